This is an optimization exercise on Yosys and OpenROAD, whose aim is small area and a short achievable clock period, not a production implementation.
At most, simulation tests tie the RTL to the original design; equivalence was not proved.
Runs are listed by start time; runs that overlapped did not see each other's results, and the first one shown may already differ from the original design.
Not every run is shown, and edits may drop behaviour that the tests do not exercise.
The RTL of runs 1 and 2 was laid out without a check of its function.
Power and IR drop assume default switching activity.

$ cat run.sh
#!/bin/bash
# synth_recipe.tcl (not shown) runs the flow's synth.tcl, then flattens the netlist and writes it again
# the make line also repeats each setting of config.mk as NAME=value (left out here)
make -C /OpenROAD-flow-scripts/flow DESIGN_CONFIG=/design/flow/config.mk WORK_HOME=/design/flow/orfs CLKGATE_MAP_FILE= SYNTH_SCRIPT=/design/flow/synth_recipe.tcl finish
$ cat constraint.sdc
create_clock -name core_clock -period 8.0 [get_ports {clk_sys}]
set_input_delay 1.6000 -clock core_clock [delete_from_list [all_inputs] [get_ports {clk_sys}]]
set_output_delay 1.6000 -clock core_clock [all_outputs]
set_load 0.01 [all_outputs]
$ cat config.mk
export PLATFORM = sky130hd
export DESIGN_NAME = hdmi_recv
export DESIGN_NICKNAME = hdmi_recv
export VERILOG_FILES = /design/flow/design.v
export SDC_FILE = /design/flow/constraint.sdc
export NUM_CORES = 4
export LEC_CHECK = 0
export CAP_MARGIN = 20
export CORE_MARGIN = 2
export CORE_UTILIZATION = 40
export SLEW_MARGIN = 20
$ cat design.v
package hdmi_recv_pkg;
    typedef logic [23:0] pixel_t;        
    typedef logic [31:0] word_t;
    typedef logic [31:0] axi_addr_t;
    typedef logic [7:0]  ctrl_addr_t;
    typedef logic [31:0] stat_cnt_t;
    typedef logic [6:0]  fifo_cnt_t;     
    localparam int BURST_LEN   = 16;     
    localparam int BURST_BYTES = 64;     
    localparam int FIFO_DEPTH  = 64;
    localparam logic [2:0] AXI_SIZE_WORD  = 3'b010;
    localparam logic [1:0] AXI_BURST_INCR = 2'b01;
    localparam ctrl_addr_t REG_START_ADDR   = 8'h00;
    localparam ctrl_addr_t REG_CONTROL      = 8'h04;     
    localparam ctrl_addr_t REG_LINE_PIXELS  = 8'h08;
    localparam ctrl_addr_t REG_FRAME_LINES  = 8'h0C;
    localparam ctrl_addr_t REG_FRAME_PIXELS = 8'h10;
    localparam ctrl_addr_t REG_STATUS       = 8'h14;     
    localparam int STAT_FRAME_DONE = 0;
    localparam int STAT_OVERFLOW   = 1;
endpackage
module video_input_sync (
    input  logic                  clk_sys,
    input  logic                  hdmi_rst_n,
    input  hdmi_recv_pkg::pixel_t hdmi_data,
    input  logic                  hdmi_hs,
    input  logic                  hdmi_vs,
    input  logic                  hdmi_de,
    output hdmi_recv_pkg::pixel_t pixel,
    output logic                  de,
    output logic                  hs_rise,
    output logic                  vs_rise,
    output logic                  vs_fall
);
    logic hs_q;
    logic vs_q;
    always_ff @(posedge clk_sys or negedge hdmi_rst_n) begin
        if (!hdmi_rst_n) begin
            hs_q    <= 1'b0;
            vs_q    <= 1'b0;
            de      <= 1'b0;
            hs_rise <= 1'b0;
            vs_rise <= 1'b0;
            vs_fall <= 1'b0;
        end else begin
            hs_q    <= hdmi_hs;
            vs_q    <= hdmi_vs;
            de      <= hdmi_de;
            hs_rise <= hdmi_hs & ~hs_q;      
            vs_rise <= hdmi_vs & ~vs_q;
            vs_fall <= ~hdmi_vs & vs_q;
        end
    end
    always_ff @(posedge clk_sys) begin
        pixel <= hdmi_data;                  
    end
endmodule
module pixel_repacker (
    input  logic                  clk_sys,
    input  logic                  hdmi_rst_n,
    input  hdmi_recv_pkg::pixel_t pixel,
    input  logic                  de,
    output hdmi_recv_pkg::word_t  word,
    output logic                  word_valid
);
    logic [1:0]  phase;         
    logic [23:0] hold;          
    hdmi_recv_pkg::word_t       stage_word;
    logic        stage_valid;
    always_ff @(posedge clk_sys or negedge hdmi_rst_n) begin
        if (!hdmi_rst_n) begin
            phase       <= 2'd0;
            stage_valid <= 1'b0;
            word_valid  <= 1'b0;
        end else begin
            phase       <= de ? phase + 2'd1 : 2'd0;
            stage_valid <= de && (phase != 2'd0);    
            word_valid  <= stage_valid;
        end
    end
    always_ff @(posedge clk_sys) begin
        case (phase)
            2'd0: begin
                hold <= pixel;
            end
            2'd1: begin
                stage_word <= {pixel[7:0], hold[23:0]};
                hold[15:0] <= pixel[23:8];
            end
            2'd2: begin
                stage_word <= {pixel[15:0], hold[15:0]};
                hold[7:0]  <= pixel[23:16];
            end
            default: begin
                stage_word <= {pixel, hold[7:0]};
            end
        endcase
        word <= stage_word;
    end
endmodule
module video_stats (
    input  logic                     clk_sys,
    input  logic                     hdmi_rst_n,
    input  logic                     de,
    input  logic                     hs_rise,
    input  logic                     vs_rise,
    input  logic                     vs_fall,
    output hdmi_recv_pkg::stat_cnt_t line_pixels,
    output hdmi_recv_pkg::stat_cnt_t frame_lines,
    output hdmi_recv_pkg::stat_cnt_t frame_pixels,
    output logic                     frame_done
);
    hdmi_recv_pkg::stat_cnt_t line_cnt;        
    hdmi_recv_pkg::stat_cnt_t line_total;      
    hdmi_recv_pkg::stat_cnt_t pix_total;       
    always_ff @(posedge clk_sys or negedge hdmi_rst_n) begin
        if (!hdmi_rst_n) begin
            line_cnt     <= '0;
            line_total   <= '0;
            pix_total    <= '0;
            line_pixels  <= '0;
            frame_lines  <= '0;
            frame_pixels <= '0;
            frame_done   <= 1'b0;
        end else begin
            frame_done <= vs_fall;
            if (hs_rise) begin
                if (line_cnt != '0)
                    line_pixels <= line_cnt;     
                line_cnt <= hdmi_recv_pkg::stat_cnt_t'(de);
            end else if (de) begin
                line_cnt <= line_cnt + 1'b1;
            end
            if (vs_rise) begin
                frame_lines  <= line_total;
                frame_pixels <= pix_total;
                line_total   <= hdmi_recv_pkg::stat_cnt_t'(hs_rise);
                pix_total    <= hdmi_recv_pkg::stat_cnt_t'(de);
            end else begin
                if (hs_rise)
                    line_total <= line_total + 1'b1;
                if (de)
                    pix_total <= pix_total + 1'b1;
            end
        end
    end
endmodule
module pixel_fifo #(
    parameter int DEPTH = hdmi_recv_pkg::FIFO_DEPTH
) (
    input  logic                     clk_sys,
    input  logic                     hdmi_rst_n,
    input  hdmi_recv_pkg::word_t     wr_data,
    input  logic                     wr_en,
    input  logic                     rd_en,
    output hdmi_recv_pkg::word_t     rd_data,
    output logic                     empty,
    output hdmi_recv_pkg::fifo_cnt_t count,
    output logic                     overflow
);
    hdmi_recv_pkg::word_t                    mem [DEPTH];
    logic [$clog2(DEPTH)-1:0] wr_ptr;
    logic [$clog2(DEPTH)-1:0] rd_ptr;
    logic                     full;
    logic                     do_wr;
    logic                     do_rd;
    assign full    = (count == hdmi_recv_pkg::fifo_cnt_t'(DEPTH));
    assign empty   = (count == '0);
    assign do_wr   = wr_en & ~full;
    assign do_rd   = rd_en & ~empty;
    assign rd_data = mem[rd_ptr];                    
    always_ff @(posedge clk_sys or negedge hdmi_rst_n) begin
        if (!hdmi_rst_n) begin
            wr_ptr   <= '0;
            rd_ptr   <= '0;
            count    <= '0;
            overflow <= 1'b0;
        end else begin
            overflow <= wr_en & full;                
            if (do_wr)
                wr_ptr <= (wr_ptr == DEPTH - 1) ? '0 : wr_ptr + 1'b1;
            if (do_rd)
                rd_ptr <= (rd_ptr == DEPTH - 1) ? '0 : rd_ptr + 1'b1;
            count <= count + hdmi_recv_pkg::fifo_cnt_t'(do_wr) - hdmi_recv_pkg::fifo_cnt_t'(do_rd);
        end
    end
    always_ff @(posedge clk_sys) begin
        if (do_wr)
            mem[wr_ptr] <= wr_data;
    end
endmodule
module axi_burst_writer (
    input  logic                     clk_sys,
    input  logic                     hdmi_rst_n,
    input  logic                     dma_enable,
    input  hdmi_recv_pkg::axi_addr_t start_addr,
    input  logic                     start_addr_written,
    input  logic                     vs_rise,
    input  hdmi_recv_pkg::word_t     fifo_data,
    input  logic                     fifo_empty,
    input  hdmi_recv_pkg::fifo_cnt_t fifo_count,
    output logic                     fifo_rd_en,
    output hdmi_recv_pkg::axi_addr_t awaddr,
    output logic [7:0]               awlen,
    output logic [2:0]               awsize,
    output logic [1:0]               awburst,
    output logic                     awvalid,
    input  logic                     awready,
    output hdmi_recv_pkg::word_t     wdata,
    output logic [3:0]               wstrb,
    output logic                     wlast,
    output logic                     wvalid,
    input  logic                     wready,
    input  logic                     bvalid,
    input  logic [1:0]               bresp,
    output logic                     bready
);
    typedef enum logic [1:0] {S_IDLE, S_ADDR, S_DATA, S_RESP} state_t;
    state_t                       state;
    logic [$clog2(hdmi_recv_pkg::BURST_LEN)-1:0] beat_cnt;
    hdmi_recv_pkg::axi_addr_t                    addr_ptr;      
    logic                         err_hold;      
    logic                         w_fire;
    assign awlen      = 8'(hdmi_recv_pkg::BURST_LEN - 1);
    assign awsize     = hdmi_recv_pkg::AXI_SIZE_WORD;
    assign awburst    = hdmi_recv_pkg::AXI_BURST_INCR;
    assign awvalid    = (state == S_ADDR);
    assign wdata      = fifo_data;
    assign wstrb      = 4'hf;
    assign wvalid     = (state == S_DATA) & ~fifo_empty;
    assign wlast      = (beat_cnt == hdmi_recv_pkg::BURST_LEN - 1);
    assign w_fire     = wvalid & wready;
    assign fifo_rd_en = w_fire;
    assign bready     = 1'b1;
    always_ff @(posedge clk_sys or negedge hdmi_rst_n) begin
        if (!hdmi_rst_n) begin
            state    <= S_IDLE;
            beat_cnt <= '0;
            addr_ptr <= '0;
            awaddr   <= '0;
            err_hold <= 1'b0;
        end else begin
            if (start_addr_written || vs_rise)
                err_hold <= 1'b0;
            else if (state == S_RESP && bvalid && bresp[1])
                err_hold <= 1'b1;
            if (start_addr_written || vs_rise)
                addr_ptr <= start_addr;
            else if (state == S_IDLE && dma_enable && !err_hold && fifo_count >= hdmi_recv_pkg::BURST_LEN)
                addr_ptr <= addr_ptr + hdmi_recv_pkg::BURST_BYTES;
            case (state)
                S_IDLE: begin
                    if (dma_enable && !err_hold && fifo_count >= hdmi_recv_pkg::BURST_LEN) begin
                        awaddr <= addr_ptr;
                        state  <= S_ADDR;
                    end
                end
                S_ADDR: begin
                    beat_cnt <= '0;
                    if (awready)
                        state <= S_DATA;
                end
                S_DATA: begin
                    if (w_fire) begin
                        beat_cnt <= beat_cnt + 1'b1;
                        if (wlast)
                            state <= S_RESP;
                    end
                end
                default: begin
                    if (bvalid)
                        state <= S_IDLE;
                end
            endcase
        end
    end
endmodule
module ctrl_regs (
    input  logic                      clk_sys,
    input  logic                      hdmi_rst_n,
    input  hdmi_recv_pkg::ctrl_addr_t ctrl_address,
    input  logic                      ctrl_read,
    input  logic                      ctrl_write,
    input  hdmi_recv_pkg::word_t      ctrl_writedata,
    input  logic [3:0]                ctrl_byteenable,
    output hdmi_recv_pkg::word_t      ctrl_readdata,
    output logic [1:0]                ctrl_response,
    output logic                      ctrl_waitrequest,
    input  hdmi_recv_pkg::stat_cnt_t  line_pixels,
    input  hdmi_recv_pkg::stat_cnt_t  frame_lines,
    input  hdmi_recv_pkg::stat_cnt_t  frame_pixels,
    input  logic                      frame_done,
    input  logic                      fifo_overflow,
    output hdmi_recv_pkg::axi_addr_t  start_addr,
    output logic                      start_addr_written,
    output logic                      dma_enable
);
    logic       rd_ack;         
    logic [1:0] status;         
    logic       status_rd;      
    assign ctrl_waitrequest = ctrl_read & ~rd_ack;
    assign ctrl_response    = 2'b00;
    assign status_rd        = ctrl_read & ~rd_ack & (ctrl_address == hdmi_recv_pkg::REG_STATUS);
    always_ff @(posedge clk_sys or negedge hdmi_rst_n) begin
        if (!hdmi_rst_n) begin
            rd_ack             <= 1'b0;
            start_addr         <= '0;
            start_addr_written <= 1'b0;
            dma_enable         <= 1'b0;
            status             <= '0;
        end else begin
            rd_ack             <= ctrl_read & ~rd_ack;
            start_addr_written <= ctrl_write & (ctrl_address == hdmi_recv_pkg::REG_START_ADDR);
            if (ctrl_write && ctrl_address == hdmi_recv_pkg::REG_START_ADDR) begin
                for (int i = 0; i < 4; i++) begin
                    if (ctrl_byteenable[i])
                        start_addr[8*i +: 8] <= ctrl_writedata[8*i +: 8];
                end
            end
            if (ctrl_write && ctrl_address == hdmi_recv_pkg::REG_CONTROL && ctrl_byteenable[0])
                dma_enable <= ctrl_writedata[0];
            status[hdmi_recv_pkg::STAT_FRAME_DONE] <= frame_done | (status[hdmi_recv_pkg::STAT_FRAME_DONE] & ~status_rd);
            status[hdmi_recv_pkg::STAT_OVERFLOW]   <= fifo_overflow | (status[hdmi_recv_pkg::STAT_OVERFLOW] & ~status_rd);
        end
    end
    always_ff @(posedge clk_sys) begin
        if (ctrl_read && !rd_ack) begin
            case (ctrl_address)
                hdmi_recv_pkg::REG_START_ADDR:   ctrl_readdata <= start_addr;
                hdmi_recv_pkg::REG_CONTROL:      ctrl_readdata <= {31'd0, dma_enable};
                hdmi_recv_pkg::REG_LINE_PIXELS:  ctrl_readdata <= line_pixels;
                hdmi_recv_pkg::REG_FRAME_LINES:  ctrl_readdata <= frame_lines;
                hdmi_recv_pkg::REG_FRAME_PIXELS: ctrl_readdata <= frame_pixels;
                hdmi_recv_pkg::REG_STATUS:       ctrl_readdata <= {30'd0, status};
                default:          ctrl_readdata <= '0;      
            endcase
        end
    end
endmodule
module hdmi_recv (
    input  logic                      clk_sys,
    input  logic                      hdmi_rst_n,
    input  hdmi_recv_pkg::pixel_t     hdmi_data,
    input  logic                      hdmi_hs,
    input  logic                      hdmi_vs,
    input  logic                      hdmi_de,
    input  hdmi_recv_pkg::ctrl_addr_t ctrl_address,
    input  logic                      ctrl_read,
    input  logic                      ctrl_write,
    input  hdmi_recv_pkg::word_t      ctrl_writedata,
    input  logic [3:0]                ctrl_byteenable,
    output hdmi_recv_pkg::word_t      ctrl_readdata,
    output logic [1:0]                ctrl_response,
    output logic                      ctrl_waitrequest,
    output hdmi_recv_pkg::axi_addr_t  awaddr,
    output logic [7:0]                awlen,
    output logic [2:0]                awsize,
    output logic [1:0]                awburst,
    output logic                      awvalid,
    input  logic                      awready,
    output hdmi_recv_pkg::word_t      wdata,
    output logic [3:0]                wstrb,
    output logic                      wlast,
    output logic                      wvalid,
    input  logic                      wready,
    input  logic                      bvalid,
    input  logic [1:0]                bresp,
    output logic                      bready
);
    hdmi_recv_pkg::pixel_t    pixel;
    logic      de;
    logic      hs_rise;
    logic      vs_rise;
    logic      vs_fall;
    hdmi_recv_pkg::word_t     word;
    logic      word_valid;
    hdmi_recv_pkg::word_t     fifo_data;
    logic      fifo_empty;
    hdmi_recv_pkg::fifo_cnt_t fifo_count;
    logic      fifo_overflow;
    logic      fifo_rd_en;
    hdmi_recv_pkg::axi_addr_t start_addr;
    logic      start_addr_written;
    logic      dma_enable;
    hdmi_recv_pkg::stat_cnt_t line_pixels;
    hdmi_recv_pkg::stat_cnt_t frame_lines;
    hdmi_recv_pkg::stat_cnt_t frame_pixels;
    logic      frame_done;
    video_input_sync video_input_sync_i (
        .clk_sys    (clk_sys),
        .hdmi_rst_n (hdmi_rst_n),
        .hdmi_data  (hdmi_data),
        .hdmi_hs    (hdmi_hs),
        .hdmi_vs    (hdmi_vs),
        .hdmi_de    (hdmi_de),
        .pixel      (pixel),
        .de         (de),
        .hs_rise    (hs_rise),
        .vs_rise    (vs_rise),
        .vs_fall    (vs_fall)
    );
    pixel_repacker pixel_repacker_i (
        .clk_sys    (clk_sys),
        .hdmi_rst_n (hdmi_rst_n),
        .pixel      (pixel),
        .de         (de),
        .word       (word),
        .word_valid (word_valid)
    );
    video_stats video_stats_i (
        .clk_sys      (clk_sys),
        .hdmi_rst_n   (hdmi_rst_n),
        .de           (de),
        .hs_rise      (hs_rise),
        .vs_rise      (vs_rise),
        .vs_fall      (vs_fall),
        .line_pixels  (line_pixels),
        .frame_lines  (frame_lines),
        .frame_pixels (frame_pixels),
        .frame_done   (frame_done)
    );
    pixel_fifo #(
        .DEPTH (hdmi_recv_pkg::FIFO_DEPTH)
    ) pixel_fifo_i (
        .clk_sys    (clk_sys),
        .hdmi_rst_n (hdmi_rst_n),
        .wr_data    (word),
        .wr_en      (word_valid),        
        .rd_en      (fifo_rd_en),
        .rd_data    (fifo_data),
        .empty      (fifo_empty),
        .count      (fifo_count),
        .overflow   (fifo_overflow)
    );
    axi_burst_writer axi_burst_writer_i (
        .clk_sys            (clk_sys),
        .hdmi_rst_n         (hdmi_rst_n),
        .dma_enable         (dma_enable),
        .start_addr         (start_addr),
        .start_addr_written (start_addr_written),
        .vs_rise            (vs_rise),
        .fifo_data          (fifo_data),
        .fifo_empty         (fifo_empty),
        .fifo_count         (fifo_count),
        .fifo_rd_en         (fifo_rd_en),
        .awaddr             (awaddr),
        .awlen              (awlen),
        .awsize             (awsize),
        .awburst            (awburst),
        .awvalid            (awvalid),
        .awready            (awready),
        .wdata              (wdata),
        .wstrb              (wstrb),
        .wlast              (wlast),
        .wvalid             (wvalid),
        .wready             (wready),
        .bvalid             (bvalid),
        .bresp              (bresp),
        .bready             (bready)
    );
    ctrl_regs ctrl_regs_i (
        .clk_sys            (clk_sys),
        .hdmi_rst_n         (hdmi_rst_n),
        .ctrl_address       (ctrl_address),
        .ctrl_read          (ctrl_read),
        .ctrl_write         (ctrl_write),
        .ctrl_writedata     (ctrl_writedata),
        .ctrl_byteenable    (ctrl_byteenable),
        .ctrl_readdata      (ctrl_readdata),
        .ctrl_response      (ctrl_response),
        .ctrl_waitrequest   (ctrl_waitrequest),
        .line_pixels        (line_pixels),
        .frame_lines        (frame_lines),
        .frame_pixels       (frame_pixels),
        .frame_done         (frame_done),
        .fifo_overflow      (fifo_overflow),
        .start_addr         (start_addr),
        .start_addr_written (start_addr_written),
        .dma_enable         (dma_enable)
    );
endmodule
==> results of run 1 <==
## how the worst max path moves through the flow
stage	start	end	slack, ps	depth (start not counted)
after floorplan	ctrl_read	ctrl_waitrequest	3170	1
after global placement	pixel_fifo_i.rd_ptr[1]	wdata[7]	2200	7
after detailed placement	pixel_fifo_i.rd_ptr[1]	wdata[7]	2190	7
after CTS	pixel_fifo_i.rd_ptr[1]	wdata[7]	1210	7
after global routing	pixel_fifo_i.rd_ptr[0]	wdata[26]	1070	8
final	pixel_fifo_i.rd_ptr[1]	wdata[7]	1260	7
## cell families after synthesis
family | synth area share
flip-flops | 0.747
AO/OA/AOI/OAI | 0.0324
XOR/XNOR | 0.00791
adder cells (fa/ha/maj) | 0.00351
other | 0.0000763
multiplexers | 0.147
AND/OR/NAND/NOR | 0.0444
buffers and inverters | 0.0178
## layout make-up
cell class,count,share of cell area
antenna,11,0.000243
clock buffer,345,0.0650
clock inverter,124,0.0105
inverter,45,0.00149
multi-input combinational,2382,0.210
sequential,2523,0.650
tap,3220,0.0356
timing repair buffer,329,0.0272
## layout by cell type, fill, tap and decap left out, types with 51 or more instances in the layout
| master | Yosys | final |
|---|---|---|
| sky130_fd_sc_hd__edfxtp_1 | 2136 | 2136 |
| sky130_fd_sc_hd__clkdlybuf4s50_1 | 0 | 177 |
| sky130_fd_sc_hd__a22oi_1 | 65 | 65 |
| sky130_fd_sc_hd__buf_4 | 58 | 137 |
| sky130_fd_sc_hd__mux2_2 | 199 | 199 |
| sky130_fd_sc_hd__xor2_1 | 51 | 51 |
| sky130_fd_sc_hd__mux4_2 | 442 | 442 |
| sky130_fd_sc_hd__nand2_1 | 300 | 300 |
| sky130_fd_sc_hd__clkbuf_1 | 125 | 55 |
| sky130_fd_sc_hd__nand3_1 | 73 | 73 |
| sky130_fd_sc_hd__o21ai_0 | 65 | 65 |
| sky130_fd_sc_hd__nor2_1 | 252 | 184 |
| sky130_fd_sc_hd__mux2i_1 | 219 | 219 |
| sky130_fd_sc_hd__clkbuf_16 | 0 | 281 |
| sky130_fd_sc_hd__dfrtp_1 | 331 | 325 |
| sky130_fd_sc_hd__nor2_4 | 0 | 65 |
| sky130_fd_sc_hd__o22ai_1 | 86 | 86 |
| sky130_fd_sc_hd__a21oi_1 | 68 | 68 |
## synthesized netlist by cell type, drive strengths merged (24+ instances only)
library cell,n,share of area
o21ai,88,0.0045
nand3,75,0.0039
mux2,208,0.024
a31oi,34,0.0022
ha,26,0.0033
edfxtp,2136,0.65
a21oi,68,0.0035
xor2,51,0.0045
nor3,29,0.0016
dfxtp,56,0.011
clkbuf,125,0.0048
o22ai,86,0.0055
nor4,32,0.0026
dfrtp,331,0.084
inv,45,0.0017
nand2,301,0.011
and3,24,0.0015
a222oi,31,0.0032
xnor2,38,0.0034
nand4,51,0.0033
mux4,442,0.10
buf,172,0.011
nor2b,32,0.0020
mux2i,219,0.022
a22oi,65,0.0050
nor2,252,0.0096
## routing by layer
| metal | vias up | wire length (um) |
|---|---|---|
| li1 | 21600 | - |
| met3 | 390 | 17400 |
| met2 | 1902 | 119000 |
| met4 | 18 | 6090 |
| met5 | - | 103 |
| met1 | 26800 | 105000 |
## report_power, final
| group | internal [mW] | total (mW) | switching, mW |
|---|---|---|---|
| logic | 3.86 | 8.65 | 4.79 |
| registers | 15.1 | 15.7 | 0.639 |
| clock network | 7.21 | 12.2 | 5.00 |
| total | 26.1 | 36.5 | 10.4 |
## per-stage QoR
stage	power, mW	utilization	area, sq um	setup WS (ps)	cells
after floorplan	21.6	-	98600	3170	5247
after CTS	36.9	0.461	113000	1210	8966
after global routing	37.9	0.461	113000	1070	8971
final	36.5	0.462	113000	1260	8979
after detailed placement	24.8	0.426	105000	2190	8497
after global placement	24.6	0.426	105000	2200	8497
## critical path: stages, from the launching register on
cell	delay, ps
sky130_fd_sc_hd__dfrtp_4	1040
sky130_fd_sc_hd__buf_12	510
sky130_fd_sc_hd__mux4_2	570
sky130_fd_sc_hd__mux2i_1	360
sky130_fd_sc_hd__o22ai_1	190
sky130_fd_sc_hd__nor2_1	610
sky130_fd_sc_hd__o21ai_1	300
sky130_fd_sc_hd__clkdlybuf4s50_1	560
==> run summary, run 1 <==
Worst setup path
In this run the worst path has a maximum fanout of 64. The data required time at the worst endpoint is 6400 ps. The setup check on the worst reg-to-reg path leaves a slack of 3890 ps. In this run the critical register-to-register path is launched from pixel_fifo_i.count[4]. The worst setup path is of the flop to output port kind.

The worst reg-to-reg path cell count is 9. The data arrival time of the worst path is 5140 ps. The startpoint type of the worst setup path is a flop. The critical register-to-register path endpoint is pixel_fifo_i.mem[22][2]. STA classifies the critical path endpoint as an output port.

Hold path
The worst min-delay path class is flop to flop. In this run the most critical hold path is launched from pixel_repacker_i.stage_word[9]. The worst hold path terminates at pixel_repacker_i.word[9].

The worst hold path was traced through 0 stages.

Logic synthesis
Of the synthesized area, sequential elements account for 0.747. Counting distinct cell types in the post-synthesis netlist gives 76. The synthesized design contains around 2,500 register bits. The share of flip-flops with an asynchronous set or reset after synthesis is 0.131. For this run, the leading register cell type out of synthesis is sky130_fd_sc_hd__edfxtp_1. The count of flip-flops with a built-in enable after synthesis is 2,136. The combined area of all synthesized cells is 98,500 sq um. The yosys synthesis warning count is 6.

The post-synthesis instance total is 5,229. The average footprint of a synthesized cell is 18.8 sq um.

Clocking
The H-tree was split into 5 levels. Clock tree synthesis selected as its root buffer the cell sky130_fd_sc_hd__clkbuf_16. Clock tree synthesis inserted a total of 275 buffers. The clock passes through at most 4 buffers. In this run the post-CTS setup repair buffer count came out at 0. Hold repair after CTS inserted 0 buffers. The source-to-sink clock delay at the later pin of the worst-skew pair is 910 ps. The number of sinks handled by clock tree synthesis is 2,523.

The post-CTS clock slew at the launch and capture registers of the worst setup and hold paths is 60 ps. The number of cells upsized or downsized after cts is 0. The clock tree from TritonCTS is built.

Run status
The run finished with no timing, DRC or antenna violations.

Finish
Summing all flip-flop and latch instances after layout gives 73,600 sq um. The share of final-layout standard cells stronger than drive strength 1 is 0.226. The register with the most flip-flops in the layout has 2,048 of them. In the final design database the tool counted ~5,700 nets.

The filler cells instantiated in the layout total 20,500. The register name with the most flops is pixel_fifo_i.mem. The growth of design area from synthesis to finish is 15.0%. Summing all multi-input logic gate instances after layout gives 23,800 sq um.

Routing
The post-detailed-route count of antenna-violating nets is 0. The DRC violations left is 0. The detailed-route vias per instance is 5.64. The number of search-and-repair iterations in the first detailed-routing pass is 6. The initial DRC count is 5,459.

The count of vias placed by the detailed router is between 50,000 and 60,000. Summed over all layers, the routed wires come to 248,000 um. The final routed wire length divided by cell count is around 28 um.

GRT
Summed over all layers, the global routing overflow is 0. The via count of the first global-routing pass is 51,100. The global-route wire length before repair is 358,000 um. Entering global routing, the biggest net connects ~120 pins. For this run, global-route usage on met1 was measured as 0.274.

For met2 alone, demand over resource in global routing was 0.316. The met3 track demand over resource in global routing is 0.0368. For this run, the total global-route usage over all layers was measured as 0.196. met2 is the most crowded layer. The number of antenna violations at the first check in global routing was 19.

Timing
The worst max-slew margin expressed relative to the limit is 0.268. The worst path needs 6740 ps of the cycle, external delays included. Derived from the worst setup path, the maximum achievable clock frequency is 148 MHz. The final worst hold slack is 293 ps. Setup repair after global routing left no endpoint under its margin. In the finished design, the share of the clock period the worst path needs comes to 0.842. The measured slew at the worst slew-check pin is 1090 ps. The total count of max-transition violations in the final report is 0. The count of final hold-check violations is 0. The number of failing setup endpoints in the final timing report is 0. In the final timing run, aggregate negative setup slack is 0 ps. The clock skew is 74.1 ps.

Placed design
The final estimated routing congestion in global placement is 0.806. The count of input and output buffers is 178. The detailed placer's ending HPWL is 140,000 um.

Die
The floorplan has ~180 rows. The region available for standard cell placement spans 245,000 sq um. The count of pins on the block boundary is 200. The floorplan step set the die width to 500 um. The die boundary height is 500 um.

The die covers ~250,000 sq um. The initial utilization of the core area, before any placement, comes to 0.401.

Power and ir drop
The leakage power summed over all cells is 38.2 nW. The worst ir drop on vdd is 213 uV. The power density relative to cell area is around 320 nW/um^2.

Flow run
The number of max-cap violations is 0.
==> run 2: changes to the inputs <==
--- a/design.v
+++ b/design.v
@@ -60,13 +60,12 @@
     input  logic                  hdmi_rst_n,
     input  hdmi_recv_pkg::pixel_t pixel,
     input  logic                  de,
-    output hdmi_recv_pkg::word_t  word,
+    output hdmi_recv_pkg::word_t  stage_word,
+    output logic                  stage_valid,
     output logic                  word_valid
 );
     logic [1:0]  phase;         
     logic [23:0] hold;          
-    hdmi_recv_pkg::word_t       stage_word;
-    logic        stage_valid;
     always_ff @(posedge clk_sys or negedge hdmi_rst_n) begin
         if (!hdmi_rst_n) begin
             phase       <= 2'd0;
@@ -95,7 +94,6 @@
                 stage_word <= {pixel, hold[7:0]};
             end
         endcase
-        word <= stage_word;
     end
 endmodule
 module video_stats (
@@ -145,30 +143,38 @@
         end
     end
 endmodule
-module pixel_fifo #(
-    parameter int DEPTH = hdmi_recv_pkg::FIFO_DEPTH
-) (
+module pixel_fifo (
     input  logic                     clk_sys,
     input  logic                     hdmi_rst_n,
     input  hdmi_recv_pkg::word_t     wr_data,
+    input  logic                     wr_pre,
     input  logic                     wr_en,
     input  logic                     rd_en,
     output hdmi_recv_pkg::word_t     rd_data,
     output logic                     empty,
-    output hdmi_recv_pkg::fifo_cnt_t count,
+    output logic                     empty_next,
+    output logic                     burst_ready,
     output logic                     overflow
 );
-    hdmi_recv_pkg::word_t                    mem [DEPTH];
-    logic [$clog2(DEPTH)-1:0] wr_ptr;
-    logic [$clog2(DEPTH)-1:0] rd_ptr;
-    logic                     full;
-    logic                     do_wr;
-    logic                     do_rd;
-    assign full    = (count == hdmi_recv_pkg::fifo_cnt_t'(DEPTH));
-    assign empty   = (count == '0);
-    assign do_wr   = wr_en & ~full;
-    assign do_rd   = rd_en & ~empty;
-    assign rd_data = mem[rd_ptr];                    
+    localparam int DEPTH = hdmi_recv_pkg::FIFO_DEPTH;
+    logic [5:0]  wr_ptr;
+    logic [5:0]  rd_ptr;
+    logic [6:0]  count;
+    logic [6:0]  count_next;
+    logic        full;
+    logic        do_wr;
+    logic        do_rd;
+    logic [5:0]  wa;
+    logic [5:0]  ra;
+    logic [31:0] rows [DEPTH];
+    logic [31:0] head_d;
+    assign full       = count[6];
+    assign empty      = (count == 7'd0);
+    assign do_wr      = wr_en & ~full;
+    assign do_rd      = rd_en;                     
+    assign count_next = count + 7'(do_wr) - 7'(do_rd);
+    assign empty_next = (count_next == 7'd0);
+    assign burst_ready = |count[6:4];
     always_ff @(posedge clk_sys or negedge hdmi_rst_n) begin
         if (!hdmi_rst_n) begin
             wr_ptr   <= '0;
@@ -176,17 +182,28 @@
             count    <= '0;
             overflow <= 1'b0;
         end else begin
-            overflow <= wr_en & full;                
-            if (do_wr)
-                wr_ptr <= (wr_ptr == DEPTH - 1) ? '0 : wr_ptr + 1'b1;
-            if (do_rd)
-                rd_ptr <= (rd_ptr == DEPTH - 1) ? '0 : rd_ptr + 1'b1;
-            count <= count + hdmi_recv_pkg::fifo_cnt_t'(do_wr) - hdmi_recv_pkg::fifo_cnt_t'(do_rd);
+            overflow <= wr_en & full;
+            wr_ptr   <= wr_ptr + 6'(do_wr);
+            rd_ptr   <= rd_ptr + 6'(do_rd);
+            count    <= count_next;
         end
     end
+    assign wa = wr_ptr + 6'(do_wr);
+    for (genvar i = 0; i < DEPTH; i++) begin : g_row
+        always_ff @(posedge clk_sys) begin
+            if (wr_pre && wa == 6'(i))
+                rows[i] <= wr_data;
+        end
+    end
+    assign ra = rd_ptr + {5'd0, ~empty};
+    always_comb begin
+        head_d = '0;
+        for (int i = 0; i < DEPTH; i++)
+            head_d = head_d | (rows[i] & {32{ra == 6'(i)}});
+    end
     always_ff @(posedge clk_sys) begin
-        if (do_wr)
-            mem[wr_ptr] <= wr_data;
+        if (do_rd || empty)
+            rd_data <= head_d;
     end
 endmodule
 module axi_burst_writer (
@@ -198,7 +215,8 @@
     input  logic                     vs_rise,
     input  hdmi_recv_pkg::word_t     fifo_data,
     input  logic                     fifo_empty,
-    input  hdmi_recv_pkg::fifo_cnt_t fifo_count,
+    input  logic                     fifo_empty_next,
+    input  logic                     fifo_burst_ready,
     output logic                     fifo_rd_en,
     output hdmi_recv_pkg::axi_addr_t awaddr,
     output logic [7:0]               awlen,
@@ -215,63 +233,58 @@
     input  logic [1:0]               bresp,
     output logic                     bready
 );
-    typedef enum logic [1:0] {S_IDLE, S_ADDR, S_DATA, S_RESP} state_t;
-    state_t                       state;
-    logic [$clog2(hdmi_recv_pkg::BURST_LEN)-1:0] beat_cnt;
-    hdmi_recv_pkg::axi_addr_t                    addr_ptr;      
-    logic                         err_hold;      
-    logic                         w_fire;
+    logic       st_addr;
+    logic       st_data;
+    logic       st_resp;
+    logic       st_idle;
+    logic [3:0] beat_cnt;
+    logic [3:0] beat_next;
+    logic       st_data_next;
+    hdmi_recv_pkg::axi_addr_t addr_ptr;
+    logic       err_hold;
+    logic       start;
+    logic       w_fire;
     assign awlen      = 8'(hdmi_recv_pkg::BURST_LEN - 1);
     assign awsize     = hdmi_recv_pkg::AXI_SIZE_WORD;
     assign awburst    = hdmi_recv_pkg::AXI_BURST_INCR;
-    assign awvalid    = (state == S_ADDR);
+    assign awvalid    = st_addr;
     assign wdata      = fifo_data;
     assign wstrb      = 4'hf;
-    assign wvalid     = (state == S_DATA) & ~fifo_empty;
-    assign wlast      = (beat_cnt == hdmi_recv_pkg::BURST_LEN - 1);
+    assign bready     = 1'b1;
+    assign st_idle    = ~(st_addr | st_data | st_resp);
+    assign start      = st_idle & dma_enable & ~err_hold & fifo_burst_ready;
     assign w_fire     = wvalid & wready;
     assign fifo_rd_en = w_fire;
-    assign bready     = 1'b1;
+    assign beat_next    = st_addr ? 4'd0 : (w_fire ? beat_cnt + 4'd1 : beat_cnt);
+    assign st_data_next = (st_addr & awready) | (st_data & ~(w_fire & wlast));
     always_ff @(posedge clk_sys or negedge hdmi_rst_n) begin
         if (!hdmi_rst_n) begin
-            state    <= S_IDLE;
+            st_addr  <= 1'b0;
+            st_data  <= 1'b0;
+            st_resp  <= 1'b0;
             beat_cnt <= '0;
+            wlast    <= 1'b0;
+            wvalid   <= 1'b0;
             addr_ptr <= '0;
             awaddr   <= '0;
             err_hold <= 1'b0;
         end else begin
             if (start_addr_written || vs_rise)
                 err_hold <= 1'b0;
-            else if (state == S_RESP && bvalid && bresp[1])
+            else if (st_resp && bvalid && bresp[1])
                 err_hold <= 1'b1;
             if (start_addr_written || vs_rise)
                 addr_ptr <= start_addr;
-            else if (state == S_IDLE && dma_enable && !err_hold && fifo_count >= hdmi_recv_pkg::BURST_LEN)
+            else if (start)
                 addr_ptr <= addr_ptr + hdmi_recv_pkg::BURST_BYTES;
-            case (state)
-                S_IDLE: begin
-                    if (dma_enable && !err_hold && fifo_count >= hdmi_recv_pkg::BURST_LEN) begin
-                        awaddr <= addr_ptr;
-                        state  <= S_ADDR;
-                    end
-                end
-                S_ADDR: begin
-                    beat_cnt <= '0;
-                    if (awready)
-                        state <= S_DATA;
-                end
-                S_DATA: begin
-                    if (w_fire) begin
-                        beat_cnt <= beat_cnt + 1'b1;
-                        if (wlast)
-                            state <= S_RESP;
-                    end
-                end
-                default: begin
-                    if (bvalid)
-                        state <= S_IDLE;
-                end
-            endcase
+            if (start)
+                awaddr <= addr_ptr;
+            st_addr  <= start | (st_addr & ~awready);
+            st_data  <= st_data_next;
+            st_resp  <= (st_data & w_fire & wlast) | (st_resp & ~bvalid);
+            beat_cnt <= beat_next;
+            wlast    <= (beat_next == 4'd15);
+            wvalid   <= st_data_next & ~fifo_empty_next;
         end
     end
 endmodule
@@ -324,17 +337,15 @@
         end
     end
     always_ff @(posedge clk_sys) begin
-        if (ctrl_read && !rd_ack) begin
-            case (ctrl_address)
-                hdmi_recv_pkg::REG_START_ADDR:   ctrl_readdata <= start_addr;
-                hdmi_recv_pkg::REG_CONTROL:      ctrl_readdata <= {31'd0, dma_enable};
-                hdmi_recv_pkg::REG_LINE_PIXELS:  ctrl_readdata <= line_pixels;
-                hdmi_recv_pkg::REG_FRAME_LINES:  ctrl_readdata <= frame_lines;
-                hdmi_recv_pkg::REG_FRAME_PIXELS: ctrl_readdata <= frame_pixels;
-                hdmi_recv_pkg::REG_STATUS:       ctrl_readdata <= {30'd0, status};
-                default:          ctrl_readdata <= '0;      
-            endcase
-        end
+        case (ctrl_address)
+            hdmi_recv_pkg::REG_START_ADDR:   ctrl_readdata <= start_addr;
+            hdmi_recv_pkg::REG_CONTROL:      ctrl_readdata <= {31'd0, dma_enable};
+            hdmi_recv_pkg::REG_LINE_PIXELS:  ctrl_readdata <= line_pixels;
+            hdmi_recv_pkg::REG_FRAME_LINES:  ctrl_readdata <= frame_lines;
+            hdmi_recv_pkg::REG_FRAME_PIXELS: ctrl_readdata <= frame_pixels;
+            hdmi_recv_pkg::REG_STATUS:       ctrl_readdata <= {30'd0, status};
+            default:          ctrl_readdata <= '0;      
+        endcase
     end
 endmodule
 module hdmi_recv (
@@ -372,11 +383,13 @@
     logic      hs_rise;
     logic      vs_rise;
     logic      vs_fall;
-    hdmi_recv_pkg::word_t     word;
+    hdmi_recv_pkg::word_t     stage_word;
+    logic      stage_valid;
     logic      word_valid;
     hdmi_recv_pkg::word_t     fifo_data;
     logic      fifo_empty;
-    hdmi_recv_pkg::fifo_cnt_t fifo_count;
+    logic      fifo_empty_next;
+    logic      fifo_burst_ready;
     logic      fifo_overflow;
     logic      fifo_rd_en;
     hdmi_recv_pkg::axi_addr_t start_addr;
@@ -404,8 +417,9 @@
         .hdmi_rst_n (hdmi_rst_n),
         .pixel      (pixel),
         .de         (de),
-        .word       (word),
-        .word_valid (word_valid)
+        .stage_word  (stage_word),
+        .stage_valid (stage_valid),
+        .word_valid  (word_valid)
     );
     video_stats video_stats_i (
         .clk_sys      (clk_sys),
@@ -419,18 +433,18 @@
         .frame_pixels (frame_pixels),
         .frame_done   (frame_done)
     );
-    pixel_fifo #(
-        .DEPTH (hdmi_recv_pkg::FIFO_DEPTH)
-    ) pixel_fifo_i (
-        .clk_sys    (clk_sys),
-        .hdmi_rst_n (hdmi_rst_n),
-        .wr_data    (word),
-        .wr_en      (word_valid),        
-        .rd_en      (fifo_rd_en),
-        .rd_data    (fifo_data),
-        .empty      (fifo_empty),
-        .count      (fifo_count),
-        .overflow   (fifo_overflow)
+    pixel_fifo pixel_fifo_i (
+        .clk_sys     (clk_sys),
+        .hdmi_rst_n  (hdmi_rst_n),
+        .wr_data     (stage_word),
+        .wr_pre      (stage_valid),
+        .wr_en       (word_valid),       
+        .rd_en       (fifo_rd_en),
+        .rd_data     (fifo_data),
+        .empty       (fifo_empty),
+        .empty_next  (fifo_empty_next),
+        .burst_ready (fifo_burst_ready),
+        .overflow    (fifo_overflow)
     );
     axi_burst_writer axi_burst_writer_i (
         .clk_sys            (clk_sys),
@@ -441,7 +455,8 @@
         .vs_rise            (vs_rise),
         .fifo_data          (fifo_data),
         .fifo_empty         (fifo_empty),
-        .fifo_count         (fifo_count),
+        .fifo_empty_next    (fifo_empty_next),
+        .fifo_burst_ready   (fifo_burst_ready),
         .fifo_rd_en         (fifo_rd_en),
         .awaddr             (awaddr),
         .awlen              (awlen),
==> run 2 against run 1 <==
Against the previous run:
- still clean on timing, DRC and antenna
- register-to-register slack worse by 2000 ps
- sequential cell count is 3 higher
- die area is 1.6% lower
- synthesized cell count is 14% higher
- via count is 27% higher
- cell count is 9.0% higher
- synthesized area is 1.6% lower
- routed wire length is 52% higher
- critical path depth is 6 higher
- hold slack better by 64 ps
- setup slack better by 650 ps
- highest routed layer unchanged
==> run summary, run 2 <==
Routing
The initial DRC count is 12,300 (+130%). The final routed wire length divided by cell count is 38.4 um (+39%). The post-detailed-route count of antenna-violating nets is 0 (unchanged). The detailed-route vias per instance was 6.58 (+17%). The routed wire length came to 376,000 um (+52%).

The count of vias placed by the detailed router is 64,400 (+27%). The DRC violations left is 0 (unchanged). The number of search-and-repair iterations in the first detailed-routing pass is 9 (+3).

Placed design
The count of input and output buffers is 178 (unchanged). The post-placement cell area is 105,000 sq um (+0.20%). The final estimated routing congestion in global placement is 0.958 (+19%). The detailed placer's ending HPWL is 224,000 um (+60%). The instance count after placement with tap cells included is 9,305 (+9.5%).

GRT
The global-route wire length before repair is 502,000 um (+40%). The met3 track demand over resource in global routing is 0.0921 (+0.0553). The met1 capacity usage during global routing is 0.394 (+0.120). The met2 track utilization from global routing is 0.428 (+0.112). The number of antenna violations at the first check in global routing is 27 (+8). The via count of the first global-routing pass came to 60,000 (+17%).

The layer flagged by global routing as most heavily used is met2. The remaining global-route overflow is 0 (unchanged). The largest net degree at the start of global routing is 147 (+19%). The global-route usage over all layers was 0.299 (+0.103).

Power and ir drop
The share of power burned in combinational logic is 0.205 (-0.032). The sequential fraction of design power is 0.439 (+0.010). The share of total power in the clock network is 0.356 (+0.022). The worst ir drop on vdd was 333 uV (+57%). The share of total power consumed by net switching is 0.306 (+0.0206). The power density relative to cell area is 309 nW/um^2 (-4.2%).

The leakage power summed over all cells is 38.1 nW (about the same). The internal cell power came to 24.4 mW (-6.8%). The switching power total is 10.7 mW (+2.9%).

Finish
The number of flip-flops in the largest register is 2,048 (unchanged). The register name with the most flops is pixel_fifo_i.rows. The number of standard cells in the layout, taps in and fillers out is 9,791 (+9.0%). Relative to the synthesized area, the layout overhead comes to 17.1%. The number of fill cells is 20,200 (-1.6%). The core utilization of the finished layout is 0.472 (+0.0102). The number of nets in the layout came to 6,507 (+15%). The final design instance area without fill came to 114,000 sq um (+0.25%).

The library cell used most frequently in the layout, excluding fill and tap cells, is sky130_fd_sc_hd__edfxtp_1. The share of final-layout standard cells stronger than drive strength 1 came to 0.165 (-0.0605). In the layout the commonest cells are sky130_fd_sc_hd__edfxtp_1, sky130_fd_sc_hd__a22oi_1, sky130_fd_sc_hd__dfrtp_1, sky130_fd_sc_hd__nand2_1, sky130_fd_sc_hd__buf_4.

Timing
The sum of negative setup slack is 0 ps (unchanged). The measured slew at the worst slew-check pin is 1360 ps (+270 ps). The fraction of the cycle the final worst path needs is 0.761 (-0.0816). The clock skew is 91.4 ps (+17.2 ps). The final period demand of the worst path was 6080 ps (-653 ps).

Setup repair after global routing left no endpoint under its margin. The total count of max-transition violations in the final report is 0 (unchanged). The count of final hold-check violations was 0 (unchanged). The number of failing setup endpoints in the final timing report is 0 (unchanged). The worst max-slew margin expressed relative to the limit is 0.0669 (-0.202). The maximum frequency from static timing analysis was 164 MHz (+11%).

Worst setup path
Traced cell by cell, the critical path runs through inv_1, ha_1, nor2b_1, nand4_1, ha_4, or3b_2, mux2i_4, buf_4, o211ai_1, o2111ai_1, a2111oi_0, nand4_1, or4_1. The kind of end point of the critical path is a flop. The data required time at the worst endpoint is 8610 ps (+2210 ps). The delay of the slowest critical-path stage was 1180 ps (+140 ps). The cell at the slowest stage of the critical path is sky130_fd_sc_hd__a2111oi_0.

The most common cell type on the critical path is sky130_fd_sc_hd__nand4_1. The startpoint type of the worst setup path is a flop. The critical-path maximum fanout is 45 (-30%). The data arrival time of the worst path came to 6690 ps (+1550 ps). By startpoint and endpoint, the worst setup path is classified as flop to flop.

Clocking
The total of hold buffers inserted after clock tree synthesis was 0 (unchanged). The source-to-sink clock delay at the later pin of the worst-skew pair is 970 ps (+60 ps). The number of cells upsized or downsized after cts is 0 (unchanged). The cell sitting at the root of the clock tree is a sky130_fd_sc_hd__clkbuf_16. The post-CTS clock slew at the launch and capture registers of the worst setup and hold paths is 60 ps (about the same). The number of buffers created by CTS came to 279 (+1.5%). The number of sinks handled by clock tree synthesis was 2,526 (+0.12%). The clock tree from TritonCTS is built. The post-CTS setup repair buffer count came to 0 (unchanged). The buffer levels on the longest clock path was 4 (unchanged). The level count of the clock H-tree was 5 (unchanged).

Logic synthesis
The sequential share of the synthesized area was 0.759 (+0.0126). The count of flip-flops with a built-in enable after synthesis is 2,136 (unchanged). The most common cell in the synthesized netlist is sky130_fd_sc_hd__edfxtp_1. The share of flip-flops with an asynchronous set or reset after synthesis is 0.132 (+0.00103). The average footprint of a synthesized cell is 16.2 sq um (-14%). The number of different library cells in the post-synthesis netlist is 90 (+18%). The combined area of all synthesized cells came to 96,900 sq um (-1.6%).

By area the synthesized netlist is led by sky130_fd_sc_hd__edfxtp_1, sky130_fd_sc_hd__dfrtp_1, sky130_fd_sc_hd__a22oi_1. The post-synthesis instance total came to 5,973 (+14%). The commonest register cell after synthesis is sky130_fd_sc_hd__edfxtp_1. The count of state elements after synthesis was 2,526 (+0.12%). The biggest area consumer among synthesized cells is sky130_fd_sc_hd__edfxtp_1. The proportion of netlist area held by the largest area contributor was 0.662 (+0.0103).

The commonest cells after synthesis are sky130_fd_sc_hd__edfxtp_1, sky130_fd_sc_hd__a22oi_1, sky130_fd_sc_hd__dfrtp_1. The yosys synthesis warning count was 7 (+1).

Die
The die outline area is 246,000 sq um (-1.6%). The number of rows in the core area was 180 (-1.1%). The overall die width is 496 um (-0.78%).

The initial cell density of the core is 0.403 (+0.00148). The core outline area is 241,000 sq um (-1.9%). The count of pins on the block boundary is 200 (unchanged).

The die boundary height is 496 um (-0.78%).

Hold path
The tightest min-delay check is of the flop to flop type.

Run status
The run finished with no timing, DRC or antenna violations.

Flow run
The number of max-cap violations is 0 (unchanged).
-- run 2: cell types whose count changed in the layout (fill, tap and decap cells not counted), moves of 69 or more --
| cell | before | now |
|---|---|---|
| sky130_fd_sc_hd__mux4_2 | 442 | 1 |
| sky130_fd_sc_hd__a22oi_1 | 65 | 434 |
| sky130_fd_sc_hd__buf_4 | 137 | 294 |
| sky130_fd_sc_hd__a22o_1 | 4 | 113 |
| sky130_fd_sc_hd__a221oi_1 | 16 | 100 |
| sky130_fd_sc_hd__nand4_1 | 50 | 119 |
-- run 2: cell families (layout without fill, tap and decap cells) --
| kind of cell | Yosys count | after routing | share of synthesized area |
|---|---|---|---|
| flops | 2526 | 2526 | 0.759 |
| compound gates | 1315 | 1315 | 0.103 |
| simple gates | 1167 | 1167 | 0.0586 |
| mux | 415 | 415 | 0.0463 |
| buf+inv | 392 | 994 | 0.0173 |
| xor+xnor | 130 | 130 | 0.0118 |
| fa+ha+maj | 26 | 26 | 0.00343 |
| other cells | 2 | 33 | 0.0000775 |
-- run 2: power groups by stage --
stage	combinational, mW	clock [mW]	sequential, mW
after floorplan	2.94	0	15.8
after global placement	6.73	0	15.7
after detailed placement	6.82	0	15.7
after CTS	6.83	12.5	15.4
after global routing	7.14	13.0	15.4
final	7.18	12.5	15.4
-- run 2: path summary, 6_finish.rpt --
kind                                            startpoint                              end  slack (ps)  cells after the start
worst max-delay path                 pixel_fifo_i.count[5]         pixel_fifo_i.rd_data[23]        1920                     13
worst min-delay path            video_input_sync_i.vs_fall         video_stats_i.frame_done         360                      0
worst max register to register       pixel_fifo_i.count[5]         pixel_fifo_i.rd_data[23]        1920                     13
worst min register to register  video_input_sync_i.vs_fall         video_stats_i.frame_done         360                      0
max in group asynchronous                       hdmi_rst_n       video_input_sync_i.vs_rise        5900                      2
min in group asynchronous                       hdmi_rst_n  axi_burst_writer_i.addr_ptr[25]         590                      1
-- run 2: metrics by stage --
stage / hold slack, ps / worst slack (ps) / total power, mW
floorplan: 331 / 3970 / 18.8
global placement: 340 / 2180 / 22.4
detailed placement: 351 / 2070 / 22.5
CTS: 363 / 2130 / 34.8
global route: 366 / 1890 / 35.6
finish: 357 / 1920 / 35.1
-- run 2: per-layer routing --
metal | share of wire | routed length (um) | vias up
met5 | 0.00036 | 135 | -
met4 | 0.079 | 29600 | 10
met3 | 0.15 | 54700 | 1252
met2 | 0.42 | 158000 | 5567
met1 | 0.35 | 133000 | 32700
li1 | - | - | 24800
-- run 2: final cells by class --
| cell class | count | area [sq um] | share of cell area |
|---|---|---|---|
| clock buffer | 350 | 7500 | 0.0660 |
| tap | 3185 | 3990 | 0.0351 |
| clock inverter | 123 | 1170 | 0.0103 |
| antenna | 13 | 32.5 | 0.000286 |
| sequential | 2526 | 73600 | 0.648 |
| timing repair buffer | 479 | 4130 | 0.0364 |
| multi-input combinational | 3073 | 23000 | 0.202 |
| inverter | 42 | 158 | 0.00139 |
-- run 2: worst max-delay path, delay by kind of cell, from the launching register on --
family	cells	cell delay [ps]
AO/OA/AOI/OAI	3	1540
adder cells (fa/ha/maj)	2	1030
buffers and inverters	2	490
flip-flops	1	380
multiplexers	1	200
AND/OR/NAND/NOR	5	2040
==> run 3: changes to the inputs <==
--- a/design.v
+++ b/design.v
@@ -60,12 +60,13 @@
     input  logic                  hdmi_rst_n,
     input  hdmi_recv_pkg::pixel_t pixel,
     input  logic                  de,
-    output hdmi_recv_pkg::word_t  stage_word,
+    output hdmi_recv_pkg::word_t  wr_word,
+    output logic                  wr_pre,
     output logic                  stage_valid,
     output logic                  word_valid
 );
     logic [1:0]  phase;         
-    logic [23:0] hold;          
+    logic [23:0] prev;          
     always_ff @(posedge clk_sys or negedge hdmi_rst_n) begin
         if (!hdmi_rst_n) begin
             phase       <= 2'd0;
@@ -73,26 +74,19 @@
             word_valid  <= 1'b0;
         end else begin
             phase       <= de ? phase + 2'd1 : 2'd0;
-            stage_valid <= de && (phase != 2'd0);    
+            stage_valid <= wr_pre;
             word_valid  <= stage_valid;
         end
     end
     always_ff @(posedge clk_sys) begin
+        prev <= pixel;
+    end
+    assign wr_pre = de && (phase != 2'd0);   
+    always_comb begin
         case (phase)
-            2'd0: begin
-                hold <= pixel;
-            end
-            2'd1: begin
-                stage_word <= {pixel[7:0], hold[23:0]};
-                hold[15:0] <= pixel[23:8];
-            end
-            2'd2: begin
-                stage_word <= {pixel[15:0], hold[15:0]};
-                hold[7:0]  <= pixel[23:16];
-            end
-            default: begin
-                stage_word <= {pixel, hold[7:0]};
-            end
+            2'd1:    wr_word = {pixel[7:0], prev[23:0]};
+            2'd2:    wr_word = {pixel[15:0], prev[23:8]};
+            default: wr_word = {pixel[23:0], prev[23:16]};
         endcase
     end
 endmodule
@@ -104,34 +98,36 @@
     input  logic                     vs_rise,
     input  logic                     vs_fall,
     output hdmi_recv_pkg::stat_cnt_t line_pixels,
+    output logic                     line_valid,
     output hdmi_recv_pkg::stat_cnt_t frame_lines,
     output hdmi_recv_pkg::stat_cnt_t frame_pixels,
+    output logic                     frame_valid,
     output logic                     frame_done
 );
     hdmi_recv_pkg::stat_cnt_t line_cnt;        
     hdmi_recv_pkg::stat_cnt_t line_total;      
     hdmi_recv_pkg::stat_cnt_t pix_total;       
+    logic                     line_load;
+    assign line_load = hs_rise && (line_cnt != '0);    
     always_ff @(posedge clk_sys or negedge hdmi_rst_n) begin
         if (!hdmi_rst_n) begin
             line_cnt     <= '0;
             line_total   <= '0;
             pix_total    <= '0;
-            line_pixels  <= '0;
-            frame_lines  <= '0;
-            frame_pixels <= '0;
+            line_valid   <= 1'b0;
+            frame_valid  <= 1'b0;
             frame_done   <= 1'b0;
         end else begin
             frame_done <= vs_fall;
-            if (hs_rise) begin
-                if (line_cnt != '0)
-                    line_pixels <= line_cnt;     
+            if (line_load)
+                line_valid <= 1'b1;
+            if (vs_rise)
+                frame_valid <= 1'b1;
+            if (hs_rise)
                 line_cnt <= hdmi_recv_pkg::stat_cnt_t'(de);
-            end else if (de) begin
+            else if (de)
                 line_cnt <= line_cnt + 1'b1;
-            end
             if (vs_rise) begin
-                frame_lines  <= line_total;
-                frame_pixels <= pix_total;
                 line_total   <= hdmi_recv_pkg::stat_cnt_t'(hs_rise);
                 pix_total    <= hdmi_recv_pkg::stat_cnt_t'(de);
             end else begin
@@ -142,13 +138,22 @@
             end
         end
     end
+    always_ff @(posedge clk_sys) begin
+        if (line_load)
+            line_pixels <= line_cnt;
+        if (vs_rise) begin
+            frame_lines  <= line_total;
+            frame_pixels <= pix_total;
+        end
+    end
 endmodule
 module pixel_fifo (
     input  logic                     clk_sys,
     input  logic                     hdmi_rst_n,
     input  hdmi_recv_pkg::word_t     wr_data,
-    input  logic                     wr_pre,
-    input  logic                     wr_en,
+    input  logic                     wr_pre,        
+    input  logic                     stage_valid,   
+    input  logic                     wr_en,         
     input  logic                     rd_en,
     output hdmi_recv_pkg::word_t     rd_data,
     output logic                     empty,
@@ -159,43 +164,66 @@
     localparam int DEPTH = hdmi_recv_pkg::FIFO_DEPTH;
     logic [5:0]  wr_ptr;
     logic [5:0]  rd_ptr;
+    logic [5:0]  ra;            
     logic [6:0]  count;
     logic [6:0]  count_next;
-    logic        full;
+    logic        full;          
+    logic        almost_full;   
+    logic        single;        
+    logic        full_next;
     logic        do_wr;
     logic        do_rd;
-    logic [5:0]  wa;
-    logic [5:0]  ra;
+    logic        skip;
+    logic [5:0]  wa0;
+    logic [DEPTH-1:0] dec0;
+    logic [DEPTH-1:0] row_we;
     logic [31:0] rows [DEPTH];
     logic [31:0] head_d;
-    assign full       = count[6];
-    assign empty      = (count == 7'd0);
-    assign do_wr      = wr_en & ~full;
-    assign do_rd      = rd_en;                     
-    assign count_next = count + 7'(do_wr) - 7'(do_rd);
-    assign empty_next = (count_next == 7'd0);
-    assign burst_ready = |count[6:4];
+    assign do_wr       = wr_en & ~full;
+    assign do_rd       = rd_en;                  
+    assign count_next  = count + 7'(do_wr) - 7'(do_rd);
+    assign full_next   = ~do_rd & (full | (almost_full & do_wr));
+    assign empty_next  = ~do_wr & (empty | (single & do_rd));
     always_ff @(posedge clk_sys or negedge hdmi_rst_n) begin
         if (!hdmi_rst_n) begin
-            wr_ptr   <= '0;
-            rd_ptr   <= '0;
-            count    <= '0;
-            overflow <= 1'b0;
+            wr_ptr      <= '0;
+            rd_ptr      <= '0;
+            ra          <= '0;
+            count       <= '0;
+            full        <= 1'b0;
+            almost_full <= 1'b0;
+            single      <= 1'b0;
+            empty       <= 1'b1;
+            burst_ready <= 1'b0;
+            overflow    <= 1'b0;
         end else begin
-            overflow <= wr_en & full;
-            wr_ptr   <= wr_ptr + 6'(do_wr);
-            rd_ptr   <= rd_ptr + 6'(do_rd);
-            count    <= count_next;
+            overflow    <= wr_en & full;
+            wr_ptr      <= wr_ptr + 6'(do_wr);
+            rd_ptr      <= rd_ptr + 6'(do_rd);
+            count       <= count_next;
+            full        <= full_next;
+            almost_full <= (count_next == 7'd63);
+            single      <= (count_next == 7'd1);
+            empty       <= empty_next;
+            burst_ready <= |count_next[6:4];
+            case ({do_rd, empty_next})
+                2'b00:   ra <= rd_ptr + 6'd1;
+                2'b01:   ra <= rd_ptr;
+                2'b10:   ra <= rd_ptr + 6'd2;
+                default: ra <= rd_ptr + 6'd1;
+            endcase
         end
     end
-    assign wa = wr_ptr + 6'(do_wr);
+    assign wa0  = wr_ptr + 6'(do_wr);
+    assign skip = stage_valid & ~full_next;
     for (genvar i = 0; i < DEPTH; i++) begin : g_row
+        assign dec0[i]   = (wa0 == 6'(i));
+        assign row_we[i] = wr_pre & (skip ? dec0[(i + DEPTH - 1) % DEPTH] : dec0[i]);
         always_ff @(posedge clk_sys) begin
-            if (wr_pre && wa == 6'(i))
+            if (row_we[i])
                 rows[i] <= wr_data;
         end
     end
-    assign ra = rd_ptr + {5'd0, ~empty};
     always_comb begin
         head_d = '0;
         for (int i = 0; i < DEPTH; i++)
@@ -300,8 +328,10 @@
     output logic [1:0]                ctrl_response,
     output logic                      ctrl_waitrequest,
     input  hdmi_recv_pkg::stat_cnt_t  line_pixels,
+    input  logic                      line_valid,
     input  hdmi_recv_pkg::stat_cnt_t  frame_lines,
     input  hdmi_recv_pkg::stat_cnt_t  frame_pixels,
+    input  logic                      frame_valid,
     input  logic                      frame_done,
     input  logic                      fifo_overflow,
     output hdmi_recv_pkg::axi_addr_t  start_addr,
@@ -336,16 +366,20 @@
             status[hdmi_recv_pkg::STAT_OVERFLOW]   <= fifo_overflow | (status[hdmi_recv_pkg::STAT_OVERFLOW] & ~status_rd);
         end
     end
+    logic sel_sa, sel_ctl, sel_lp, sel_fl, sel_fp, sel_st;
+    assign sel_sa  = (ctrl_address == hdmi_recv_pkg::REG_START_ADDR);
+    assign sel_ctl = (ctrl_address == hdmi_recv_pkg::REG_CONTROL);
+    assign sel_lp  = (ctrl_address == hdmi_recv_pkg::REG_LINE_PIXELS) & line_valid;
+    assign sel_fl  = (ctrl_address == hdmi_recv_pkg::REG_FRAME_LINES) & frame_valid;
+    assign sel_fp  = (ctrl_address == hdmi_recv_pkg::REG_FRAME_PIXELS) & frame_valid;
+    assign sel_st  = (ctrl_address == hdmi_recv_pkg::REG_STATUS);
     always_ff @(posedge clk_sys) begin
-        case (ctrl_address)
-            hdmi_recv_pkg::REG_START_ADDR:   ctrl_readdata <= start_addr;
-            hdmi_recv_pkg::REG_CONTROL:      ctrl_readdata <= {31'd0, dma_enable};
-            hdmi_recv_pkg::REG_LINE_PIXELS:  ctrl_readdata <= line_pixels;
-            hdmi_recv_pkg::REG_FRAME_LINES:  ctrl_readdata <= frame_lines;
-            hdmi_recv_pkg::REG_FRAME_PIXELS: ctrl_readdata <= frame_pixels;
-            hdmi_recv_pkg::REG_STATUS:       ctrl_readdata <= {30'd0, status};
-            default:          ctrl_readdata <= '0;      
-        endcase
+        ctrl_readdata <= ({32{sel_sa}}  & start_addr)
+                       | ({32{sel_ctl}} & {31'd0, dma_enable})
+                       | ({32{sel_lp}}  & line_pixels)
+                       | ({32{sel_fl}}  & frame_lines)
+                       | ({32{sel_fp}}  & frame_pixels)
+                       | ({32{sel_st}}  & {30'd0, status});
     end
 endmodule
 module hdmi_recv (
@@ -383,7 +417,8 @@
     logic      hs_rise;
     logic      vs_rise;
     logic      vs_fall;
-    hdmi_recv_pkg::word_t     stage_word;
+    hdmi_recv_pkg::word_t     wr_word;
+    logic      wr_pre;
     logic      stage_valid;
     logic      word_valid;
     hdmi_recv_pkg::word_t     fifo_data;
@@ -396,6 +431,8 @@
     logic      start_addr_written;
     logic      dma_enable;
     hdmi_recv_pkg::stat_cnt_t line_pixels;
+    logic      line_valid;
+    logic      frame_valid;
     hdmi_recv_pkg::stat_cnt_t frame_lines;
     hdmi_recv_pkg::stat_cnt_t frame_pixels;
     logic      frame_done;
@@ -417,7 +454,8 @@
         .hdmi_rst_n (hdmi_rst_n),
         .pixel      (pixel),
         .de         (de),
-        .stage_word  (stage_word),
+        .wr_word     (wr_word),
+        .wr_pre      (wr_pre),
         .stage_valid (stage_valid),
         .word_valid  (word_valid)
     );
@@ -429,15 +467,18 @@
         .vs_rise      (vs_rise),
         .vs_fall      (vs_fall),
         .line_pixels  (line_pixels),
+        .line_valid   (line_valid),
         .frame_lines  (frame_lines),
         .frame_pixels (frame_pixels),
+        .frame_valid  (frame_valid),
         .frame_done   (frame_done)
     );
     pixel_fifo pixel_fifo_i (
         .clk_sys     (clk_sys),
         .hdmi_rst_n  (hdmi_rst_n),
-        .wr_data     (stage_word),
-        .wr_pre      (stage_valid),
+        .wr_data     (wr_word),
+        .wr_pre      (wr_pre),
+        .stage_valid (stage_valid),
         .wr_en       (word_valid),       
         .rd_en       (fifo_rd_en),
         .rd_data     (fifo_data),
@@ -485,8 +526,10 @@
         .ctrl_response      (ctrl_response),
         .ctrl_waitrequest   (ctrl_waitrequest),
         .line_pixels        (line_pixels),
+        .line_valid         (line_valid),
         .frame_lines        (frame_lines),
         .frame_pixels       (frame_pixels),
+        .frame_valid        (frame_valid),
         .frame_done         (frame_done),
         .fifo_overflow      (fifo_overflow),
         .start_addr         (start_addr),
--- a/config.mk
+++ b/config.mk
@@ -5,7 +5,10 @@
 export SDC_FILE = /design/flow/constraint.sdc
 export NUM_CORES = 4
 export LEC_CHECK = 0
-export CAP_MARGIN = 20
+export CAP_MARGIN = 0
 export CORE_MARGIN = 2
 export CORE_UTILIZATION = 40
-export SLEW_MARGIN = 20
+export CTS_CLUSTER_DIAMETER = 100
+export CTS_CLUSTER_SIZE = 30
+export SETUP_SLACK_MARGIN = 4.4
+export SLEW_MARGIN = 0
==> run 3 against run 2 <==
Against the previous run:
- sequential cell count fell by 19
- global-route usage rose by 0.21 points
- clock skew fell by 5.9 ps
- synthesized area fell by 5.8%
- cell area fell by 8.6%
- die area fell by 5.7%
- count of clock-buffer cells in the layout fell by 228
- sequential share of layout area rose by 5.7 points
- first-iteration DRC count rose by 1.1%
- critical endpoint is now pixel_fifo_i.rd_data[31]
- highest routed layer unchanged
==> run summary, run 3 <==
Placed design
The detailed placer's ending HPWL is 188,000 um (-16%). The count of input and output buffers was 178 (unchanged). The final estimated routing congestion in global placement is 0.862 (-10%). The post-placement cell area is 98,600 sq um (-5.9%). The worst slack at placement is 2350 ps (+273 ps). The instance count after placement with tap cells included came to 8,218 (-12%).

Logic synthesis
The yosys synthesis warning count is 7 (unchanged). The most used flip-flop cell after synthesis is sky130_fd_sc_hd__edfxtp_1. Counting instances in the post-synthesis netlist gives the leading cell types as sky130_fd_sc_hd__edfxtp_1, sky130_fd_sc_hd__a22o_1, sky130_fd_sc_hd__a221oi_1. The count of state elements after synthesis is 2,507 (-0.75%). The count of flip-flops with a built-in enable after synthesis is 2,176 (+1.9%).

The proportion of netlist area held by the largest area contributor is 0.715 (+0.0536). The number of different library cells in the post-synthesis netlist was 60 (-33%). The share of flip-flops with an asynchronous set or reset after synthesis is 0.100 (-0.0321). Sorting the synthesized cells by area gives the leading types as sky130_fd_sc_hd__edfxtp_1, sky130_fd_sc_hd__dfrtp_1, sky130_fd_sc_hd__a22o_1. Of all cell types, the one taking the most synthesized area is sky130_fd_sc_hd__edfxtp_1. The average footprint of a synthesized cell is 17.9 sq um (+10%). The post-synthesis instance total came to 5,097 (-15%). The most frequently used cell type in the post-synthesis netlist is sky130_fd_sc_hd__edfxtp_1. The combined area of all synthesized cells was 91,400 sq um (-5.8%).

The sequential share of the synthesized area is 0.802 (+0.0421).

Worst setup path
The worst setup path is of the flop to flop kind. The kind of end point of the critical path is a flop. The data arrival time of the worst path is 4350 ps (-2340 ps). The data required time at the worst endpoint is 8600 ps (about the same).

The critical register-to-register path endpoint is pixel_fifo_i.rd_data[31]. The worst setup path is launched from a flop. The critical path endpoint is pixel_fifo_i.rd_data[31]. The worst-case register-to-register setup slack came to 4250 ps (+2330 ps).

The worst reg-to-reg path cell count is 6 (-7). The critical path startpoint is pixel_fifo_i.ra[3]. The startpoint identified for the worst register-to-register timing path is pixel_fifo_i.ra[3]. The critical-path maximum fanout was 20 (-56%).

Routing
The detailed-route vias per instance is 6.85 (+4.1%). The final routed wire length divided by cell count is 42.0 um (+9.4%). The routed wire length was 358,000 um (-4.8%). The initial DRC count is 12,400 (+1.1%). The count of vias placed by the detailed router is 58,300 (-9.4%).

The post-detailed-route count of antenna-violating nets came to 0 (unchanged). The number of search-and-repair iterations in the first detailed-routing pass is 7 (-2). The DRC violations left is 0 (unchanged).

Timing
The worst max-slew margin expressed relative to the limit is 0.177 (+0.110). Setup repair after global routing left no endpoint under its margin. The count of final hold-check violations is 0 (unchanged).

The number of failing setup endpoints in the final timing report was 0 (unchanged). The final period demand of the worst path is 3750 ps (-2330 ps). The clock skew came to 85.5 ps (-5.91 ps). The worst setup slack after layout was 4250 ps (+2330 ps). The fraction of the cycle the final worst path needs is 0.469 (-0.291).

The maximum frequency from static timing analysis is 266 MHz (+62%). The measured slew at the worst slew-check pin is 1220 ps (-142 ps). The total count of max-transition violations in the final report was 0 (unchanged). The final worst hold slack is 341 ps (-15.7 ps). The sum of negative setup slack is 0 ps (unchanged).

GRT
The remaining global-route overflow is 0 (unchanged). The global-route usage over all layers is 0.301 (+0.00212). The number of antenna violations at the first check in global routing is 19 (-30%). The largest net degree at the start of global routing is 138 (-6.1%).

The global-route wire length before repair was 471,000 um (-6.3%). The via count of the first global-routing pass is 52,700 (-12%).

Power and ir drop
The worst ir drop on vdd is 196 uV (-41%). The leakage power summed over all cells is 33.6 nW (-12%). The power density relative to cell area is 265 nW/um^2 (-14%). The total power is 27.5 mW (-22%).

Clocking
The number of buffers created by CTS came to 98 (-65%). The buffer levels on the longest clock path is 3 (-1). The level count of the clock H-tree is 3 (-2). The clock tree from TritonCTS is built.

CTS placed an instance of sky130_fd_sc_hd__clkbuf_16 at the clock tree root. The number of sinks handled by clock tree synthesis is 2,507 (-0.75%). The post-CTS clock slew at the launch and capture registers of the worst setup and hold paths was 110 ps (+50 ps). The source-to-sink clock delay at the later pin of the worst-skew pair is 860 ps (-110 ps).

Finish
The core utilization of the finished layout is 0.457 (-0.0150). The growth of design area from synthesis to finish is 13.6%. Leaving out fill and tap cells, the most frequent cells in the layout are sky130_fd_sc_hd__edfxtp_1, sky130_fd_sc_hd__a22o_1, sky130_fd_sc_hd__a221oi_1, sky130_fd_sc_hd__dfrtp_1, sky130_fd_sc_hd__buf_4. The number of flip-flops in the largest register is 2,048 (unchanged). The share of final-layout standard cells stronger than drive strength 1 is 0.140 (-0.0255). The final design instance area without fill came to 104,000 sq um (-8.6%). The most common cell after layout, fill and taps aside is sky130_fd_sc_hd__edfxtp_1. The register with the most flip-flops in the final layout is pixel_fifo_i.rows. The number of nets in the layout is 5,562 (-15%). The number of standard cells in the layout, taps in and fillers out is 8,519 (-13%).

Flow run
The number of max-cap violations is 0 (unchanged).

Hold path
The worst hold path stage count is 0 (unchanged). The tightest min-delay check is of the flop to flop type.

Die
The die boundary height is 482 um (-2.9%). The die outline area is 232,000 sq um (-5.7%). The core outline area was 227,000 sq um (-5.6%). The overall die width was 482 um (-2.9%). The initial cell density of the core is 0.402 (-0.000717).

The number of rows in the core area came to 175 (-2.8%). The count of pins on the block boundary was 200 (unchanged).

Run status
The run finished with no timing, DRC or antenna violations.
[run 3: changes by cell type after synthesis, sizes merged, moves of 92 or more]
cell	change
a22o	+400
mux2	-160
a22oi	-339
o21ai	-92
nand2	-204
a221oi	+412
mux2i	-178
[run 3: cell type report]
class / count / area, sq um
clock inverter: 18 / 254
antenna: 13 / 32.5
sequential: 2507 / 73200
fill: 19300 / 123000
timing repair buffer: 518 / 5280
multi-input combinational: 2294 / 18400
inverter: 38 / 145
tap: 3009 / 3760
clock buffer: 122 / 2630
[run 3: report_power, final]
part           leakage (nW)  switching [mW]  total, mW  internal (mW)
sequential             23.7           0.310       15.6           15.3
combinational          8.49            3.83       5.34           1.51
clock                  1.40            4.08       6.48           2.40
[run 3: worst min path at each step]
stage,startpoint,end
after global routing,video_input_sync_i.pixel[19],pixel_repacker_i.prev[19]
after floorplan,video_input_sync_i.vs_fall,video_stats_i.frame_done
final,video_input_sync_i.pixel[14],pixel_repacker_i.prev[14]
after detailed placement,video_input_sync_i.vs_fall,video_stats_i.frame_done
after CTS,video_input_sync_i.pixel[14],pixel_repacker_i.prev[14]
after global placement,video_input_sync_i.vs_fall,video_stats_i.frame_done
[run 3: timing repair]
action | in CTS | in global routing
gates resized for setup | 177 | 17
endpoints found under the setup margin | 2009 | 405
gates cloned | 8 | 0
setup buffers | 113 | 27
hold buffers | 0 | 0
pin swaps | 72 | 6
[run 3: cell families (layout without fill, tap and decap cells)]
| logic type | after synthesis | in the layout | synth area share |
|---|---|---|---|
| xor gates and xnor gates | 127 | 127 | 0.0122 |
| buffers and inverters | 319 | 696 | 0.0156 |
| adders and majority gates | 25 | 25 | 0.00351 |
| AOI/OAI and AO/OA | 1236 | 1236 | 0.113 |
| other | 2 | 33 | 0.0000822 |
| muxes | 76 | 76 | 0.00929 |
| and+or+nand+nor | 805 | 810 | 0.0448 |
| DFF | 2507 | 2507 | 0.802 |
[run 3: metal layers]
layer / vias to the layer above / GRT usage / part of all wire
li1: 21600 / - / -
met1: 29900 / 0.398 / 0.35
met2: 5563 / 0.444 / 0.43
met4: 18 / 0.160 / 0.068
met3: 1183 / 0.0939 / 0.15
met5: - / 0 / 0.00074
[run 3: critical path: stages (launching register included)]
cell,delay [ps]
sky130_fd_sc_hd__dfrtp_4,620
sky130_fd_sc_hd__nand4bb_2,470
sky130_fd_sc_hd__nor2_4,880
sky130_fd_sc_hd__buf_4,650
sky130_fd_sc_hd__a221oi_1,200
sky130_fd_sc_hd__nand4_1,190
sky130_fd_sc_hd__or4_1,430

port drivers added, routing unchanged:
Ports are ideal in the flow. The routed layouts listed here were re-timed in OpenROAD. Step 1 sets driving cells, clkbuf_16 on the clock port and buf_2 on the other inputs (assumed; they add their load-dependent delay and slew). Step 2, shift: input delay + t, output delay - t, t = (earliest + latest rising clock arrival at the registers) / 2. This alone moves slack from input paths to output paths. a / b / c = ideal ports / drivers / drivers and shift; a / b = the first two.
| run | shift t [ns] | setup slack, ns | cell pins on the clock port's net |
|---|---|---|---|
| run 1 | 0.978 | 1.263 / 1.164 / 2.142 | 1 |
| run 2 | 1.024 | 1.916 / 1.916 / 1.916 | 1 |
| run 3 | 0.911 | 4.246 / 4.246 / 3.594 | 1 |
After both steps every run listed still meets setup and hold. For run 3, which loses most, drivers alone change the setup slack by 0.000 ns; drivers and shift together by -0.652 ns.
